Source: an optimization exercise on an open RTL-to-GDS flow (aim: small area, a short achievable clock period and few clock cycles per item). Production flows keep margins and buffers that such runs may drop.
Function was checked by simulation only, so behaviour that the tests miss may differ from the original.
Order is by start time. A run may have started before the one above it ended, and the first run may already hold edits.
Not every run is shown, and edits may drop behaviour that the tests do not exercise.
Power is estimated from default activity; no workload was simulated.

==> design/flow/design.v <==
package rs_pkg;
   localparam int SYM_W = 6;                         
   localparam logic [SYM_W-1:0] GF_POLY = 6'b00_0011;
   localparam int NUM_SYND = 20;                     
   localparam int NUM_EPS  = 21;                     
   localparam int CNT_W = 5;                         
   localparam logic [CNT_W-1:0] LAST_STEP = 5'd21;
endpackage
module gf_mult
(
   input  logic [rs_pkg::SYM_W-1:0] a,                       
   input  logic [rs_pkg::SYM_W-1:0] b,                       
   output logic [rs_pkg::SYM_W-1:0] p                        
);
   logic [rs_pkg::SYM_W-1:0] acc;                            
   logic [rs_pkg::SYM_W-1:0] a_shift;                        
   always_comb begin
      acc     = '0;
      a_shift = a;
      for (int i = 0; i < rs_pkg::SYM_W; i++) begin
         if (b[i]) begin
            acc = acc ^ a_shift;                     
         end
         if (a_shift[rs_pkg::SYM_W-1]) begin
            a_shift = {a_shift[rs_pkg::SYM_W-2:0], 1'b0} ^ rs_pkg::GF_POLY;   
         end
         else begin
            a_shift = {a_shift[rs_pkg::SYM_W-2:0], 1'b0};
         end
      end
   end
   assign p = acc;
endmodule
module polymul_ctrl
(
   input  logic CLK,                                 
   input  logic RESET,                               
   input  logic enable,                              
   input  logic sync,                                
   output logic load,                                
   output logic step,                                
   output logic done                                 
);
   logic [rs_pkg::CNT_W-1:0] count;                          
   assign load = enable && sync;
   assign step = enable && !sync && (count >= rs_pkg::CNT_W'(1)) && (count < rs_pkg::LAST_STEP);
   assign done = (count == rs_pkg::LAST_STEP);
   always_ff @(posedge CLK or negedge RESET) begin
      if (!RESET) begin
         count <= '0;
      end
      else if (load) begin
         count <= rs_pkg::CNT_W'(1);                         
      end
      else if (enable) begin
         if (step) begin
            count <= count + rs_pkg::CNT_W'(1);
         end
         else begin
            count <= '0;                             
         end
      end
   end
endmodule
module epsilon_shifter
(
   input  logic                            CLK,           
   input  logic                            RESET,         
   input  logic                            load,          
   input  logic                            step,          
   input  logic [rs_pkg::NUM_EPS-1:0][rs_pkg::SYM_W-1:0]   epsilon_in,    
   output logic [rs_pkg::SYM_W-1:0]                epsilon_msb    
);
   logic [rs_pkg::NUM_EPS-1:0][rs_pkg::SYM_W-1:0] eps_reg;           
   always_ff @(posedge CLK or negedge RESET) begin
      if (!RESET) begin
         eps_reg <= '0;
      end
      else if (load) begin
         eps_reg <= {epsilon_in[rs_pkg::NUM_EPS-2:0], {rs_pkg::SYM_W{1'b0}}};
      end
      else if (step) begin
         eps_reg <= {eps_reg[rs_pkg::NUM_EPS-2:0], {rs_pkg::SYM_W{1'b0}}};
      end
   end
   always_comb begin
      if (load) begin
         epsilon_msb = epsilon_in[rs_pkg::NUM_EPS-1];       
      end
      else begin
         epsilon_msb = eps_reg[rs_pkg::NUM_EPS-1];
      end
   end
endmodule
module syndrome_mac
(
   input  logic                            CLK,            
   input  logic                            RESET,          
   input  logic                            load,           
   input  logic                            step,           
   input  logic [rs_pkg::NUM_SYND-1:0][rs_pkg::SYM_W-1:0]  syndrome_in,    
   input  logic [rs_pkg::SYM_W-1:0]                epsilon_msb,    
   output logic [rs_pkg::NUM_SYND-1:0][rs_pkg::SYM_W-1:0]  syndrome_out    
);
   logic [rs_pkg::NUM_SYND-1:0][rs_pkg::SYM_W-1:0] synd_reg;         
   logic [rs_pkg::NUM_SYND-1:0][rs_pkg::SYM_W-1:0] product;          
   logic [rs_pkg::NUM_SYND-1:0][rs_pkg::SYM_W-1:0] acc;              
   logic [rs_pkg::NUM_SYND-1:0][rs_pkg::SYM_W-1:0] acc_next;         
   always_ff @(posedge CLK or negedge RESET) begin
      if (!RESET) begin
         synd_reg <= '0;
      end
      else if (load) begin
         synd_reg <= syndrome_in;
      end
   end
   for (genvar i = 0; i < rs_pkg::NUM_SYND; i++) begin : g_mult
      gf_mult u_mult (
         .a (epsilon_msb),
         .b (synd_reg[i]),
         .p (product[i])
      );
   end
   assign acc_next = {acc[rs_pkg::NUM_SYND-2:0], {rs_pkg::SYM_W{1'b0}}} ^ product;
   always_ff @(posedge CLK or negedge RESET) begin
      if (!RESET) begin
         acc <= '0;
      end
      else if (load) begin
         if (epsilon_msb != '0) begin
            acc <= syndrome_in;                      
         end
         else begin
            acc <= '0;
         end
      end
      else if (step) begin
         acc <= acc_next;
      end
   end
   assign syndrome_out = acc;
endmodule
module rs_polymul
(
   input  logic                            CLK,            
   input  logic                            RESET,          
   input  logic                            enable,         
   input  logic                            sync,           
   input  logic [rs_pkg::NUM_SYND-1:0][rs_pkg::SYM_W-1:0]  syndrome_in,    
   input  logic [rs_pkg::NUM_EPS-1:0][rs_pkg::SYM_W-1:0]   epsilon_in,     
   output logic [rs_pkg::NUM_SYND-1:0][rs_pkg::SYM_W-1:0]  syndrome_out,   
   output logic                            done            
);
   logic             load;                           
   logic             step;                           
   logic [rs_pkg::SYM_W-1:0] epsilon_msb;                    
   polymul_ctrl u_ctrl (
      .CLK    (CLK),
      .RESET  (RESET),
      .enable (enable),
      .sync   (sync),
      .load   (load),
      .step   (step),
      .done   (done)
   );
   epsilon_shifter u_eps (
      .CLK         (CLK),
      .RESET       (RESET),
      .load        (load),
      .step        (step),
      .epsilon_in  (epsilon_in),
      .epsilon_msb (epsilon_msb)
   );
   syndrome_mac u_mac (
      .CLK          (CLK),
      .RESET        (RESET),
      .load         (load),
      .step         (step),
      .syndrome_in  (syndrome_in),
      .epsilon_msb  (epsilon_msb),
      .syndrome_out (syndrome_out)
   );
endmodule
==> design/flow/run.sh <==
#!/bin/bash
# synth_recipe.tcl (not shown) runs the flow's synth.tcl, then flattens the netlist and writes it again
# the make line also repeats each setting of config.mk as NAME=value (left out here)
make -C /OpenROAD-flow-scripts/flow DESIGN_CONFIG=/design/flow/config.mk WORK_HOME=/design/flow/orfs CLKGATE_MAP_FILE= SYNTH_SCRIPT=/design/flow/synth_recipe.tcl finish
==> design/flow/config.mk <==
export PLATFORM = sky130hd
export DESIGN_NAME = rs_polymul
export DESIGN_NICKNAME = rs_polymul
export VERILOG_FILES = /design/flow/design.v
export SDC_FILE = /design/flow/constraint.sdc
export NUM_CORES = 4
export LEC_CHECK = 0
export CAP_MARGIN = 20
export CORE_MARGIN = 2
export CORE_UTILIZATION = 40
export SLEW_MARGIN = 20
==> design/flow/constraint.sdc <==
create_clock -name core_clock -period 5.0 [get_ports {CLK}]
set_input_delay 1.0000 -clock core_clock [delete_from_list [all_inputs] [get_ports {CLK}]]
set_output_delay 1.0000 -clock core_clock [all_outputs]
set_load 0.01 [all_outputs]
==> results of run 1 <==
-- critical path, cell delays in order --
cell and delay (ps):
clkdlybuf4s50_1 840, buf_4 240, and2_4 470, mux2i_4 350, buf_4 490, nand2_1 130, xor2_1 190, xnor2_1 200
xnor2_1 150, o221ai_1 140
-- kinds of logic after synthesis --
kind of cell	Yosys count
AO/OA/AOI/OAI	396
XOR/XNOR	685
adder cells (fa/ha/maj)	3
buffers and inverters	219
flip-flops	365
multiplexers	6
AND/OR/NAND/NOR	1401
-- final cells by class --
type / count / area (µm²) / area share (%)
inverters: 7 / 26.3 / 0.0852
clock inverters: 10 / 76.3 / 0.247
repair buffers: 421 / 4310 / 14.0
clock buffers: 70 / 1380 / 4.48
multi-input cells: 2491 / 14900 / 48.2
well taps: 837 / 1050 / 3.40
flip-flops and latches: 365 / 9130 / 29.6
-- metrics by stage --
step	worst slack, ps	std cells	total power [W]
3_3_place_gp	651	4120	0.0124
6_report	1210	4201	0.0158
3_5_place_dp	563	4120	0.0126
4_1_cts	1200	4200	0.0159
2_1_floorplan	1330	3075	0.00990
5_1_grt	1020	4201	0.0168
-- layout by cell type, fill, tap and decap left out, types with 3 or more instances in the layout --
cell,n
a21oi_1,59
a22o_1,6
a22oi_1,114
a2bb2oi_1,42
a31oi_1,3
and3_1,3
buf_12,16
buf_4,34
clkbuf_1,10
clkbuf_16,46
clkbuf_8,14
clkdlybuf4s50_1,368
clkinv_2,4
clkinvlp_4,3
dfrtp_1,365
inv_1,7
mux2i_4,3
nand2_1,1342
nand3_1,28
nand4_1,13
nor2_1,4
o211ai_1,5
o21a_1,7
o21ai_0,17
o21ai_1,40
o221ai_1,55
o22ai_1,39
xnor2_1,448
xnor2_2,4
xnor3_1,38
xor2_1,195
-- power by group --
part           internal, W  switching (W)
Clock              0.00190        0.00138
Sequential         0.00371        0.00110
Combinational      0.00398        0.00377
Total              0.00959        0.00624
-- path summary, 6_finish.rpt --
path	startpoint	end	slack, ps	depth (start not counted)
worst max-delay path	sync	u_mac.acc[79]$_DFFE_PN0P_	1210	10
worst min-delay path	RESET	u_mac.acc[27]$_DFFE_PN0P_	380	1
worst max register to register	u_ctrl.count[1]$_DFFE_PN0P_	u_eps.eps_reg[11]$_DFFE_PN0P_	1570	9
worst min register to register	u_eps.eps_reg[65]$_DFFE_PN0P_	u_eps.eps_reg[65]$_DFFE_PN0P_	470	2
max in group asynchronous	RESET	u_eps.eps_reg[108]$_DFFE_PN0P_	3500	2
min in group core_clock	u_eps.eps_reg[65]$_DFFE_PN0P_	u_eps.eps_reg[65]$_DFFE_PN0P_	470	2
-- layer usage --
layer  track usage [%]  vias up  routed length [µm]
met1              33.6    11200               34800
met2              43.8      918               40700
met5                 0        -                 138
met3              7.33      218                7860
li1                  -    10500                   -
met4              11.1       22                3330
==> summary.txt, run 1 <==
Routed WL per cell = 20.7 µm
top cells by area, synth = dfrtp_1 (37%), nand2_1 (20%), xnor2_1 (16%), xor2_1 (6.8%), a22oi_1 (3.4%)
Longest Clk Path Bufs = 3
max-slew violations = 0
Post-synth EDFFs = 0
total CTS buffers = 46
vias after detailed routing = 22800
WP data arrival = 4220 ps
worst-skew pair later-pin latency = 600 ps
largest net degree at the start of global routing = 166
TritonCTS clock tree = built
CORE AREA = 0.0617 mm²
Hold Vio Cnt, Final = 0
Mapped Avg Cell Area = 8.11 µm²
DR pass1 iterations = 5
RSZ-0062 raised after global routing = no
# hold bufs at CTS = 0
Fillers = 5978
Achievable Freq = 264 MHz
Net Count, Synth = 3328
Starting Density = 40.4%
Finished Core Util = 50.0%
PwrDens = 513 mW/mm²
placed inst area = 0.0294 mm²
Final ANT Viol Nets = 0
Sink Count = 365
most area-hungry cell type in the Yosys netlist = dfrtp_1
first-pass GRT wire length = 134 mm
initial DRC count = 1754
Port Buf Inserts = 370
setup bufs post-CTS = 0
gr ovfl total = 0
initial antenna violation count = 11
Synth Register Bits = 365
DR DRC count = 0
most numerous cell in the Yosys netlist = nand2_1
startpoint types = input port
row cnt = 91
dominant synthesized flop cell = dfrtp_1
Vias/cell = 5.43
min Tclk post-route = 3790 ps
fin area = 0.0308 mm²
Syn Inst Count = 3075
HP Class = in2async
area delta synth->final = 23.7%
crit path kind = in2reg
crit end category = register
share of cells above drive strength 1 = 4.25%
period utilisation layout = 75.8%
Setup violations, final = 0
adder-cell area share of the yosys netlist = 0.150%
relative slew slack = 16.7%
Synth top area share = 36.6%
setup TNS = 0 ps
WL final = 86.8 mm
Compound-Gate Fraction of Synth Area = 11.1%
Max-cap violations = 0
worst-margin pin slew = 1250 ps
register area share after synthesis = 36.6%
required time of the critical path = 5430 ps
largest family of logic cells by synthesized area = XOR/XNOR gates
number of global-route vias before repair = 23300
die footprint = 0.0644 mm²
Global Route Usage Sum = 26.8%
dpl hpwl = 57.1 mm
antenna cells = 0
library cells used by synthesis = 45
H-tree Lvls = 2
xor and xnor area share after synthesis = 26.1%
Placer Congestion = 0.876
synthesized area = 0.0249 mm²
maximum vdd drop = 0.000267 V
clk slew on worst S/H paths = 60 ps
status = no timing/DRC/antenna violations
I/O Pins = 371
Root Driver = clkbuf_16
die height = 254 µm
nets = 3585
PostCTS Resize Cnt = 0
Leakage = 13.3 nW
hold_ws = 379 ps
multiplexer share of the synthesized area = 0.386%
Max Fanout on Critical Path = 40
clk_skew = 19.0 ps
die width = 254 µm
Post-synth ARST share = 100%
synth warn = 4
most instantiated cells after synthesis = nand2_1 (1342), xnor2_1 (452), dfrtp_1 (365)
Simple-Gate Fraction of Synth Area = 21.5%
Testbench counts, summed over its fixed seeds: cycles 8,064, jobs 384.
==> run 2, diff against run 1 <==
==> design/flow/design.v (replaced) <==
package rs_pkg;
   localparam int SYM_W = 6;                         
   localparam logic [SYM_W-1:0] GF_POLY = 6'b00_0011;
   localparam int NUM_SYND = 20;                     
   localparam int NUM_EPS  = 21;                     
   localparam int NUM_PROD = 15;
endpackage
module gf_expand
(
   input  logic [rs_pkg::SYM_W-1:0]    a,               
   output logic [rs_pkg::NUM_PROD-1:0] f                
);
   logic t0;
   logic t1;
   logic t2;
   logic t3;
   logic t4;
   assign t0 = a[1] ^ a[5];
   assign t1 = a[0] ^ a[4];
   assign t2 = a[2] ^ a[5];
   assign t3 = a[2] ^ t0;
   assign t4 = a[3] ^ a[4];
   assign f[0] = a[4] ^ t2;
   assign f[1] = t3 ^ t4;
   assign f[2] = a[1] ^ a[3];
   assign f[3] = t0;
   assign f[4] = t3;
   assign f[5] = a[2];
   assign f[6] = t1 ^ t2;
   assign f[7] = t1;
   assign f[8] = t2;
   assign f[9] = a[0] ^ t0;
   assign f[10] = a[0] ^ a[3];
   assign f[11] = a[3] ^ t0;
   assign f[12] = a[3] ^ t1;
   assign f[13] = a[0] ^ a[5];
   assign f[14] = a[5] ^ t4;
endmodule
module gf_contract
(
   input  logic [rs_pkg::NUM_PROD-1:0] p,               
   output logic [rs_pkg::SYM_W-1:0]    c                
);
   logic t0;
   logic t1;
   logic t2;
   logic t3;
   logic t4;
   logic t5;
   logic t6;
   logic t7;
   assign t0 = p[0] ^ p[11];
   assign t1 = p[3] ^ p[12];
   assign t2 = p[2] ^ t0;
   assign t3 = p[7] ^ p[8];
   assign t4 = p[10] ^ t1;
   assign t5 = p[4] ^ t3;
   assign t6 = p[5] ^ p[13];
   assign t7 = p[14] ^ t2;
   assign c[0] = p[10] ^ p[12] ^ t3 ^ t7;
   assign c[1] = p[3] ^ p[9] ^ t6 ^ t7;
   assign c[2] = p[6] ^ p[8] ^ t2 ^ t4 ^ t6;
   assign c[3] = p[14] ^ t1 ^ t5;
   assign c[4] = p[5] ^ p[11] ^ p[14] ^ t4;
   assign c[5] = p[1] ^ p[13] ^ t0 ^ t4 ^ t5;
endmodule
module polymul_ctrl
(
   input  logic CLK,                                 
   input  logic RESET,                               
   input  logic enable,                              
   input  logic sync,                                
   output logic load,                                
   output logic done                                 
);
   assign load = enable && sync;
   always_ff @(posedge CLK or negedge RESET) begin
      if (!RESET) begin
         done <= 1'b0;
      end
      else if (enable) begin
         done <= sync;
      end
   end
endmodule
module epsilon_shifter
(
   input  logic                                          CLK,        
   input  logic                                          load,       
   input  logic [rs_pkg::NUM_SYND-1:0][rs_pkg::SYM_W-1:0] d,         
   output logic [rs_pkg::NUM_SYND-1:0][rs_pkg::SYM_W-1:0] q          
);
   always_ff @(posedge CLK) begin
      if (load) begin
         q <= d;
      end
   end
endmodule
module syndrome_mac
(
   input  logic [rs_pkg::NUM_SYND-1:0][rs_pkg::SYM_W-1:0]  syndrome_in,    
   input  logic [rs_pkg::NUM_SYND-1:0][rs_pkg::SYM_W-1:0]  epsilon_in,     
   output logic [rs_pkg::NUM_SYND-1:0][rs_pkg::SYM_W-1:0]  product         
);
   logic [rs_pkg::NUM_SYND-1:0][rs_pkg::NUM_PROD-1:0] s_f;       
   logic [rs_pkg::NUM_SYND-1:0][rs_pkg::NUM_PROD-1:0] e_f;       
   logic [rs_pkg::NUM_SYND-1:0][rs_pkg::NUM_PROD-1:0] acc;       
   for (genvar i = 0; i < rs_pkg::NUM_SYND; i++) begin : g_exp
      gf_expand u_s (.a (syndrome_in[i]), .f (s_f[i]));
      gf_expand u_e (.a (epsilon_in[i]),  .f (e_f[i]));
   end
   always_comb begin
      for (int j = 0; j < rs_pkg::NUM_SYND; j++) begin
         acc[j] = '0;
         for (int k = 0; k <= j; k++) begin
            acc[j] = acc[j] ^ (e_f[k] & s_f[j-k]);
         end
      end
   end
   for (genvar j = 0; j < rs_pkg::NUM_SYND; j++) begin : g_con
      gf_contract u_c (.p (acc[j]), .c (product[j]));
   end
endmodule
module rs_polymul
(
   input  logic                            CLK,            
   input  logic                            RESET,          
   input  logic                            enable,         
   input  logic                            sync,           
   input  logic [rs_pkg::NUM_SYND-1:0][rs_pkg::SYM_W-1:0]  syndrome_in,    
   input  logic [rs_pkg::NUM_EPS-1:0][rs_pkg::SYM_W-1:0]   epsilon_in,     
   output logic [rs_pkg::NUM_SYND-1:0][rs_pkg::SYM_W-1:0]  syndrome_out,   
   output logic                            done            
);
   logic             load;                           
   logic [rs_pkg::NUM_SYND-1:0][rs_pkg::SYM_W-1:0] product;     
   polymul_ctrl u_ctrl (
      .CLK    (CLK),
      .RESET  (RESET),
      .enable (enable),
      .sync   (sync),
      .load   (load),
      .done   (done)
   );
   syndrome_mac u_mac (
      .syndrome_in  (syndrome_in),
      .epsilon_in   (epsilon_in[rs_pkg::NUM_SYND-1:0]),
      .product      (product)
   );
   epsilon_shifter u_res (
      .CLK  (CLK),
      .load (load),
      .d    (product),
      .q    (syndrome_out)
   );
endmodule
==> run 2 against run 1 <==
Against the previous run: the layout now fails its checks (setup timing); sequential share of layout area down 25 points; critical path type unchanged; register-to-register slack better by 2700 ps; largest cell class unchanged; count of clock-buffer cells in the layout down 52; flip-flop and latch count down 244; non-clock buffer count up 1423; highest routed layer unchanged.
==> summary.txt, run 2 <==
crit path kind = in2reg
Setup violations, final = 4
FF-to-FF setup slack = 4260 ps
Max-cap violations = 0
Post-synth EDFFs = 120
most numerous cell in the Yosys netlist = nor2_1
Achievable Freq = 197 MHz
clk slew on worst S/H paths = 60 ps
worst setup path end = u_res.q[104]$_DFFE_PP_
vias after detailed routing = 60200
synthesized area = 0.0571 mm²
period utilisation layout = 102%
worst-skew pair later-pin latency = 510 ps
hold_ws = 517 ps
commonest non-fill, non-tap cell in the layout = nor2_1
end of the worst register-to-register path = u_ctrl.done$_DFFE_PN0P_
placed inst area = 0.0741 mm²
fin area = 0.0748 mm²
Placer Congestion = 1.16
largest family of logic cells by synthesized area = XOR/XNOR gates
first-pass GRT wire length = 496 mm
startpoint types = input port
library cells used by synthesis = 28
most frequent cells in the layout = nor2_1 (2881), xnor2_1 (2778), buf_4 (1321), xor2_1 (625), xnor3_1 (370)
Compound-Gate Fraction of Synth Area = 0.129%
status = complete, but fails checks
max-slew violations = 0
row cnt = 138
Worst Hold Depth = 1
dpl hpwl = 302 mm
Post-synth ARST share = 0.826%
initial DRC count = 8472
area delta synth->final = 31.0%
most instantiated cells after synthesis = nor2_1 (2881), xnor2_1 (2821), xor2_1 (627)
R2R depth = 1
CORE AREA = 0.142 mm²
most area-hungry cell type in the Yosys netlist = xnor2_1
Setup WS post-layout = -80.5 ps
worst-margin pin slew = 1190 ps
max FFs per register = 120
Global Route Usage Sum = 49.9%
Syn Inst Count = 7700
register area share after synthesis = 6.35%
layout check faults = setup timing
Starting Density = 40.4%
adder-cell area share of the yosys netlist = 0%
H-tree Lvls = 4
WL final = 372 mm
initial antenna violation count = 27
Root Driver = clkbuf_16
total CTS buffers = 17
gr ovfl total = 0
Worst Setup SP = syndrome_in[72]
crit end category = register
relative slew slack = 20.3%
nets = 9246
Simple-Gate Fraction of Synth Area = 20.9%
clk_skew = 0 ps
Vias/cell = 5.52
largest net degree at the start of global routing = 58
share of cells above drive strength 1 = 17.6%
DR DRC count = 0
Mapped Avg Cell Area = 7.42 µm²
dominant synthesized flop cell = edfxtp_1
FF-to-FF Start = u_ctrl.done$_DFFE_PN0P_
top cells by area, synth = xnor2_1 (43%), nor2_1 (19%), xnor3_1 (15%), xor2_1 (9.6%), edfxtp_1 (6.3%)
pre-CTS setup slack = -466 ps
TritonCTS clock tree = built
min Tclk post-route = 5080 ps
Final ANT Viol Nets = 0
multiplexer share of the synthesized area = 0.0197%
die footprint = 0.146 mm²
xor and xnor area share after synthesis = 68.3%
Port Buf Inserts = 364
die height = 382 µm
Longest Clk Path Bufs = 2
Most flops, register = u_res.q
Synth top area share = 43.2%
synth warn = 3
required time of the critical path = 5240 ps
Max Fanout on Critical Path = 4
Hold Vio Cnt, Final = 0
Net Count, Synth = 7950
number of global-route vias before repair = 57000
DR pass1 iterations = 8
I/O Pins = 371
WP data arrival = 5320 ps
die width = 382 µm
Synth Register Bits = 121
Sink Count = 121
HP Class = reg2reg
Routed WL per cell = 34.1 µm
run 2: metal layers:
layer  track usage, %  part of all wire, %  up-vias
li1                 -                    -    25700
met1             59.4                   36    29100
met2             71.5                   40     4298
met3             18.2                   13     1086
met4             40.7                   10       18
met5            0.926                0.084        -
run 2: worst min path at each step:
stage / start / endpoint / slack, ps
finish: u_ctrl.done$_DFFE_PN0P_ / u_ctrl.done$_DFFE_PN0P_ / 520
global route: u_ctrl.done$_DFFE_PN0P_ / u_ctrl.done$_DFFE_PN0P_ / 540
CTS: u_ctrl.done$_DFFE_PN0P_ / u_ctrl.done$_DFFE_PN0P_ / 520
detailed placement: u_ctrl.done$_DFFE_PN0P_ / u_ctrl.done$_DFFE_PN0P_ / 500
global placement: u_ctrl.done$_DFFE_PN0P_ / u_ctrl.done$_DFFE_PN0P_ / 490
floorplan: u_ctrl.done$_DFFE_PN0P_ / u_ctrl.done$_DFFE_PN0P_ / 550
run 2: per-stage QoR:
step,setup TNS (ps),instances,utilization [%]
6_report,-251,10900,52.9
5_1_grt,-3.00,10900,52.8
4_1_cts,0,10900,52.8
3_5_place_dp,-8240,10900,52.4
3_3_place_gp,-7680,10900,52.4
2_1_floorplan,0,7700,-
run 2: timing repair:
item	4_1_cts	5_1_grt
resized for setup	0	1
setup buffers	0	0
setup endpoints to repair	0	1
hold buffers	0	0
run 2: worst max-delay path: stages:
cell             delay, ps
clkdlybuf4s50_1        890
xnor3_1                560
nor2_1                 150
xor2_1                 250
xnor2_1                200
xnor3_1                310
xnor2_1                640
xnor3_1                710
xnor3_1                450
xnor2_1                140
run 2: kinds of logic (layout without fill, tap and decap cells):
logic type / after synthesis / in the layout
xor+xnor: 3844 / 3844
simple gates: 3155 / 3155
buf+inv: 568 / 1877
flops: 121 / 121
compound gates: 11 / 11
mux: 1 / 1
other cells: 0 / 18
run 2: layout make-up:
type | instances | area (µm²)
Sequential cell | 121 | 3630
Tap cell | 1890 | 2360
Inverter | 1 | 3.75
Clock buffer | 18 | 429
Fill cell | 13700 | 66700
Antenna cell | 18 | 45.0
Multi-Input combinational cell | 7011 | 51400
Timing Repair Buffer | 1844 | 16700
Clock inverter | 14 | 188
Testbench counts for the RTL of run 2, summed over its fixed seeds: cycles 384, jobs 384.
Power of run 2 is not shown: the default activity estimate is doubtful for this run.
==> run 3, diff against run 2 <==
==> design/flow/flow/run.sh (new file) <==
#!/bin/bash
# Standard ORFS layout; the only change is the cell used for the port
# buffers (a buf_4 instead of the delay buffer buffer_ports picks itself).
set -euo pipefail
bash standard.sh BUFFER_PORTS_ARGS="-buffer_cell sky130_fd_sc_hd__buf_4" finish > standard_flow.log 2>&1
==> design/flow/standard.sh (new file) <==
#!/bin/bash
# synth_recipe.tcl (not shown) runs the flow's synth.tcl, then flattens the netlist and writes it again
# the make line also repeats each setting of config.mk as NAME=value (left out here)
make -C /OpenROAD-flow-scripts/flow DESIGN_CONFIG=/design/flow/config.mk WORK_HOME=/design/flow/orfs CLKGATE_MAP_FILE= SYNTH_SCRIPT=/design/flow/synth_recipe.tcl "${@:-finish}"
--- a/design/flow/config.mk
+++ b/design/flow/config.mk
@@ -7,5 +7,6 @@
 export LEC_CHECK = 0
 export CAP_MARGIN = 20
 export CORE_MARGIN = 2
-export CORE_UTILIZATION = 40
+export CORE_UTILIZATION = 60
+export SETUP_SLACK_MARGIN = 1.0
 export SLEW_MARGIN = 20
removed: design/flow/run.sh
==> run 3 against run 2 <==
Against the previous run: now clean on timing, DRC and antenna; maximum frequency grew 22%; wire length shrank 14%; sequential share of layout area grew 0.56 points; count of clock-buffer cells in the layout is the same; highest routed layer unchanged.
==> summary.txt, run 3 <==
period utilisation layout = 83.3%
H-tree Lvls = 4
commonest non-fill, non-tap cell in the layout = nor2_1
gr ovfl total = 0
Placer Congestion = 1.20
Routed WL per cell = 33.6 µm
worst-skew pair later-pin latency = 460 ps
FF-to-FF Start = u_ctrl.done$_DFFE_PN0P_
Sink Count = 121
Port Buf Inserts = 364
largest net degree at the start of global routing = 73
Max-cap violations = 0
max-slew violations = 0
Synth top area share = 43.2%
R2R depth = 1
Synth Register Bits = 121
WP data arrival = 4380 ps
Most flops, register = u_res.q
dominant synthesized flop cell = edfxtp_1
Fillers = 7585
crit path kind = in2reg
synth warn = 3
Syn Inst Count = 7700
min Tclk post-route = 4160 ps
CORE AREA = 0.0947 mm²
max FFs per register = 120
area of the multi-input gates = 0.0526 mm²
Achievable Freq = 240 MHz
DR DRC count = 0
library cells used by synthesis = 28
relative slew slack = 12.8%
nets = 8492
WL final = 320 mm
area delta synth->final = 17.3%
Worst Setup SP = syndrome_in[84]
setup TNS = 0 ps
Longest Clk Path Bufs = 2
Post-synth ARST share = 0.826%
most instantiated cells after synthesis = nor2_1 (2881), xnor2_1 (2821), xor2_1 (627)
vias after detailed routing = 61700
Root Driver = clkbuf_16
most numerous cell in the Yosys netlist = nor2_1
top cells by area, synth = xnor2_1 (43%), nor2_1 (19%), xnor3_1 (15%), xor2_1 (9.6%), edfxtp_1 (6.3%)
most area-hungry cell type in the Yosys netlist = xnor2_1
clk slew on worst S/H paths = 70 ps
Final ANT Viol Nets = 0
FF-to-FF setup slack = 4220 ps
DR pass1 iterations = 19
FF/Latch Area = 0.00363 mm²
register area share after synthesis = 6.35%
dpl hpwl = 239 mm
row cnt = 113
Starting Density = 60.3%
hold_ws = 298 ps
Max Fanout on Critical Path = 6
startpoint types = input port
worst-margin pin slew = 1300 ps
HP Class = in2async
Global Route Usage Sum = 63.4%
end of the worst register-to-register path = u_ctrl.done$_DFFE_PN0P_
status = no timing/DRC/antenna violations
initial DRC count = 12200
clk_skew = 0 ps
Hold Vio Cnt, Final = 0
synthesized area = 0.0571 mm²
required time of the critical path = 5210 ps
Net Count, Synth = 7950
worst setup path end = u_res.q[119]$_DFFE_PP_
Vias/cell = 6.47
Post-synth EDFFs = 120
TritonCTS clock tree = built
share of cells above drive strength 1 = 16.9%
Mapped Avg Cell Area = 7.42 µm²
initial antenna violation count = 17
Setup violations, final = 0
first-pass GRT wire length = 436 mm
RSZ-0062 raised after global routing = yes
number of global-route vias before repair = 57000
die height = 313 µm
die footprint = 0.0977 mm²
# hold bufs at CTS = 0
total CTS buffers = 17
crit end category = register
die width = 313 µm
I/O Pins = 371
most frequent cells in the layout = nor2_1 (2876), xnor2_1 (2692), buf_4 (1013), xor2_1 (617), xnor3_1 (269)
## run 3: cell counts after synthesis
No cell type changed its count.
## run 3: per-stage QoR
step / setup WS [ps] / instance area [µm²] / cells / utilization (%)
floorplan: 996 / 57200 / 7700 / -
global placement: 222 / 64200 / 9392 / 67.7
detailed placement: 166 / 64200 / 9392 / 67.8
CTS: 901 / 65500 / 9444 / 69.1
global route: 882 / 67000 / 9528 / 70.8
finish: 836 / 67000 / 9536 / 70.8
## run 3: cell families after synthesis
logic type / count (synthesis) / synth area share (%)
xor gates and xnor gates: 3844 / 68.3
muxes: 1 / 0.0197
buffers and inverters: 568 / 4.24
and+or+nand+nor: 3155 / 20.9
DFF: 121 / 6.35
AOI/OAI and AO/OA: 11 / 0.129
## run 3: layer usage
| layer | global-route usage (%) | routed length, µm | vias up |
|---|---|---|---|
| li1 | - | - | 24200 |
| met1 | 66.3 | 97200 | 28400 |
| met2 | 83.4 | 117000 | 6605 |
| met3 | 41.8 | 61600 | 2437 |
| met4 | 57.5 | 41900 | 52 |
| met5 | 19.6 | 2730 | - |
## run 3: timing repair
| item | 4_1_cts | 5_1_grt |
|---|---|---|
| setup endpoints to repair | 54 | 56 |
| pin swaps | 14 | 93 |
| resized for setup | 118 | 188 |
| gates cloned | 0 | 1 |
| setup buffers | 20 | 74 |
## run 3: final cells by class
type / count / area share, %
flip-flops and latches: 121 / 5.41
inverters: 1 / 0.00560
clock buffers: 18 / 0.640
clock inverters: 14 / 0.244
multi-input cells: 7012 / 78.4
repair buffers: 1089 / 12.9
diodes: 16 / 0.0597
well taps: 1265 / 2.36
## run 3: critical path, stage by stage
cell and delay (ps):
buf_4 420, xnor3_2 540, nor2_1 160, xnor2_1 150, xnor2_1 160, xnor2_1 160, xnor3_2 600, xnor3_2 540
xor2_2 270, xnor3_1 360
## run 3: how the worst min path moves through the flow
stage                                  startpoint                 endpoint  depth (start not counted)
after floorplan           u_ctrl.done$_DFFE_PN0P_  u_ctrl.done$_DFFE_PN0P_                          1
after global placement    u_ctrl.done$_DFFE_PN0P_  u_ctrl.done$_DFFE_PN0P_                          1
after detailed placement  u_ctrl.done$_DFFE_PN0P_  u_ctrl.done$_DFFE_PN0P_                          1
after CTS                                   RESET  u_ctrl.done$_DFFE_PN0P_                          1
after global routing                        RESET  u_ctrl.done$_DFFE_PN0P_                          1
final                                       RESET  u_ctrl.done$_DFFE_PN0P_                          1
Power of run 3 is not shown: the default activity estimate is doubtful for this run.
==> run 4, diff against run 3 <==
==> design/flow/flow/run.sh (replaced) <==
#!/bin/bash
# Standard ORFS layout with two changes: the port buffers are buf_4 cells
# (buffer_ports otherwise picks a slow delay buffer), and the 3-input XOR
# cells are not used (two 2-input XORs are smaller and about as fast).
set -euo pipefail
DU="sky130_fd_sc_hd__probe_p_8 sky130_fd_sc_hd__probec_p_8 sky130_fd_sc_hd__lpflow_bleeder_1 sky130_fd_sc_hd__lpflow_clkbufkapwr_1 sky130_fd_sc_hd__lpflow_clkbufkapwr_16 sky130_fd_sc_hd__lpflow_clkbufkapwr_2 sky130_fd_sc_hd__lpflow_clkbufkapwr_4 sky130_fd_sc_hd__lpflow_clkbufkapwr_8 sky130_fd_sc_hd__lpflow_clkinvkapwr_1 sky130_fd_sc_hd__lpflow_clkinvkapwr_16 sky130_fd_sc_hd__lpflow_clkinvkapwr_2 sky130_fd_sc_hd__lpflow_clkinvkapwr_4 sky130_fd_sc_hd__lpflow_clkinvkapwr_8 sky130_fd_sc_hd__lpflow_decapkapwr_12 sky130_fd_sc_hd__lpflow_decapkapwr_3 sky130_fd_sc_hd__lpflow_decapkapwr_4 sky130_fd_sc_hd__lpflow_decapkapwr_6 sky130_fd_sc_hd__lpflow_decapkapwr_8 sky130_fd_sc_hd__lpflow_inputiso0n_1 sky130_fd_sc_hd__lpflow_inputiso0p_1 sky130_fd_sc_hd__lpflow_inputiso1n_1 sky130_fd_sc_hd__lpflow_inputiso1p_1 sky130_fd_sc_hd__lpflow_inputisolatch_1 sky130_fd_sc_hd__lpflow_isobufsrc_1 sky130_fd_sc_hd__lpflow_isobufsrc_16 sky130_fd_sc_hd__lpflow_isobufsrc_2 sky130_fd_sc_hd__lpflow_isobufsrc_4 sky130_fd_sc_hd__lpflow_isobufsrc_8 sky130_fd_sc_hd__lpflow_isobufsrckapwr_16 sky130_fd_sc_hd__lpflow_lsbuf_lh_hl_isowell_tap_1 sky130_fd_sc_hd__lpflow_lsbuf_lh_hl_isowell_tap_2 sky130_fd_sc_hd__lpflow_lsbuf_lh_hl_isowell_tap_4 sky130_fd_sc_hd__lpflow_lsbuf_lh_isowell_4 sky130_fd_sc_hd__lpflow_lsbuf_lh_isowell_tap_1 sky130_fd_sc_hd__lpflow_lsbuf_lh_isowell_tap_2 sky130_fd_sc_hd__lpflow_lsbuf_lh_isowell_tap_4 sky130_fd_sc_hd__xor3_1 sky130_fd_sc_hd__xor3_2 sky130_fd_sc_hd__xor3_4 sky130_fd_sc_hd__xnor3_1 sky130_fd_sc_hd__xnor3_2 sky130_fd_sc_hd__xnor3_4"
bash standard.sh DONT_USE_CELLS="$DU" BUFFER_PORTS_ARGS="-buffer_cell sky130_fd_sc_hd__buf_4" finish > standard_flow.log 2>&1
--- a/design/flow/config.mk
+++ b/design/flow/config.mk
@@ -7,6 +7,6 @@
 export LEC_CHECK = 0
 export CAP_MARGIN = 20
 export CORE_MARGIN = 2
-export CORE_UTILIZATION = 60
+export CORE_UTILIZATION = 50
 export SETUP_SLACK_MARGIN = 1.0
 export SLEW_MARGIN = 20
==> run 4 against run 3 <==
Against the previous run: still clean; setup slack improved by 28 ps; first-iteration DRC count decreased by 30%; area after synthesis decreased by 3.3%; cell area decreased by 1.8%; critical path depth increased by 4; critical path type unchanged; critical endpoint is now u_res.q[80]$_DFFE_PP_.
==> summary.txt, run 4 <==
Synth Register Bits = 121
CORE AREA = 0.109 mm²
Synth top area share = 49.7%
DR DRC count = 0
# hold bufs at CTS = 0
commonest non-fill, non-tap cell in the layout = xnor2_1
R2R depth = 1
startpoint types = input port
RSZ-0062 raised after global routing = yes
max FFs per register = 120
crit path kind = in2reg
Net Count, Synth = 8082
nets = 8682
Routed WL per cell = 31.4 µm
Max-cap violations = 0
total CTS buffers = 17
first-pass GRT wire length = 423 mm
Max Fanout on Critical Path = 7
die height = 336 µm
number of global-route vias before repair = 52400
Setup violations, final = 0
HP Class = in2async
relative slew slack = 16.0%
largest net degree at the start of global routing = 121
TritonCTS clock tree = built
max-slew violations = 0
Longest Clk Path Bufs = 2
WP data arrival = 4350 ps
Global Route Usage Sum = 53.8%
die width = 336 µm
DR pass1 iterations = 6
Starting Density = 50.6%
Achievable Freq = 242 MHz
required time of the critical path = 5210 ps
most numerous cell in the Yosys netlist = xnor2_1
non-filler cells, final = 9924
most frequent CP cell = xnor2_1
register area share after synthesis = 6.56%
most frequent cells in the layout = xnor2_1 (2973), nand2_1 (1684), nor2_1 (1444), buf_4 (1087), xor2_1 (649)
period utilisation layout = 82.7%
dpl hpwl = 247 mm
wl on met1 = 109 mm
most area-hungry cell type in the Yosys netlist = xnor2_1
library cells used by synthesis = 27
met3 WL = 51.7 mm
vias after detailed routing = 56900
Port Buf Inserts = 364
crit end category = register
Hold Vio Cnt, Final = 0
worst-skew pair later-pin latency = 480 ps
synthesized area = 0.0553 mm²
initial DRC count = 8504
most instantiated cells after synthesis = xnor2_1 (3137), nand2_1 (1684), nor2_1 (1444)
sum of buffers and inverters on the critical path = 3
min Tclk post-route = 4140 ps
top cells by area, synth = xnor2_1 (50%), nand2_1 (11%), xor2_1 (10%), nor2_1 (9.8%), edfxtp_1 (6.5%)
clk_skew = 0 ps
Post-synth ARST share = 0.826%
Vias/cell = 5.73
placed insts = 9842
worst-margin pin slew = 1250 ps
row cnt = 121
top sig layer = met5
synth warn = 3
slowest stage cell on the critical path = xnor2_1
Most flops, register = u_res.q
clk slew on worst S/H paths = 70 ps
CP peak stage delay = 710 ps
H-tree Lvls = 4
area delta synth->final = 19.1%
Placer Congestion = 1.14
WL final = 312 mm
status = no timing/DRC/antenna violations
FF-to-FF Start = u_ctrl.done$_DFFE_PN0P_
met2 wire length = 116 mm
end of the worst register-to-register path = u_ctrl.done$_DFFE_PN0P_
die footprint = 0.113 mm²
Crit path max-delay family = XOR/XNOR gates
share of cells above drive strength 1 = 18.2%
Post-synth EDFFs = 120
Root Driver = clkbuf_16
Fillers = 10300
initial antenna violation count = 3
I/O Pins = 371
Final ANT Viol Nets = 0
FF-to-FF setup slack = 4240 ps
crit-path cells = buf_4, xnor2_2, xnor2_2, xnor2_1, nor2_1, xor2_1, xnor2_1, xnor2_1, buf_4, xnor2_1, xnor2_1, buf_4, xnor2_1, xnor2_1
Syn Inst Count = 7832
Sink Count = 121
dominant synthesized flop cell = edfxtp_1
Mapped Avg Cell Area = 7.06 µm²
gr ovfl total = 0
run 4: cell count changes after synthesis, moves of 28 or more:
cell,delta
xnor2_1,+316
clkbuf_1,-116
xnor3_1,-370
xnor2_4,+46
nor2_1,-1437
xnor2_2,+157
nand2_1,+1457
clkbuf_2,+28
buf_2,+70
run 4: area by class of cell:
class / count / area (µm²) / area share (%)
Multi-Input combinational cell: 7171 / 51000 / 77.5
Timing Repair Buffer: 1119 / 8710 / 13.2
Sequential cell: 121 / 3630 / 5.51
Tap cell: 1476 / 1850 / 2.81
Clock buffer: 17 / 425 / 0.646
Clock inverter: 15 / 171 / 0.260
Inverter: 2 / 7.51 / 0.0114
Antenna cell: 3 / 7.51 / 0.0114
run 4: cells by family after synthesis:
group | after synthesis | synth area share [%]
buffers and inverters | 541 | 4.44
XOR/XNOR | 4003 | 67.3
AO/OA/AOI/OAI | 12 | 0.140
AND/OR/NAND/NOR | 3154 | 21.5
multiplexers | 1 | 0.0204
flip-flops | 121 | 6.56
run 4: worst max path at each step:
stage,cells after the start,start,end,slack [ps]
finish,14,syndrome_in[17],u_res.q[80]$_DFFE_PP_,860
global route,14,syndrome_in[17],u_res.q[80]$_DFFE_PP_,880
floorplan,12,epsilon_in[16],u_res.q[51]$_DFFE_PP_,1350
CTS,15,epsilon_in[53],u_res.q[98]$_DFFE_PP_,920
detailed placement,15,epsilon_in[53],u_res.q[98]$_DFFE_PP_,80
global placement,14,epsilon_in[65],u_res.q[80]$_DFFE_PP_,-180
run 4: metal layers:
layer	GRT usage [%]	vias up
li1	-	24400
met4	46.6	4
met2	71.5	4577
met3	25.3	1176
met1	64.0	26700
met5	1.62	-
run 4: stage by stage:
step	setup slack, ps	utilization [%]	TNS (ps)	hold WS, ps	cell area, µm²
detailed placement	79.5	57.9	0	535	63300
CTS	917	58.9	0	268	64400
floorplan	1350	-	0	551	55300
global placement	-176	57.8	-346	491	63200
global route	882	60.2	0	270	65800
finish	864	60.2	0	282	65800
run 4: repair_timing:
item | in CTS | in global routing
pin swaps | 7 | 15
gates cloned | 0 | 1
setup buffers | 14 | 31
gates resized for setup | 40 | 121
endpoints found under the setup margin | 53 | 58
Power of run 4 is not shown: the default activity estimate is doubtful for this run.
==> run 5, diff against run 4 <==
--- a/design/flow/design.v
+++ b/design/flow/design.v
@@ -15,26 +15,30 @@
    logic t2;
    logic t3;
    logic t4;
-   assign t0 = a[1] ^ a[5];
-   assign t1 = a[0] ^ a[4];
-   assign t2 = a[2] ^ a[5];
-   assign t3 = a[2] ^ t0;
-   assign t4 = a[3] ^ a[4];
-   assign f[0] = a[4] ^ t2;
-   assign f[1] = t3 ^ t4;
-   assign f[2] = a[1] ^ a[3];
-   assign f[3] = t0;
-   assign f[4] = t3;
-   assign f[5] = a[2];
-   assign f[6] = t1 ^ t2;
-   assign f[7] = t1;
-   assign f[8] = t2;
-   assign f[9] = a[0] ^ t0;
-   assign f[10] = a[0] ^ a[3];
-   assign f[11] = a[3] ^ t0;
-   assign f[12] = a[3] ^ t1;
-   assign f[13] = a[0] ^ a[5];
-   assign f[14] = a[5] ^ t4;
+   logic t5;
+   logic t6;
+   assign t0 = a[0] ^ a[2];
+   assign t1 = a[0] ^ a[3];
+   assign t2 = a[1] ^ a[2];
+   assign t3 = a[1] ^ a[4];
+   assign t4 = a[1] ^ a[5];
+   assign t5 = a[2] ^ a[3];
+   assign t6 = a[3] ^ a[5];
+   assign f[0] = t0 ^ t4;
+   assign f[1] = t1 ^ t4;
+   assign f[2] = t5;
+   assign f[3] = a[2];
+   assign f[4] = t4;
+   assign f[5] = t2 ^ a[5];
+   assign f[6] = t6;
+   assign f[7] = t3;
+   assign f[8] = t3 ^ t6;
+   assign f[9] = t1 ^ a[1];
+   assign f[10] = t1 ^ t3;
+   assign f[11] = a[4];
+   assign f[12] = t2;
+   assign f[13] = t3 ^ a[0];
+   assign f[14] = t0 ^ a[4];
 endmodule
 module gf_contract
 (
@@ -49,20 +53,20 @@
    logic t5;
    logic t6;
    logic t7;
-   assign t0 = p[0] ^ p[11];
-   assign t1 = p[3] ^ p[12];
-   assign t2 = p[2] ^ t0;
-   assign t3 = p[7] ^ p[8];
-   assign t4 = p[10] ^ t1;
-   assign t5 = p[4] ^ t3;
-   assign t6 = p[5] ^ p[13];
-   assign t7 = p[14] ^ t2;
-   assign c[0] = p[10] ^ p[12] ^ t3 ^ t7;
-   assign c[1] = p[3] ^ p[9] ^ t6 ^ t7;
-   assign c[2] = p[6] ^ p[8] ^ t2 ^ t4 ^ t6;
-   assign c[3] = p[14] ^ t1 ^ t5;
-   assign c[4] = p[5] ^ p[11] ^ p[14] ^ t4;
-   assign c[5] = p[1] ^ p[13] ^ t0 ^ t4 ^ t5;
+   assign t0 = p[3] ^ p[7];
+   assign t1 = p[11] ^ t0;
+   assign t2 = p[0] ^ p[1];
+   assign t3 = p[4] ^ t1;
+   assign t4 = p[10] ^ p[12];
+   assign t5 = p[6] ^ p[9];
+   assign t6 = p[14] ^ t2;
+   assign t7 = t3 ^ t4;
+   assign c[0] = p[5] ^ p[13] ^ t1 ^ t5 ^ t6;
+   assign c[1] = p[6] ^ t6 ^ t7;
+   assign c[2] = p[11] ^ p[13] ^ t2 ^ t4;
+   assign c[3] = p[8] ^ p[13] ^ t7;
+   assign c[4] = p[3] ^ p[4] ^ p[8] ^ p[10] ^ t5;
+   assign c[5] = p[1] ^ p[2] ^ t3 ^ t5;
 endmodule
 module polymul_ctrl
 (
--- a/design/flow/config.mk
+++ b/design/flow/config.mk
@@ -8,5 +8,6 @@
 export CAP_MARGIN = 20
 export CORE_MARGIN = 2
 export CORE_UTILIZATION = 50
+export GPL_TIMING_DRIVEN = 0
 export SETUP_SLACK_MARGIN = 1.0
 export SLEW_MARGIN = 20
==> run 5 against run 4 <==
Against the previous run: setup slack worse by 200 ps; maximum frequency is 4.5% lower; worst hold slack better by 35 ps; critical path depth down 1; final cell count is 0.78% lower; first-iteration DRC count increased by 4.5%; synthesized cell count shrank 0.96%; cell area increased by 10%; via count up 3.0%; count of clock-buffer cells in the layout is the same; wire length increased by 4.6%; critical endpoint is now u_res.q[91]$_DFFE_PP_.
==> summary.txt, run 5 <==
gr ovfl total = 0
crit end category = register
R2R depth = 1
RSZ-0062 raised after global routing = yes
startpoint types = input port
most numerous cell in the Yosys netlist = xnor2_1
end of the worst register-to-register path = u_ctrl.done$_DFFE_PN0P_
required time of the critical path = 5240 ps
initial DRC count = 8888
most area-hungry cell type in the Yosys netlist = xnor2_1
Port Buf Inserts = 236
DR DRC count = 0
FF-to-FF Start = u_ctrl.done$_DFFE_PN0P_
die width = 334 µm
Net Count, Synth = 8007
dpl hpwl = 253 mm
Post-synth EDFFs = 120
Hold Vio Cnt, Final = 0
hold_ws = 316 ps
most frequent cells in the layout = xnor2_1 (2550), nor2_1 (1826), nand2_1 (1266), xor2_1 (603), buf_4 (550)
Synth Register Bits = 121
Final ANT Viol Nets = 0
largest net degree at the start of global routing = 62
Most flops, register = u_res.q
share of cells above drive strength 1 = 23.4%
Synth top area share = 51.0%
Achievable Freq = 231 MHz
status = no timing/DRC/antenna violations
Sink Count = 121
Max Fanout on Critical Path = 10
pre-CTS setup slack = -940 ps
Setup violations, final = 0
total CTS buffers = 17
min Tclk post-route = 4330 ps
H-tree Lvls = 4
worst-skew pair later-pin latency = 440 ps
register area share after synthesis = 6.65%
die height = 334 µm
Vias/cell = 5.95
area delta synth->final = 33.1%
TritonCTS clock tree = built
clk_skew = 0 ps
crit path kind = in2reg
die footprint = 0.112 mm²
vias after detailed routing = 58600
Longest Clk Path Bufs = 2
max FFs per register = 120
worst-margin pin slew = 1290 ps
initial antenna violation count = 13
nets = 8660
fin area = 0.0726 mm²
Post-synth ARST share = 0.826%
period utilisation layout = 86.6%
Fillers = 9119
first-pass GRT wire length = 434 mm
setup TNS = 0 ps
library cells used by synthesis = 22
most instantiated cells after synthesis = xnor2_1 (3179), nor2_1 (1826), nand2_1 (1266)
Syn Inst Count = 7757
placed inst area = 0.0593 mm²
max-slew violations = 0
CORE AREA = 0.109 mm²
Max-cap violations = 0
relative slew slack = 13.4%
commonest non-fill, non-tap cell in the layout = xnor2_1
Starting Density = 50.3%
synth warn = 3
row cnt = 121
DR pass1 iterations = 9
I/O Pins = 371
WP data arrival = 4580 ps
Placer Congestion = 1.15
Setup WS post-layout = 669 ps
Routed WL per cell = 33.1 µm
number of global-route vias before repair = 53200
clk slew on worst S/H paths = 70 ps
Global Route Usage Sum = 55.7%
synthesized area = 0.0546 mm²
top cells by area, synth = xnor2_1 (51%), nor2_1 (13%), xor2_1 (10%), nand2_1 (8.7%), edfxtp_1 (6.6%)
HP Class = in2async
dominant synthesized flop cell = edfxtp_1
Root Driver = clkbuf_16
Mapped Avg Cell Area = 7.03 µm²
# hold bufs at CTS = 0
FF-to-FF setup slack = 4260 ps
WL final = 326 mm
-- run 5: cell types whose count changed after synthesis, sizes merged, moves of 4 or more --
cell    change
nand2     -418
nor2      +384
clkbuf     -40
xor2       -28
nand2b     +23
nor2b      +16
buf         +5
nand3       -5
o21ai       -5
or2b        -4
-- run 5: worst max path at each step --
stage / from / to / slack, ps / cells after the start
finish: syndrome_in[1] / u_res.q[91]$_DFFE_PP_ / 670 / 13
global placement: syndrome_in[71] / u_res.q[82]$_DFFE_PP_ / -1200 / 11
detailed placement: syndrome_in[78] / u_res.q[98]$_DFFE_PP_ / -940 / 12
CTS: syndrome_in[2] / u_res.q[53]$_DFFE_PP_ / 730 / 13
global route: syndrome_in[1] / u_res.q[91]$_DFFE_PP_ / 720 / 13
floorplan: epsilon_in[4] / u_res.q[46]$_DFFE_PP_ / 1220 / 14
-- run 5: critical path, stage by stage --
cell and delay [ps]:
buf_6 180, xnor2_4 370, buf_12 160, clkbuf_2 310, nor2_1 130, xnor2_1 170, xnor2_1 330, xnor2_2 170
xnor2_4 660, xnor2_2 210, xor2_2 230, xnor2_1 300, xor2_1 300
-- run 5: metal layers --
| layer | wire (µm) | vias up | GRT usage (%) |
|---|---|---|---|
| met2 | 126000 | 5131 | 77.4 |
| met4 | 40000 | 8 | 52.1 |
| met5 | 252 | - | 0 |
| met1 | 107000 | 27400 | 62.2 |
| met3 | 51900 | 1652 | 26.3 |
| li1 | - | 24400 | - |
-- run 5: per-stage QoR --
stage	util (%)	instances
after global placement	53.5	9407
after detailed placement	54.6	9437
after floorplan	-	7757
after global routing	66.9	9837
after CTS	62.5	9645
final	66.9	9847
-- run 5: kinds of logic after synthesis --
group | Yosys count | share of synthesized area (%)
AOI/OAI and AO/OA | 1 | 0.0161
xor gates and xnor gates | 3977 | 67.1
buffers and inverters | 504 | 4.20
DFF | 121 | 6.65
muxes | 2 | 0.0413
and+or+nand+nor | 3152 | 22.0
-- run 5: area by class of cell --
| type | count | area, µm² | share of cell area [%] |
|---|---|---|---|
| clock inverter | 15 | 148 | 0.203 |
| buffer | 504 | 3010 | 4.15 |
| tap | 1414 | 1770 | 2.44 |
| multi-input combinational | 7132 | 57200 | 78.7 |
| clock buffer | 17 | 425 | 0.586 |
| timing repair buffer | 634 | 6450 | 8.88 |
| sequential | 121 | 3630 | 5.00 |
| antenna | 10 | 25.0 | 0.0345 |
-- run 5: repair_timing --
action                     CTS  global route
pin swaps                  118           157
gates cloned                 0             0
resized for setup          861           519
setup endpoints to repair  119           109
setup buffers              176           192
Testbench counts for the RTL of run 5, summed over its fixed seeds: cycles 384, jobs 384.
Power of run 5 is left out: the tool's default activity adds up to more than one toggle a clock period on the data nets, which glitch-free logic cannot reach.
==> run 6, diff against run 5 <==
--- a/design/flow/config.mk
+++ b/design/flow/config.mk
@@ -8,6 +8,7 @@
 export CAP_MARGIN = 20
 export CORE_MARGIN = 2
 export CORE_UTILIZATION = 50
-export GPL_TIMING_DRIVEN = 0
+export CTS_CLUSTER_DIAMETER = 50
+export CTS_CLUSTER_SIZE = 8
 export SETUP_SLACK_MARGIN = 1.0
 export SLEW_MARGIN = 20
==> run 6 against run 5 <==
Against the previous run: count of clock-buffer cells in the layout did not move; clock skew did not move; register-to-register slack barely moved; critical path type unchanged.
==> summary.txt, run 6 <==
status = no timing/DRC/antenna violations
most frequent cells in the layout = xnor2_1 (2990), nor2_1 (1826), nand2_1 (1266), buf_4 (1176), xor2_1 (615)
Placer Congestion = 1.23
die footprint = 0.112 mm²
top cells by area, synth = xnor2_1 (51%), nor2_1 (13%), xor2_1 (10%), nand2_1 (8.7%), edfxtp_1 (6.6%)
Mapped Avg Cell Area = 7.03 µm²
HP Class = in2async
clk_skew = 0 ps
share of cells above drive strength 1 = 19.4%
Post-synth ARST share = 0.826%
placed insts = 9829
Max Fanout on Critical Path = 13
total CTS buffers = 17
Routed WL per cell = 31.5 µm
required time of the critical path = 5180 ps
Longest Clk Path Bufs = 2
Root Driver = clkbuf_16
crit end category = register
Achievable Freq = 244 MHz
dominant synthesized flop cell = edfxtp_1
H-tree Lvls = 4
clk slew on worst S/H paths = 70 ps
Syn Inst Count = 7757
die height = 334 µm
Post-synth EDFFs = 120
area delta synth->final = 23.1%
most area-hungry cell type in the Yosys netlist = xnor2_1
hold_ws = 318 ps
library cells used by synthesis = 22
max-slew violations = 0
CORE AREA = 0.109 mm²
most instantiated cells after synthesis = xnor2_1 (3179), nor2_1 (1826), nand2_1 (1266)
setup TNS = 0 ps
FF-to-FF Start = u_ctrl.done$_DFFE_PN0P_
end of the worst register-to-register path = u_ctrl.done$_DFFE_PN0P_
gr ovfl total = 0
Starting Density = 50.3%
Synth Register Bits = 121
DR pass1 iterations = 5
non-filler cells, final = 9951
synthesized area = 0.0546 mm²
R2R depth = 1
commonest non-fill, non-tap cell in the layout = xnor2_1
DR DRC count = 0
Vias/cell = 5.79
first-pass GRT wire length = 428 mm
Net Count, Synth = 8007
dpl hpwl = 248 mm
Global Route Usage Sum = 54.5%
worst-margin pin slew = 1250 ps
max FFs per register = 120
RSZ-0062 raised after global routing = yes
I/O Pins = 371
Most flops, register = u_res.q
Port Buf Inserts = 364
nets = 8768
relative slew slack = 16.6%
min Tclk post-route = 4090 ps
initial DRC count = 8507
die width = 334 µm
WL final = 313 mm
register area share after synthesis = 6.65%
synth warn = 3
Hold Vio Cnt, Final = 0
WP data arrival = 4280 ps
worst-skew pair later-pin latency = 440 ps
most numerous cell in the Yosys netlist = xnor2_1
largest net degree at the start of global routing = 76
FF-to-FF setup slack = 4260 ps
row cnt = 121
Setup violations, final = 0
Sink Count = 121
Synth top area share = 51.0%
vias after detailed routing = 57600
Finished Core Util = 61.9%
initial antenna violation count = 9
number of global-route vias before repair = 53600
Final ANT Viol Nets = 0
crit path kind = in2reg
Max-cap violations = 0
startpoint types = input port
TritonCTS clock tree = built
period utilisation layout = 81.9%
==> run 6: cell counts after synthesis <==
Identical to the previous run, type by type.
==> run 6: cells by family (layout without fill, tap and decap cells) <==
family | after synthesis | count (layout) | synth area share [%]
XOR/XNOR | 3977 | 3977 | 67.1
flip-flops | 121 | 121 | 6.65
multiplexers | 2 | 2 | 0.0413
other | 0 | 6 | 0
buffers and inverters | 504 | 1278 | 4.20
AO/OA/AOI/OAI | 1 | 1 | 0.0161
AND/OR/NAND/NOR | 3152 | 3152 | 22.0
==> run 6: cell type report <==
class                           instances  area (µm²)
Clock buffer                           17         425
Timing Repair Buffer                 1246        9970
Multi-Input combinational cell       7132       51200
Sequential cell                       121        3630
Tap cell                             1414        1770
Antenna cell                            6        15.0
Fill cell                           10000       41400
Clock inverter                         15         154
==> run 6: worst max-delay path by stage <==
stage / to / cells after the start / slack, ps / start
floorplan: u_res.q[46]$_DFFE_PP_ / 14 / 1220 / epsilon_in[4]
global placement: u_res.q[74]$_DFFE_PP_ / 14 / -90 / epsilon_in[73]
detailed placement: u_res.q[102]$_DFFE_PP_ / 14 / 210 / epsilon_in[20]
CTS: u_res.q[85]$_DFFE_PP_ / 14 / 860 / epsilon_in[42]
global route: u_res.q[114]$_DFFE_PP_ / 15 / 920 / syndrome_in[26]
finish: u_res.q[85]$_DFFE_PP_ / 15 / 910 / syndrome_in[62]
==> run 6: per-stage QoR <==
| step | setup WS [ps] | cell area, µm² |
|---|---|---|
| 5_1_grt | 917 | 67100 |
| 3_5_place_dp | 207 | 63500 |
| 4_1_cts | 861 | 65100 |
| 3_3_place_gp | -87.7 | 63300 |
| 6_report | 906 | 67200 |
| 2_1_floorplan | 1220 | 54600 |
==> run 6: worst max-delay path: stages <==
cell,delay (ps)
buf_4,340
xnor2_1,160
xnor2_1,250
buf_4,340
xnor2_4,210
buf_4,180
nor2_1,50
xnor2_1,160
xnor2_1,280
xnor2_1,140
xnor2_1,450
xnor2_2,230
xnor2_1,180
buf_4,160
xnor2_1,120
==> run 6: per-layer routing <==
metal	track usage [%]	routed length, µm
met4	49.1	36200
met1	62.5	107000
met5	0	73
met2	76.3	122000
met3	23.5	47800
==> run 6: timing repair <==
action,4_1_cts,5_1_grt
endpoints found under the hold margin,0,0
setup endpoints to repair,64,74
pin swaps,8,43
setup buffers,9,74
gates cloned,0,0
hold buffers,0,0
gates resized for setup,101,141
Power of run 6 is not shown: the default activity estimate is doubtful for this run.
==> run 7, diff against run 6 <==
--- a/design/flow/config.mk
+++ b/design/flow/config.mk
@@ -10,5 +10,6 @@
 export CORE_UTILIZATION = 50
 export CTS_CLUSTER_DIAMETER = 50
 export CTS_CLUSTER_SIZE = 8
-export SETUP_SLACK_MARGIN = 1.0
+export SETUP_SLACK_MARGIN = 1.2
 export SLEW_MARGIN = 20
+export TNS_END_PERCENT = 5
==> run 7 against run 6 <==
Against the previous run: still clean on timing, DRC and antenna; register-to-register slack barely moved; wire length rose by 0.37%; final cell count rose by 0.44%; cell area rose by 1.4%; non-clock buffer count rose by 39.
==> summary.txt, run 7 <==
dpl hpwl = 248 mm
hold_ws = 325 ps
synth warn = 3
Hold Vio Cnt, Final = 0
Global Route Usage Sum = 54.6%
Synth Register Bits = 121
most frequent cells in the layout = xnor2_1 (2964), nor2_1 (1826), nand2_1 (1266), buf_4 (1182), xor2_1 (613)
I/O Pins = 371
synthesized area = 0.0546 mm²
most numerous cell in the Yosys netlist = xnor2_1
number of global-route vias before repair = 53600
clk slew on worst S/H paths = 70 ps
Placer Congestion = 1.23
required time of the critical path = 5220 ps
DR DRC count = 0
most area-hungry cell type in the Yosys netlist = xnor2_1
WP data arrival = 4210 ps
Most flops, register = u_res.q
max-slew violations = 0
worst-margin pin slew = 1100 ps
CORE AREA = 0.109 mm²
most instantiated cells after synthesis = xnor2_1 (3179), nor2_1 (1826), nand2_1 (1266)
min Tclk post-route = 3990 ps
row cnt = 121
H-tree Lvls = 4
status = no timing/DRC/antenna violations
crit-path cells = buf_4, xnor2_4, buf_12, xnor2_4, buf_6, nor2_1, xor2_1, xnor2_1, xnor2_1, xnor2_2, xnor2_1, buf_4, xor2_2, xnor2_1, buf_4, xnor2_1
Post-synth EDFFs = 120
sum of buffers and inverters on the critical path = 5
Finished Core Util = 62.7%
Crit path max-delay family = XOR/XNOR gates
Routed WL per cell = 31.4 µm
crit path kind = in2reg
Starting Density = 50.3%
startpoint types = input port
RSZ-0062 raised after global routing = yes
Setup violations, final = 0
top cells by area, synth = xnor2_1 (51%), nor2_1 (13%), xor2_1 (10%), nand2_1 (8.7%), edfxtp_1 (6.6%)
total CTS buffers = 17
Achievable Freq = 251 MHz
max FFs per register = 120
wl on met1 = 106 mm
Net Count, Synth = 8007
Root Driver = clkbuf_16
register area share after synthesis = 6.65%
CP peak stage delay = 300 ps
end of the worst register-to-register path = u_ctrl.done$_DFFE_PN0P_
FF-to-FF setup slack = 4260 ps
die height = 334 µm
WL final = 314 mm
initial antenna violation count = 15
Syn Inst Count = 7757
library cells used by synthesis = 22
non-filler cells, final = 9995
Sink Count = 121
placed insts = 9829
Final ANT Viol Nets = 0
Max-cap violations = 0
most frequent CP cell = xnor2_1
R2R depth = 1
worst-skew pair later-pin latency = 440 ps
met3 WL = 49.2 mm
top sig layer = met5
gr ovfl total = 0
HP Class = in2async
period utilisation layout = 79.7%
largest net degree at the start of global routing = 76
met2 wire length = 122 mm
crit end category = register
Synth top area share = 51.0%
die width = 334 µm
relative slew slack = 26.0%
slowest stage cell on the critical path = buf_4
first-pass GRT wire length = 428 mm
share of cells above drive strength 1 = 20.1%
DR pass1 iterations = 6
initial DRC count = 8817
die footprint = 0.112 mm²
area delta synth->final = 24.8%
Longest Clk Path Bufs = 2
Port Buf Inserts = 364
clk_skew = 0 ps
Mapped Avg Cell Area = 7.03 µm²
TritonCTS clock tree = built
commonest non-fill, non-tap cell in the layout = xnor2_1
nets = 8807
Post-synth ARST share = 0.826%
vias after detailed routing = 58300
Max Fanout on Critical Path = 14
FF-to-FF Start = u_ctrl.done$_DFFE_PN0P_
Vias/cell = 5.84
dominant synthesized flop cell = edfxtp_1
[run 7: cell types whose count changed in the layout (fill, tap and decap cells not counted), sizes merged]
cell,previous run,this run
buf,1246,1285
diode,6,11
[run 7: cell type report]
type                    count  area [µm²]
multi-input cells        7132       51600
fillers                  9916       40400
repair buffers           1285       10500
flip-flops and latches    121        3630
well taps                1414        1770
clock buffers              17         425
clock inverters            15         154
diodes                     11        27.5
[run 7: kinds of logic (layout without fill, tap and decap cells)]
family | Yosys count | in the layout | share of synthesized area [%]
XOR/XNOR | 3977 | 3977 | 67.1
flip-flops | 121 | 121 | 6.65
AND/OR/NAND/NOR | 3152 | 3152 | 22.0
buffers and inverters | 504 | 1317 | 4.20
multiplexers | 2 | 2 | 0.0413
AO/OA/AOI/OAI | 1 | 1 | 0.0161
other | 0 | 11 | 0
[run 7: how the worst max path moves through the flow]
| stage | startpoint | to | cells after the start |
|---|---|---|---|
| after floorplan | epsilon_in[4] | u_res.q[46]$_DFFE_PP_ | 14 |
| after global placement | epsilon_in[73] | u_res.q[74]$_DFFE_PP_ | 14 |
| after detailed placement | epsilon_in[20] | u_res.q[102]$_DFFE_PP_ | 14 |
| after CTS | epsilon_in[91] | u_res.q[103]$_DFFE_PP_ | 16 |
| after global routing | epsilon_in[18] | u_res.q[101]$_DFFE_PP_ | 15 |
| final | epsilon_in[6] | u_res.q[80]$_DFFE_PP_ | 16 |
[run 7: timing repair]
item                                    4_1_cts  5_1_grt
resized for setup                           165      148
hold buffers                                  0        0
endpoints found under the setup margin       96       93
setup buffers                                28       95
pin swaps                                    23       63
[run 7: layer usage]
layer  global-route usage, %  vias to the layer above
met5                       0                        -
met4                    49.6                       12
li1                        -                    24600
met3                    22.7                     1435
met2                    76.1                     4972
met1                    63.1                    27300
[run 7: stage by stage]
stage               setup slack, ps  instance area, µm²  TNS (ps)
CTS                            1050               65800         0
detailed placement              207               63500         0
finish                         1010               68100         0
floorplan                      1220               54600         0
global placement              -87.7               63300      -270
global route                    967               68100         0
Power of run 7 is not shown: the default activity estimate is doubtful for this run.
==> run 8, diff against run 7 <==
--- a/design/flow/config.mk
+++ b/design/flow/config.mk
@@ -7,9 +7,8 @@
 export LEC_CHECK = 0
 export CAP_MARGIN = 20
 export CORE_MARGIN = 2
-export CORE_UTILIZATION = 50
+export CORE_UTILIZATION = 60
 export CTS_CLUSTER_DIAMETER = 50
 export CTS_CLUSTER_SIZE = 8
-export SETUP_SLACK_MARGIN = 1.2
+export SETUP_SLACK_MARGIN = 1.3
 export SLEW_MARGIN = 20
-export TNS_END_PERCENT = 5
==> run 8 against run 7 <==
Against the previous run: the flow now stops in 5_1_grt; synthesized cell count stayed put; area after synthesis stayed put.
==> summary.txt, run 8 <==
# hold bufs at CTS = 0
Post-synth EDFFs = 120
Syn Inst Count = 7757
largest family of logic cells by synthesized area = XOR/XNOR gates
Simple-Gate Fraction of Synth Area = 22.0%
largest net degree at the start of global routing = 55
gr ovfl total = 23
row cnt = 110
dominant synthesized flop cell = edfxtp_1
pre-CTS setup slack = -137 ps
multiplexer share of the synthesized area = 0.0413%
most numerous cell in the Yosys netlist = xnor2_1
Net Count, Synth = 8007
xor and xnor area share after synthesis = 67.1%
Sink Count = 121
Root Driver = clkbuf_16
Longest Clk Path Bufs = 2
Global Route Usage Sum = 76.4%
Worst EP Category = register data pin
die width = 306 µm
status = aborted with a tool error
Compound-Gate Fraction of Synth Area = 0.0161%
Last stage = 5_1_grt
top cells by area, synth = xnor2_1 (51%), nor2_1 (13%), xor2_1 (10%), nand2_1 (8.7%), edfxtp_1 (6.6%)
synth warn = 3
Mapped Avg Cell Area = 7.03 µm²
H-tree Lvls = 4
dpl hpwl = 237 mm
die height = 306 µm
Starting Density = 60.6%
Port Buf Inserts = 364
Placer Congestion = 1.18
synthesized area = 0.0546 mm²
Error = [ERROR GRT-0232] Routing congestion too high. Check the congestion heatmap in the GUI.
adder-cell area share of the yosys netlist = 0%
most area-hungry cell type in the Yosys netlist = xnor2_1
Post-synth ARST share = 0.826%
library cells used by synthesis = 22
Worst EP post-GRT repair = u_res.q[96]$_DFFE_PP_/D
placed insts = 9471
Synth Register Bits = 121
Synth top area share = 51.0%
total CTS buffers = 17
most instantiated cells after synthesis = xnor2_1 (3179), nor2_1 (1826), nand2_1 (1266)
I/O Pins = 371
register area share after synthesis = 6.65%
run 8: cell counts after synthesis:
No cell type changed its count.
run 8: stage by stage:
stage	instance area (µm²)	util, %	setup TNS [ps]
4_1_cts	66800	74.3	0
3_5_place_dp	62000	68.9	-367
3_3_place_gp	62000	68.9	-163
2_1_floorplan	54600	-	0
run 8: timing repair:
action / CTS
cloned: 4
gates resized for setup: 314
setup buffers: 145
pin swaps: 59
endpoints found under the setup margin: 103
run 8: layer usage:
metal | track usage (%) | overflow
met5 | 38.9 | 0
met2 | 92.2 | 15
met4 | 73.7 | 7
met1 | 76.7 | 1
met3 | 61.8 | 0
run 8: cells by family after synthesis:
group | Yosys count
XOR/XNOR | 3977
AND/OR/NAND/NOR | 3152
buffers and inverters | 504
flip-flops | 121
multiplexers | 2
AO/OA/AOI/OAI | 1
run 8: worst min-delay path by stage:
stage / end / slack (ps) / depth (start not counted)
after floorplan: u_ctrl.done$_DFFE_PN0P_ / 550 / 1
after global placement: u_ctrl.done$_DFFE_PN0P_ / 500 / 1
after detailed placement: u_ctrl.done$_DFFE_PN0P_ / 510 / 1
after CTS: u_ctrl.done$_DFFE_PN0P_ / 280 / 1
==> run 9, diff against run 8 <==
--- a/design/flow/config.mk
+++ b/design/flow/config.mk
@@ -7,8 +7,9 @@
 export LEC_CHECK = 0
 export CAP_MARGIN = 20
 export CORE_MARGIN = 2
-export CORE_UTILIZATION = 60
+export CORE_UTILIZATION = 55
 export CTS_CLUSTER_DIAMETER = 50
 export CTS_CLUSTER_SIZE = 8
-export SETUP_SLACK_MARGIN = 1.3
+export SETUP_SLACK_MARGIN = 1.5
 export SLEW_MARGIN = 20
+export TNS_END_PERCENT = 5
==> run 9 against run 8 <==
Against the previous run: area after synthesis stayed put; the run now finishes clean; synthesized cell count stayed put.
==> summary.txt, run 9 <==
status = no timing/DRC/antenna violations
CP peak stage delay = 340 ps
Longest Clk Path Bufs = 2
Routed WL per cell = 31.2 µm
HP Class = in2async
TritonCTS clock tree = built
Starting Density = 55.4%
gr ovfl total = 0
crit-path cells = buf_8, xnor2_4, xnor2_4, xnor2_2, buf_6, nor2_1, xnor2_1, xnor2_2, xnor2_2, xnor2_2, xnor2_1, buf_4, xnor2_1, buf_4, xnor2_1, buf_4
total CTS buffers = 17
FF-to-FF setup slack = 4260 ps
I/O Pins = 371
synthesized area = 0.0546 mm²
Fillers = 7449
DR DRC count = 0
Synth Register Bits = 121
FF/Latch Area = 0.00363 mm²
Placer Congestion = 1.20
WP data arrival = 4000 ps
row cnt = 115
Max Fanout on Critical Path = 7
Max-cap violations = 0
placed insts = 9634
Port Buf Inserts = 364
Final ANT Viol Nets = 0
Achievable Freq = 263 MHz
crit end category = register
RSZ-0062 raised after global routing = yes
non-filler cells, final = 10000
max FFs per register = 120
Syn Inst Count = 7757
library cells used by synthesis = 22
Setup violations, final = 0
top cells by area, synth = xnor2_1 (51%), nor2_1 (13%), xor2_1 (10%), nand2_1 (8.7%), edfxtp_1 (6.6%)
Crit path max-delay family = XOR/XNOR gates
# hold bufs at CTS = 0
Vias/cell = 6.10
die footprint = 0.102 mm²
worst-skew pair later-pin latency = 450 ps
number of global-route vias before repair = 55700
die height = 319 µm
most instantiated cells after synthesis = xnor2_1 (3179), nor2_1 (1826), nand2_1 (1266)
initial antenna violation count = 3
Synth top area share = 51.0%
startpoint types = input port
Net Count, Synth = 8007
area of the multi-input gates = 0.0537 mm²
worst-margin pin slew = 1400 ps
nets = 8968
share of cells above drive strength 1 = 23.5%
Mapped Avg Cell Area = 7.03 µm²
WL final = 312 mm
commonest non-fill, non-tap cell in the layout = xnor2_1
die width = 319 µm
most numerous cell in the Yosys netlist = xnor2_1
largest net degree at the start of global routing = 48
max-slew violations = 0
setup TNS = 0 ps
clk_skew = 0 ps
DR pass1 iterations = 10
H-tree Lvls = 4
initial DRC count = 10400
synth warn = 3
period utilisation layout = 76.0%
min Tclk post-route = 3800 ps
area delta synth->final = 34.1%
most area-hungry cell type in the Yosys netlist = xnor2_1
slowest stage cell on the critical path = xnor2_1
first-pass GRT wire length = 423 mm
most frequent cells in the layout = xnor2_1 (2839), nor2_1 (1797), nand2_1 (1266), buf_4 (1051), xor2_1 (610)
Most flops, register = u_res.q
Hold Vio Cnt, Final = 0
crit path kind = in2reg
CORE AREA = 0.0984 mm²
Sink Count = 121
Post-synth ARST share = 0.826%
sum of buffers and inverters on the critical path = 5
clk slew on worst S/H paths = 70 ps
Root Driver = clkbuf_16
register area share after synthesis = 6.65%
relative slew slack = 6.11%
vias after detailed routing = 61100
required time of the critical path = 5200 ps
Post-synth EDFFs = 120
Global Route Usage Sum = 58.2%
dominant synthesized flop cell = edfxtp_1
dpl hpwl = 233 mm
-- run 9: cell counts after synthesis --
No cell type changed its count.
-- run 9: final cells by class --
cell class / count / area share, %
multi-input cells: 7132 / 73.4
repair buffers: 1446 / 18.6
flip-flops and latches: 121 / 4.96
well taps: 1287 / 2.20
clock buffers: 17 / 0.581
clock inverters: 15 / 0.205
diodes: 1 / 0.00342
-- run 9: worst paths after layout --
kind	from	end	cells past startpoint
worst max register to register	u_ctrl.done$_DFFE_PN0P_	u_ctrl.done$_DFFE_PN0P_	1
worst min register to register	u_ctrl.done$_DFFE_PN0P_	u_ctrl.done$_DFFE_PN0P_	1
min in group core_clock	u_ctrl.done$_DFFE_PN0P_	u_ctrl.done$_DFFE_PN0P_	1
max in group asynchronous	RESET	u_ctrl.done$_DFFE_PN0P_	1
worst min-delay path	RESET	u_ctrl.done$_DFFE_PN0P_	1
worst max-delay path	epsilon_in[19]	u_res.q[60]$_DFFE_PP_	16
-- run 9: routing by layer --
layer  share of wire (%)  GRT usage, %  wire [µm]
met5                0.24          4.40        749
met4                  13          54.5      40500
met3                  18          31.2      56200
met2                  37          78.4     116000
met1                  32          64.3      98600
-- run 9: per-stage QoR --
step	worst slack (ps)	hold WS (ps)	instance area, µm²	utilization [%]
6_report	1200	307	73200	74.3
5_1_grt	1170	300	73200	74.3
4_1_cts	1380	294	68700	69.8
3_5_place_dp	147	502	62600	63.6
3_3_place_gp	227	493	62500	63.5
2_1_floorplan	1220	551	54600	-
-- run 9: kinds of logic after synthesis --
family | count (synthesis) | synth area share, %
buffers and inverters | 504 | 4.20
AO/OA/AOI/OAI | 1 | 0.0161
multiplexers | 2 | 0.0413
XOR/XNOR | 3977 | 67.1
AND/OR/NAND/NOR | 3152 | 22.0
flip-flops | 121 | 6.65
-- run 9: what timing repair did --
item	CTS	global route
cloned	0	4
pin swaps	142	288
gates resized for setup	486	460
setup endpoints to repair	108	104
setup buffers	179	169
Power of run 9 is not shown: the default activity estimate is doubtful for this run.
==> run 10, diff against run 9 <==
==> design/flow/flow/run.sh (replaced) <==
#!/bin/bash
# Standard ORFS layout with these changes: the input port buffers are buf_4
# cells (buffer_ports otherwise picks a slow delay buffer), the output port
# buffers are resized to buf_1 right after global placement, and the 3-input
# XOR cells are not used (two 2-input XORs are smaller and about as fast).
set -euo pipefail
HERE=$(cd "$(dirname "$0")" && pwd)
DU="sky130_fd_sc_hd__probe_p_8 sky130_fd_sc_hd__probec_p_8 sky130_fd_sc_hd__lpflow_bleeder_1 sky130_fd_sc_hd__lpflow_clkbufkapwr_1 sky130_fd_sc_hd__lpflow_clkbufkapwr_16 sky130_fd_sc_hd__lpflow_clkbufkapwr_2 sky130_fd_sc_hd__lpflow_clkbufkapwr_4 sky130_fd_sc_hd__lpflow_clkbufkapwr_8 sky130_fd_sc_hd__lpflow_clkinvkapwr_1 sky130_fd_sc_hd__lpflow_clkinvkapwr_16 sky130_fd_sc_hd__lpflow_clkinvkapwr_2 sky130_fd_sc_hd__lpflow_clkinvkapwr_4 sky130_fd_sc_hd__lpflow_clkinvkapwr_8 sky130_fd_sc_hd__lpflow_decapkapwr_12 sky130_fd_sc_hd__lpflow_decapkapwr_3 sky130_fd_sc_hd__lpflow_decapkapwr_4 sky130_fd_sc_hd__lpflow_decapkapwr_6 sky130_fd_sc_hd__lpflow_decapkapwr_8 sky130_fd_sc_hd__lpflow_inputiso0n_1 sky130_fd_sc_hd__lpflow_inputiso0p_1 sky130_fd_sc_hd__lpflow_inputiso1n_1 sky130_fd_sc_hd__lpflow_inputiso1p_1 sky130_fd_sc_hd__lpflow_inputisolatch_1 sky130_fd_sc_hd__lpflow_isobufsrc_1 sky130_fd_sc_hd__lpflow_isobufsrc_16 sky130_fd_sc_hd__lpflow_isobufsrc_2 sky130_fd_sc_hd__lpflow_isobufsrc_4 sky130_fd_sc_hd__lpflow_isobufsrc_8 sky130_fd_sc_hd__lpflow_isobufsrckapwr_16 sky130_fd_sc_hd__lpflow_lsbuf_lh_hl_isowell_tap_1 sky130_fd_sc_hd__lpflow_lsbuf_lh_hl_isowell_tap_2 sky130_fd_sc_hd__lpflow_lsbuf_lh_hl_isowell_tap_4 sky130_fd_sc_hd__lpflow_lsbuf_lh_isowell_4 sky130_fd_sc_hd__lpflow_lsbuf_lh_isowell_tap_1 sky130_fd_sc_hd__lpflow_lsbuf_lh_isowell_tap_2 sky130_fd_sc_hd__lpflow_lsbuf_lh_isowell_tap_4 sky130_fd_sc_hd__xor3_1 sky130_fd_sc_hd__xor3_2 sky130_fd_sc_hd__xor3_4 sky130_fd_sc_hd__xnor3_1 sky130_fd_sc_hd__xnor3_2 sky130_fd_sc_hd__xnor3_4"
bash standard.sh DONT_USE_CELLS="$DU" BUFFER_PORTS_ARGS="-buffer_cell sky130_fd_sc_hd__buf_4" POST_GLOBAL_PLACE_TCL="$HERE/post_gpl.tcl" finish > standard_flow.log 2>&1
==> design/flow/flow/post_gpl.tcl (new file) <==
# The output ports only drive the fixed 0.01 pF load; a buf_1 is enough for
# their port buffers (buffer_ports uses one cell type for every port).
foreach inst [get_cells output*] {
  replace_cell $inst sky130_fd_sc_hd__buf_1
}
--- a/design/flow/config.mk
+++ b/design/flow/config.mk
@@ -10,6 +10,5 @@
 export CORE_UTILIZATION = 55
 export CTS_CLUSTER_DIAMETER = 50
 export CTS_CLUSTER_SIZE = 8
-export SETUP_SLACK_MARGIN = 1.5
+export SETUP_SLACK_MARGIN = 1.3
 export SLEW_MARGIN = 20
-export TNS_END_PERCENT = 5
==> run 10 against run 9 <==
Against the previous run: core utilization shrank 1.9 points; still clean; flip-flop and latch count did not move; largest cell class unchanged; worst hold slack lost 4.4 ps.
==> summary.txt, run 10 <==
initial DRC count = 11400
first-pass GRT wire length = 426 mm
Post-synth EDFFs = 120
RSZ-0062 raised after global routing = yes
status = no timing/DRC/antenna violations
worst-margin pin slew = 1100 ps
relative slew slack = 25.9%
most instantiated cells after synthesis = xnor2_1 (3179), nor2_1 (1826), nand2_1 (1266)
Synth Register Bits = 121
Final ANT Viol Nets = 0
Longest Clk Path Bufs = 2
Net Count, Synth = 8007
Vias/cell = 6.15
register area share after synthesis = 6.65%
largest net degree at the start of global routing = 50
commonest non-fill, non-tap cell in the layout = xnor2_1
min Tclk post-route = 3870 ps
Setup violations, final = 0
dpl hpwl = 240 mm
share of cells above drive strength 1 = 21.3%
H-tree Lvls = 4
DR pass1 iterations = 15
Synth top area share = 51.0%
setup TNS = 0 ps
Max Fanout on Critical Path = 14
HP Class = in2async
number of global-route vias before repair = 56000
Mapped Avg Cell Area = 7.03 µm²
Sink Count = 121
initial antenna violation count = 12
TritonCTS clock tree = built
Post-synth ARST share = 0.826%
fin area = 0.0713 mm²
crit path kind = in2reg
R2R depth = 1
period utilisation layout = 77.5%
most numerous cell in the Yosys netlist = xnor2_1
row cnt = 115
Global Route Usage Sum = 58.8%
dominant synthesized flop cell = edfxtp_1
startpoint types = input port
required time of the critical path = 5190 ps
most area-hungry cell type in the Yosys netlist = xnor2_1
Port Buf Inserts = 364
WP data arrival = 4070 ps
crit end category = register
most frequent cells in the layout = xnor2_1 (2883), nor2_1 (1818), nand2_1 (1266), buf_4 (1075), xor2_1 (613)
placed inst area = 0.0626 mm²
top cells by area, synth = xnor2_1 (51%), nor2_1 (13%), xor2_1 (10%), nand2_1 (8.7%), edfxtp_1 (6.6%)
Starting Density = 55.4%
Max-cap violations = 0
I/O Pins = 371
die footprint = 0.102 mm²
CORE AREA = 0.0984 mm²
Syn Inst Count = 7757
Hold Vio Cnt, Final = 0
max FFs per register = 120
clk slew on worst S/H paths = 70 ps
library cells used by synthesis = 22
Achievable Freq = 258 MHz
synthesized area = 0.0546 mm²
gr ovfl total = 0
total CTS buffers = 17
Root Driver = clkbuf_16
Finished Core Util = 72.4%
DR DRC count = 0
clk_skew = 0 ps
# hold bufs at CTS = 0
synth warn = 3
die height = 319 µm
nets = 8976
Most flops, register = u_res.q
area delta synth->final = 30.7%
worst-skew pair later-pin latency = 460 ps
Routed WL per cell = 31.5 µm
die width = 319 µm
vias after detailed routing = 61700
WL final = 316 mm
max-slew violations = 0
[run 10: cell counts after synthesis]
No cell type changed its count.
[run 10: cells by family (layout without fill, tap and decap cells)]
| kind of cell | count (synthesis) | after routing | synth area share (%) |
|---|---|---|---|
| compound gates | 1 | 1 | 0.0161 |
| xor+xnor | 3977 | 3978 | 67.1 |
| buf+inv | 504 | 1485 | 4.20 |
| flops | 121 | 121 | 6.65 |
| mux | 2 | 2 | 0.0413 |
| other cells | 0 | 6 | 0 |
| simple gates | 3152 | 3152 | 22.0 |
[run 10: through the flow]
stage                     hold WS (ps)  instances  setup WS [ps]
final                              303      10000           1130
after global routing               289      10000           1110
after CTS                          302       9836           1240
after detailed placement           506       9677            118
after global placement             495       9677            113
after floorplan                    551       7757           1300
[run 10: per-layer routing]
metal  track usage, %  vias to the layer above  part of all wire [%]
met2             81.0                     6164                    38
met5             2.03                        -                  0.20
met4             55.2                       19                    13
met3             30.1                     2260                    18
met1             64.6                    28300                    31
li1                 -                    25000                     -
[run 10: critical path, stage by stage]
cell and delay, ps:
buf_4 290, xnor2_4 220, xnor2_4 590, buf_4 290, nor2_1 60, xnor2_1 200, xnor2_1 160, xnor2_1 110
xnor2_1 220, xnor2_1 160, buf_4 250, xnor2_1 170, buf_4 210, xnor2_1 100
[run 10: what timing repair did]
action / CTS / global route
pin swaps: 72 / 155
endpoints found under the setup margin: 101 / 92
gates cloned: 1 / 4
setup buffers: 126 / 186
resized for setup: 311 / 327
[run 10: path summary, 6_finish.rpt]
path / slack (ps) / from / end
max: 1130 / syndrome_in[2] / u_res.q[54]$_DFFE_PP_
min: 300 / RESET / u_ctrl.done$_DFFE_PN0P_
min in group core_clock: 520 / u_ctrl.done$_DFFE_PN0P_ / u_ctrl.done$_DFFE_PN0P_
min reg2reg: 520 / u_ctrl.done$_DFFE_PN0P_ / u_ctrl.done$_DFFE_PN0P_
max reg2reg: 4250 / u_ctrl.done$_DFFE_PN0P_ / u_ctrl.done$_DFFE_PN0P_
max in group asynchronous: 4620 / RESET / u_ctrl.done$_DFFE_PN0P_
[run 10: layout make-up]
cell class | instances | area [µm²]
antenna | 6 | 15.0
clock buffer | 17 | 425
clock inverter | 15 | 153
fill | 7583 | 27100
multi-input combinational | 7133 | 53000
sequential | 121 | 3630
tap | 1287 | 1610
timing repair buffer | 1453 | 12400
Power of run 10 is left out: the tool's default activity adds up to more than one toggle a clock period on the data nets, which glitch-free logic cannot reach.
==> run 11, diff against run 10 <==
==> design/flow/flow/run.sh (replaced) <==
#!/bin/bash
# Standard ORFS layout with two changes: the port buffers are buf_4 cells
# (buffer_ports otherwise picks a slow delay buffer), and the 3-input XOR
# cells are not used (two 2-input XORs are smaller and about as fast).
set -euo pipefail
DU="sky130_fd_sc_hd__probe_p_8 sky130_fd_sc_hd__probec_p_8 sky130_fd_sc_hd__lpflow_bleeder_1 sky130_fd_sc_hd__lpflow_clkbufkapwr_1 sky130_fd_sc_hd__lpflow_clkbufkapwr_16 sky130_fd_sc_hd__lpflow_clkbufkapwr_2 sky130_fd_sc_hd__lpflow_clkbufkapwr_4 sky130_fd_sc_hd__lpflow_clkbufkapwr_8 sky130_fd_sc_hd__lpflow_clkinvkapwr_1 sky130_fd_sc_hd__lpflow_clkinvkapwr_16 sky130_fd_sc_hd__lpflow_clkinvkapwr_2 sky130_fd_sc_hd__lpflow_clkinvkapwr_4 sky130_fd_sc_hd__lpflow_clkinvkapwr_8 sky130_fd_sc_hd__lpflow_decapkapwr_12 sky130_fd_sc_hd__lpflow_decapkapwr_3 sky130_fd_sc_hd__lpflow_decapkapwr_4 sky130_fd_sc_hd__lpflow_decapkapwr_6 sky130_fd_sc_hd__lpflow_decapkapwr_8 sky130_fd_sc_hd__lpflow_inputiso0n_1 sky130_fd_sc_hd__lpflow_inputiso0p_1 sky130_fd_sc_hd__lpflow_inputiso1n_1 sky130_fd_sc_hd__lpflow_inputiso1p_1 sky130_fd_sc_hd__lpflow_inputisolatch_1 sky130_fd_sc_hd__lpflow_isobufsrc_1 sky130_fd_sc_hd__lpflow_isobufsrc_16 sky130_fd_sc_hd__lpflow_isobufsrc_2 sky130_fd_sc_hd__lpflow_isobufsrc_4 sky130_fd_sc_hd__lpflow_isobufsrc_8 sky130_fd_sc_hd__lpflow_isobufsrckapwr_16 sky130_fd_sc_hd__lpflow_lsbuf_lh_hl_isowell_tap_1 sky130_fd_sc_hd__lpflow_lsbuf_lh_hl_isowell_tap_2 sky130_fd_sc_hd__lpflow_lsbuf_lh_hl_isowell_tap_4 sky130_fd_sc_hd__lpflow_lsbuf_lh_isowell_4 sky130_fd_sc_hd__lpflow_lsbuf_lh_isowell_tap_1 sky130_fd_sc_hd__lpflow_lsbuf_lh_isowell_tap_2 sky130_fd_sc_hd__lpflow_lsbuf_lh_isowell_tap_4 sky130_fd_sc_hd__xor3_1 sky130_fd_sc_hd__xor3_2 sky130_fd_sc_hd__xor3_4 sky130_fd_sc_hd__xnor3_1 sky130_fd_sc_hd__xnor3_2 sky130_fd_sc_hd__xnor3_4"
bash standard.sh DONT_USE_CELLS="$DU" BUFFER_PORTS_ARGS="-buffer_cell sky130_fd_sc_hd__buf_4" finish > standard_flow.log 2>&1
--- a/design/flow/config.mk
+++ b/design/flow/config.mk
@@ -10,5 +10,5 @@
 export CORE_UTILIZATION = 55
 export CTS_CLUSTER_DIAMETER = 50
 export CTS_CLUSTER_SIZE = 8
-export SETUP_SLACK_MARGIN = 1.3
+export SETUP_SLACK_MARGIN = 1.2
 export SLEW_MARGIN = 20
removed: design/flow/flow/post_gpl.tcl
==> run 11 against run 10 <==
Against the previous run: still clean; final cell count shrank 2.0%; synthesized cell count is the same; register-to-register slack hardly changed; area after synthesis stayed put; die area unchanged; via count decreased by 3.9%; non-clock buffer count down 202; cell area decreased by 4.4%; worst hold slack gained 8.4 ps.
==> summary.txt, run 11 <==
wl on met1 = 99.2 mm
first-pass GRT wire length = 417 mm
required time of the critical path = 5210 ps
number of global-route vias before repair = 54100
area delta synth->final = 24.9%
hold_ws = 311 ps
most frequent cells in the layout = xnor2_1 (2936), nor2_1 (1826), nand2_1 (1266), buf_4 (1099), xor2_1 (615)
startpoint types = input port
# hold bufs at CTS = 0
DR pass1 iterations = 7
synthesized area = 0.0546 mm²
row cnt = 115
TritonCTS clock tree = built
die footprint = 0.102 mm²
min Tclk post-route = 3940 ps
RSZ-0062 raised after global routing = yes
worst-skew pair later-pin latency = 440 ps
adder-cell area share of the yosys netlist = 0%
most area-hungry cell type in the Yosys netlist = xnor2_1
vias after detailed routing = 59300
Simple-Gate Fraction of Synth Area = 22.0%
R2R depth = 1
share of cells above drive strength 1 = 20.1%
status = no timing/DRC/antenna violations
nets = 8773
H-tree Lvls = 4
die width = 319 µm
WP data arrival = 4140 ps
Mapped Avg Cell Area = 7.03 µm²
Vias/cell = 6.03
Sink Count = 121
Max-cap violations = 0
Post-synth EDFFs = 120
crit-path cells = buf_4, xnor2_4, buf_12, xnor2_1, buf_4, buf_4, nand2_1, xnor2_1, xnor2_1, xnor2_1, xnor2_1, buf_4, xnor2_1, xnor2_1, xnor2_1, buf_4, xnor2_1
HP Class = in2async
DR DRC count = 0
WL final = 303 mm
most numerous cell in the Yosys netlist = xnor2_1
register area share after synthesis = 6.65%
FF-to-FF Start = u_ctrl.done$_DFFE_PN0P_
slowest stage cell on the critical path = xnor2_1
Syn Inst Count = 7757
Final ANT Viol Nets = 0
gr ovfl total = 0
Hold Vio Cnt, Final = 0
period utilisation layout = 78.8%
Starting Density = 55.4%
top sig layer = met5
largest family of logic cells by synthesized area = XOR/XNOR gates
max FFs per register = 120
initial DRC count = 9990
dpl hpwl = 233 mm
Global Route Usage Sum = 57.4%
Most flops, register = u_res.q
CORE AREA = 0.0984 mm²
CP peak stage delay = 460 ps
Max Fanout on Critical Path = 15
met2 wire length = 114 mm
Net Count, Synth = 8007
Post-synth ARST share = 0.826%
commonest non-fill, non-tap cell in the layout = xnor2_1
I/O Pins = 371
library cells used by synthesis = 22
Synth Register Bits = 121
Achievable Freq = 254 MHz
worst-margin pin slew = 1370 ps
largest net degree at the start of global routing = 48
synth warn = 3
Routed WL per cell = 30.9 µm
Compound-Gate Fraction of Synth Area = 0.0161%
total CTS buffers = 17
Setup violations, final = 0
die height = 319 µm
Placer Congestion = 1.20
end of the worst register-to-register path = u_ctrl.done$_DFFE_PN0P_
FF-to-FF setup slack = 4260 ps
most instantiated cells after synthesis = xnor2_1 (3179), nor2_1 (1826), nand2_1 (1266)
top cells by area, synth = xnor2_1 (51%), nor2_1 (13%), xor2_1 (10%), nand2_1 (8.7%), edfxtp_1 (6.6%)
met3 WL = 52.6 mm
clk_skew = 0 ps
setup TNS = 0 ps
crit path kind = in2reg
Root Driver = clkbuf_16
most frequent CP cell = xnor2_1
Synth top area share = 51.0%
dominant synthesized flop cell = edfxtp_1
Port Buf Inserts = 364
xor and xnor area share after synthesis = 67.1%
relative slew slack = 7.73%
crit end category = register
clk slew on worst S/H paths = 70 ps
max-slew violations = 0
multiplexer share of the synthesized area = 0.0413%
initial antenna violation count = 4
Longest Clk Path Bufs = 2
## run 11: cell counts after synthesis
No cell type changed its count.
## run 11: cells by family (layout without fill, tap and decap cells)
group,count (synthesis),in the layout
other cells,0,4
buf+inv,504,1283
mux,2,2
compound gates,1,1
flops,121,121
simple gates,3152,3152
xor+xnor,3977,3977
## run 11: layout make-up
class	count	area, µm²
clock buffers	17	425
well taps	1287	1610
fillers	8320	30300
diodes	4	10.0
repair buffers	1251	10400
clock inverters	15	150
multi-input cells	7132	51900
flip-flops and latches	121	3630
## run 11: worst max-delay path: cells and delay by family
| family | cells | cell delay (ps) |
|---|---|---|
| xor gates and xnor gates | 10 | 1860 |
| buffers and inverters | 6 | 1160 |
| and+or+nand+nor | 1 | 80 |
## run 11: timing repair
action,4_1_cts,5_1_grt
cloned,0,1
pin swaps,28,95
setup buffers,45,111
endpoints found under the setup margin,90,90
gates resized for setup,166,301
## run 11: worst max path at each step
| stage | to | slack [ps] | startpoint | depth (start not counted) |
|---|---|---|---|---|
| after floorplan | u_res.q[46]$_DFFE_PP_ | 1220 | epsilon_in[4] | 14 |
| after global placement | u_res.q[78]$_DFFE_PP_ | 230 | epsilon_in[40] | 14 |
| after detailed placement | u_res.q[79]$_DFFE_PP_ | 150 | syndrome_in[44] | 14 |
| after CTS | u_res.q[109]$_DFFE_PP_ | 1140 | epsilon_in[109] | 16 |
| after global routing | u_res.q[97]$_DFFE_PP_ | 970 | epsilon_in[46] | 14 |
| final | u_res.q[90]$_DFFE_PP_ | 1060 | epsilon_in[43] | 17 |
## run 11: per-stage QoR
step	std cells	setup WS [ps]	util (%)	cell area, µm²
finish	9827	1060	69.2	68100
global route	9824	971	69.2	68100
CTS	9711	1140	66.0	64900
detailed placement	9634	147	63.6	62600
global placement	9633	227	63.5	62500
floorplan	7757	1220	-	54600
## run 11: routing by layer
metal	vias to the layer above	GRT usage, %
met4	16	50.6
met1	27400	64.3
met2	5556	78.1
met3	1805	30.1
li1	24500	-
met5	-	4.44
Power of run 11 is not shown: the default activity estimate is doubtful for this run.
==> run 12, diff against run 11 <==
==> design/flow/flow/run.sh (replaced) <==
#!/bin/bash
# Standard ORFS layout with these changes: the input port buffers are buf_4
# cells (buffer_ports otherwise picks a slow delay buffer), the output port
# buffers are resized to buf_1 right after global placement, and the 3-input
# XOR cells are not used (two 2-input XORs are smaller and about as fast).
# Timing-driven global placement keeps none of its trial buffering.
set -euo pipefail
HERE=$(cd "$(dirname "$0")" && pwd)
DU="sky130_fd_sc_hd__probe_p_8 sky130_fd_sc_hd__probec_p_8 sky130_fd_sc_hd__lpflow_bleeder_1 sky130_fd_sc_hd__lpflow_clkbufkapwr_1 sky130_fd_sc_hd__lpflow_clkbufkapwr_16 sky130_fd_sc_hd__lpflow_clkbufkapwr_2 sky130_fd_sc_hd__lpflow_clkbufkapwr_4 sky130_fd_sc_hd__lpflow_clkbufkapwr_8 sky130_fd_sc_hd__lpflow_clkinvkapwr_1 sky130_fd_sc_hd__lpflow_clkinvkapwr_16 sky130_fd_sc_hd__lpflow_clkinvkapwr_2 sky130_fd_sc_hd__lpflow_clkinvkapwr_4 sky130_fd_sc_hd__lpflow_clkinvkapwr_8 sky130_fd_sc_hd__lpflow_decapkapwr_12 sky130_fd_sc_hd__lpflow_decapkapwr_3 sky130_fd_sc_hd__lpflow_decapkapwr_4 sky130_fd_sc_hd__lpflow_decapkapwr_6 sky130_fd_sc_hd__lpflow_decapkapwr_8 sky130_fd_sc_hd__lpflow_inputiso0n_1 sky130_fd_sc_hd__lpflow_inputiso0p_1 sky130_fd_sc_hd__lpflow_inputiso1n_1 sky130_fd_sc_hd__lpflow_inputiso1p_1 sky130_fd_sc_hd__lpflow_inputisolatch_1 sky130_fd_sc_hd__lpflow_isobufsrc_1 sky130_fd_sc_hd__lpflow_isobufsrc_16 sky130_fd_sc_hd__lpflow_isobufsrc_2 sky130_fd_sc_hd__lpflow_isobufsrc_4 sky130_fd_sc_hd__lpflow_isobufsrc_8 sky130_fd_sc_hd__lpflow_isobufsrckapwr_16 sky130_fd_sc_hd__lpflow_lsbuf_lh_hl_isowell_tap_1 sky130_fd_sc_hd__lpflow_lsbuf_lh_hl_isowell_tap_2 sky130_fd_sc_hd__lpflow_lsbuf_lh_hl_isowell_tap_4 sky130_fd_sc_hd__lpflow_lsbuf_lh_isowell_4 sky130_fd_sc_hd__lpflow_lsbuf_lh_isowell_tap_1 sky130_fd_sc_hd__lpflow_lsbuf_lh_isowell_tap_2 sky130_fd_sc_hd__lpflow_lsbuf_lh_isowell_tap_4 sky130_fd_sc_hd__xor3_1 sky130_fd_sc_hd__xor3_2 sky130_fd_sc_hd__xor3_4 sky130_fd_sc_hd__xnor3_1 sky130_fd_sc_hd__xnor3_2 sky130_fd_sc_hd__xnor3_4"
bash standard.sh DONT_USE_CELLS="$DU" BUFFER_PORTS_ARGS="-buffer_cell sky130_fd_sc_hd__buf_4" POST_GLOBAL_PLACE_TCL="$HERE/post_gpl.tcl" GPL_KEEP_OVERFLOW=0 finish > standard_flow.log 2>&1
==> design/flow/flow/post_gpl.tcl (new file) <==
# The output ports only drive the fixed 0.01 pF load; a buf_1 is enough for
# their port buffers (buffer_ports uses one cell type for every port).
foreach inst [get_cells output*] {
  replace_cell $inst sky130_fd_sc_hd__buf_1
}
==> run 12 against run 11 <==
Against the previous run: the layout now fails its checks (capacitance limit, slew limit); synthesized cell count is the same; cell area increased by 11%; final cell count fell by 0.17%; via count rose by 6.1%; critical endpoint is now u_res.q[108]$_DFFE_PP_.
==> summary.txt, run 12 <==
layout check faults = capacitance limit, slew limit
library cells used by synthesis = 22
DR DRC count = 0
Hold Vio Cnt, Final = 0
Syn Inst Count = 7757
vias after detailed routing = 62900
most frequent CP cell = xnor2_1
initial antenna violation count = 15
Vias/cell = 6.41
Longest Clk Path Bufs = 2
dpl hpwl = 222 mm
Finished Core Util = 77.0%
fin area = 0.0758 mm²
row cnt = 115
sum of buffers and inverters on the critical path = 1
Starting Density = 55.4%
CP peak stage delay = 1650 ps
non-filler cells, final = 9810
placed insts = 9088
most area-hungry cell type in the Yosys netlist = xnor2_1
share of cells above drive strength 1 = 23.1%
die width = 319 µm
period utilisation layout = 94.7%
number of global-route vias before repair = 54800
die height = 319 µm
placed inst area = 0.0607 mm²
nets = 8753
commonest non-fill, non-tap cell in the layout = xnor2_1
largest net degree at the start of global routing = 61
Crit path max-delay family = XOR/XNOR gates
Max Fanout on Critical Path = 5
crit path kind = in2reg
die footprint = 0.102 mm²
Post-synth ARST share = 0.826%
max-slew violations = 6
worst-skew pair later-pin latency = 450 ps
required time of the critical path = 5180 ps
max FFs per register = 120
Most flops, register = u_res.q
relative slew slack = -46.9%
Routed WL per cell = 33.2 µm
Mapped Avg Cell Area = 7.03 µm²
clk_skew = 0 ps
Synth Register Bits = 121
Achievable Freq = 211 MHz
I/O Pins = 371
area delta synth->final = 38.9%
Post-synth EDFFs = 120
CORE AREA = 0.0984 mm²
top cells by area, synth = xnor2_1 (51%), nor2_1 (13%), xor2_1 (10%), nand2_1 (8.7%), edfxtp_1 (6.6%)
startpoint types = input port
synth warn = 3
H-tree Lvls = 4
total CTS buffers = 17
crit-path cells = buf_4, xnor2_1, xnor2_1, nand2_1, xor2_1, xnor2_1, xnor2_1, xnor2_1, xnor2_2, xnor2_4, xnor2_2
synthesized area = 0.0546 mm²
Net Count, Synth = 8007
gr ovfl total = 0
register area share after synthesis = 6.65%
DR pass1 iterations = 14
Sink Count = 121
crit end category = register
Final ANT Viol Nets = 0
Max-cap violations = 3
clk slew on worst S/H paths = 70 ps
most numerous cell in the Yosys netlist = xnor2_1
RSZ-0062 raised after global routing = yes
dominant synthesized flop cell = edfxtp_1
slowest stage cell on the critical path = xnor2_1
Synth top area share = 51.0%
WL final = 326 mm
most frequent cells in the layout = xnor2_1 (2576), nor2_1 (1817), nand2_1 (1263), buf_4 (648), xor2_1 (598)
status = complete, but fails checks
TritonCTS clock tree = built
WP data arrival = 4920 ps
first-pass GRT wire length = 423 mm
min Tclk post-route = 4730 ps
Root Driver = clkbuf_16
most instantiated cells after synthesis = xnor2_1 (3179), nor2_1 (1826), nand2_1 (1266)
Global Route Usage Sum = 58.3%
worst-margin pin slew = 2190 ps
Setup violations, final = 0
initial DRC count = 11800
HP Class = in2async
Port Buf Inserts = 364
## run 12: cell counts after synthesis
Identical to the previous run, type by type.
## run 12: layer usage
layer | wire length, µm | part of all wire, % | vias to the layer above | GRT usage [%]
li1 | - | - | 24600 | -
met1 | 100000 | 31 | 29000 | 63.2
met2 | 121000 | 37 | 6531 | 79.5
met3 | 59800 | 18 | 2765 | 32.8
met4 | 42800 | 13 | 48 | 53.2
met5 | 1800 | 0.55 | - | 6.38
## run 12: stage by stage
step / hold slack [ps] / setup WS [ps] / setup TNS (ps)
2_1_floorplan: 551 / 1220 / 0
3_3_place_gp: 494 / -4370 / -333780
3_5_place_dp: 502 / -1110 / -36120
4_1_cts: 300 / 1070 / 0
5_1_grt: 300 / 468 / 0
6_report: 304 / 266 / 0
## run 12: kinds of logic (layout without fill, tap and decap cells)
family                    count (synthesis)  in the layout  synth area share (%)
xor gates and xnor gates               3977           3979                  67.1
and+or+nand+nor                        3152           3152                  22.0
buffers and inverters                   504           1261                  4.20
DFF                                     121            121                  6.65
muxes                                     2              2                0.0413
AOI/OAI and AO/OA                         1              1                0.0161
other                                     0              7                     0
## run 12: cell type report
type	instances	area (µm²)
fillers	6673	22600
multi-input cells	7134	57500
clock buffers	17	425
well taps	1287	1610
repair buffers	1229	12500
flip-flops and latches	121	3630
diodes	7	17.5
clock inverters	15	156
## run 12: timing repair
action	4_1_cts	5_1_grt
setup endpoints to repair	112	98
pin swaps	174	264
hold endpoints to repair	0	0
gates cloned	2	5
gates resized for setup	467	365
setup buffers	402	274
hold buffers	0	0
## run 12: path summary, 6_finish.rpt
path,slack (ps),to,depth (start not counted),from
hold / removal,300,u_ctrl.done$_DFFE_PN0P_,1,RESET
setup / recovery,270,u_res.q[108]$_DFFE_PP_,11,epsilon_in[108]
setup reg to reg,4260,u_ctrl.done$_DFFE_PN0P_,1,u_ctrl.done$_DFFE_PN0P_
max in group asynchronous,4620,u_ctrl.done$_DFFE_PN0P_,1,RESET
min in group core_clock,510,u_ctrl.done$_DFFE_PN0P_,1,u_ctrl.done$_DFFE_PN0P_
hold reg to reg,510,u_ctrl.done$_DFFE_PN0P_,1,u_ctrl.done$_DFFE_PN0P_
Power of run 12 is not shown: the default activity estimate is doubtful for this run.
==> run 13, diff against run 12 <==
==> design/flow/flow/run.sh (replaced) <==
#!/bin/bash
# Standard ORFS layout with these changes: the input port buffers are buf_4
# cells (buffer_ports otherwise picks a slow delay buffer), the output port
# buffers are resized to buf_1 right after global placement, and the 3-input
# XOR cells are not used (two 2-input XORs are smaller and about as fast).
set -euo pipefail
HERE=$(cd "$(dirname "$0")" && pwd)
DU="sky130_fd_sc_hd__probe_p_8 sky130_fd_sc_hd__probec_p_8 sky130_fd_sc_hd__lpflow_bleeder_1 sky130_fd_sc_hd__lpflow_clkbufkapwr_1 sky130_fd_sc_hd__lpflow_clkbufkapwr_16 sky130_fd_sc_hd__lpflow_clkbufkapwr_2 sky130_fd_sc_hd__lpflow_clkbufkapwr_4 sky130_fd_sc_hd__lpflow_clkbufkapwr_8 sky130_fd_sc_hd__lpflow_clkinvkapwr_1 sky130_fd_sc_hd__lpflow_clkinvkapwr_16 sky130_fd_sc_hd__lpflow_clkinvkapwr_2 sky130_fd_sc_hd__lpflow_clkinvkapwr_4 sky130_fd_sc_hd__lpflow_clkinvkapwr_8 sky130_fd_sc_hd__lpflow_decapkapwr_12 sky130_fd_sc_hd__lpflow_decapkapwr_3 sky130_fd_sc_hd__lpflow_decapkapwr_4 sky130_fd_sc_hd__lpflow_decapkapwr_6 sky130_fd_sc_hd__lpflow_decapkapwr_8 sky130_fd_sc_hd__lpflow_inputiso0n_1 sky130_fd_sc_hd__lpflow_inputiso0p_1 sky130_fd_sc_hd__lpflow_inputiso1n_1 sky130_fd_sc_hd__lpflow_inputiso1p_1 sky130_fd_sc_hd__lpflow_inputisolatch_1 sky130_fd_sc_hd__lpflow_isobufsrc_1 sky130_fd_sc_hd__lpflow_isobufsrc_16 sky130_fd_sc_hd__lpflow_isobufsrc_2 sky130_fd_sc_hd__lpflow_isobufsrc_4 sky130_fd_sc_hd__lpflow_isobufsrc_8 sky130_fd_sc_hd__lpflow_isobufsrckapwr_16 sky130_fd_sc_hd__lpflow_lsbuf_lh_hl_isowell_tap_1 sky130_fd_sc_hd__lpflow_lsbuf_lh_hl_isowell_tap_2 sky130_fd_sc_hd__lpflow_lsbuf_lh_hl_isowell_tap_4 sky130_fd_sc_hd__lpflow_lsbuf_lh_isowell_4 sky130_fd_sc_hd__lpflow_lsbuf_lh_isowell_tap_1 sky130_fd_sc_hd__lpflow_lsbuf_lh_isowell_tap_2 sky130_fd_sc_hd__lpflow_lsbuf_lh_isowell_tap_4 sky130_fd_sc_hd__xor3_1 sky130_fd_sc_hd__xor3_2 sky130_fd_sc_hd__xor3_4 sky130_fd_sc_hd__xnor3_1 sky130_fd_sc_hd__xnor3_2 sky130_fd_sc_hd__xnor3_4"
bash standard.sh DONT_USE_CELLS="$DU" BUFFER_PORTS_ARGS="-buffer_cell sky130_fd_sc_hd__buf_4" POST_GLOBAL_PLACE_TCL="$HERE/post_gpl.tcl" finish > standard_flow.log 2>&1
--- a/design/flow/config.mk
+++ b/design/flow/config.mk
@@ -10,5 +10,6 @@
 export CORE_UTILIZATION = 55
 export CTS_CLUSTER_DIAMETER = 50
 export CTS_CLUSTER_SIZE = 8
+export PLACE_DENSITY = 0.72
 export SETUP_SLACK_MARGIN = 1.2
 export SLEW_MARGIN = 20
==> run 13 against run 12 <==
Against the previous run: now clean on timing, DRC and antenna; critical path depth stayed put; flip-flop and latch count stayed put; core utilization is 7.5 points lower; die area stayed put; non-clock buffer count is 80 higher; final cell count is 0.80% higher; critical path type unchanged; critical endpoint is now u_res.q[21]$_DFFE_PP_; highest routed layer unchanged.
==> summary.txt, run 13 <==
HP Class = in2async
gr ovfl total = 0
crit end category = register
Setup violations, final = 0
nets = 8832
crit-path cells = buf_6, xnor2_4, buf_4, buf_4, buf_4, nor2_1, xor2_1, xnor2_1, xnor2_1, xnor2_1, xnor2_1
most area-hungry cell type in the Yosys netlist = xnor2_1
die width = 319 µm
Mapped Avg Cell Area = 7.03 µm²
area delta synth->final = 25.4%
total CTS buffers = 17
Post-synth EDFFs = 120
I/O Pins = 371
Sink Count = 121
Net Count, Synth = 8007
crit path kind = in2reg
die height = 319 µm
worst-skew pair later-pin latency = 440 ps
setup TNS = 0 ps
die footprint = 0.102 mm²
max FFs per register = 120
H-tree Lvls = 4
Routed WL per cell = 31.5 µm
share of cells above drive strength 1 = 19.6%
required time of the critical path = 5180 ps
adder-cell area share of the yosys netlist = 0%
commonest non-fill, non-tap cell in the layout = xnor2_1
period utilisation layout = 80.7%
clk slew on worst S/H paths = 70 ps
dominant synthesized flop cell = edfxtp_1
CP peak stage delay = 880 ps
Synth top area share = 51.0%
Simple-Gate Fraction of Synth Area = 22.0%
WP data arrival = 4220 ps
xor and xnor area share after synthesis = 67.1%
first-pass GRT wire length = 426 mm
DR DRC count = 0
Starting Density = 55.4%
Achievable Freq = 248 MHz
largest net degree at the start of global routing = 47
most instantiated cells after synthesis = xnor2_1 (3179), nor2_1 (1826), nand2_1 (1266)
Post-synth ARST share = 0.826%
row cnt = 115
Syn Inst Count = 7757
synthesized area = 0.0546 mm²
Global Route Usage Sum = 59.0%
Synth Register Bits = 121
Vias/cell = 6.06
startpoint types = input port
fin area = 0.0684 mm²
Port Buf Inserts = 364
synth warn = 3
TritonCTS clock tree = built
CORE AREA = 0.0984 mm²
Crit path max-delay family = XOR/XNOR gates
initial antenna violation count = 10
worst-margin pin slew = 1350 ps
RSZ-0062 raised after global routing = yes
placed insts = 9693
Most flops, register = u_res.q
number of global-route vias before repair = 55500
DR pass1 iterations = 10
most frequent cells in the layout = xnor2_1 (2914), nor2_1 (1823), nand2_1 (1266), buf_4 (1035), xor2_1 (614)
initial DRC count = 9612
min Tclk post-route = 4040 ps
dpl hpwl = 240 mm
Longest Clk Path Bufs = 2
relative slew slack = 9.09%
sum of buffers and inverters on the critical path = 4
Max-cap violations = 0
Compound-Gate Fraction of Synth Area = 0.0161%
status = no timing/DRC/antenna violations
placed inst area = 0.0627 mm²
register area share after synthesis = 6.65%
library cells used by synthesis = 22
non-filler cells, final = 9888
Hold Vio Cnt, Final = 0
clk_skew = 0 ps
max-slew violations = 0
Final ANT Viol Nets = 0
top cells by area, synth = xnor2_1 (51%), nor2_1 (13%), xor2_1 (10%), nand2_1 (8.7%), edfxtp_1 (6.6%)
most frequent CP cell = xnor2_1
Max Fanout on Critical Path = 18
WL final = 311 mm
vias after detailed routing = 59900
multiplexer share of the synthesized area = 0.0413%
Root Driver = clkbuf_16
largest family of logic cells by synthesized area = XOR/XNOR gates
slowest stage cell on the critical path = xnor2_1
most numerous cell in the Yosys netlist = xnor2_1
[run 13: cell count changes in the layout (fill, tap and decap cells not counted), sizes merged]
cell	change
buf	+82
inv	-3
clkbuf	-2
clkinv	+2
bufinv	+1
diode	-1
xnor2	-1
[run 13: layout make-up]
class	instances	area (µm²)
diodes	6	15.0
clock inverters	15	166
repair buffers	1309	10400
fillers	8121	30000
multi-input cells	7133	52100
clock buffers	17	425
flip-flops and latches	121	3630
well taps	1287	1610
[run 13: repair_timing]
item,CTS,global route
pin swaps,45,107
cloned,0,2
gates resized for setup,188,266
setup buffers,60,93
hold buffers,0,0
endpoints found under the setup margin,90,96
[run 13: metrics by stage]
step / worst slack (ps) / utilization (%) / hold WS, ps
CTS: 1160 / 66.4 / 303
finish: 965 / 69.5 / 319
floorplan: 1220 / - / 551
global placement: 233 / 64.1 / 503
detailed placement: 255 / 63.7 / 503
global route: 1050 / 69.5 / 311
[run 13: cell families (layout without fill, tap and decap cells)]
kind of cell / after synthesis / after routing
AND/OR/NAND/NOR: 3152 / 3152
other: 0 / 6
buffers and inverters: 504 / 1341
AO/OA/AOI/OAI: 1 / 1
XOR/XNOR: 3977 / 3978
multiplexers: 2 / 2
flip-flops: 121 / 121
[run 13: path summary, 6_finish.rpt]
kind                                          from                       to  slack, ps  cells after the start
min in group core_clock    u_ctrl.done$_DFFE_PN0P_  u_ctrl.done$_DFFE_PN0P_        510                      1
max in group asynchronous                    RESET  u_ctrl.done$_DFFE_PN0P_       4600                      1
hold / removal                               RESET  u_ctrl.done$_DFFE_PN0P_        320                      1
hold reg to reg            u_ctrl.done$_DFFE_PN0P_  u_ctrl.done$_DFFE_PN0P_        510                      1
setup / recovery                    syndrome_in[8]    u_res.q[21]$_DFFE_PP_        960                     11
setup reg to reg           u_ctrl.done$_DFFE_PN0P_  u_ctrl.done$_DFFE_PN0P_       4260                      1
[run 13: routing by layer]
metal | vias up | GRT usage (%) | share of wire [%] | wire, µm
li1 | 24700 | - | - | -
met1 | 27700 | 64.8 | 32 | 100000
met2 | 5642 | 80.3 | 38 | 118000
met3 | 1912 | 30.4 | 17 | 53400
met4 | 12 | 57.5 | 13 | 40100
met5 | - | 0.189 | 0.065 | 201
Power of run 13 is not shown: the default activity estimate is doubtful for this run.
==> run 14, diff against run 13 <==
--- a/design/flow/config.mk
+++ b/design/flow/config.mk
@@ -10,6 +10,5 @@
 export CORE_UTILIZATION = 55
 export CTS_CLUSTER_DIAMETER = 50
 export CTS_CLUSTER_SIZE = 8
-export PLACE_DENSITY = 0.72
 export SETUP_SLACK_MARGIN = 1.2
 export SLEW_MARGIN = 20
==> run 14 against run 13 <==
Against the previous run: critical path type unchanged; die area did not move; synthesized cell count did not move; largest cell class unchanged; sequential share of layout area rose by 0.12 points; register-to-register slack is essentially flat; flip-flop and latch count unchanged; still clean; non-clock buffer count down 101.
==> summary.txt, run 14 <==
commonest non-fill, non-tap cell in the layout = xnor2_1
H-tree Lvls = 4
top sig layer = met5
share of cells above drive strength 1 = 18.1%
largest net degree at the start of global routing = 48
CORE AREA = 0.0984 mm²
Longest Clk Path Bufs = 2
area delta synth->final = 22.6%
most area-hungry cell type in the Yosys netlist = xnor2_1
dpl hpwl = 233 mm
WP data arrival = 4200 ps
sum of buffers and inverters on the critical path = 7
crit-path cells = buf_4, xnor2_2, buf_4, buf_4, xnor2_4, buf_6, nand2_1, xnor2_2, xnor2_1, xnor2_1, xnor2_1, xnor2_1, buf_4, xnor2_1, buf_4, xnor2_1, xnor2_1, buf_4
library cells used by synthesis = 22
most instantiated cells after synthesis = xnor2_1 (3179), nor2_1 (1826), nand2_1 (1266)
# hold bufs at CTS = 0
startpoint types = input port
TritonCTS clock tree = built
most numerous cell in the Yosys netlist = xnor2_1
Synth top area share = 51.0%
Crit path max-delay family = XOR/XNOR gates
synth warn = 3
RSZ-0062 raised after global routing = yes
Post-synth ARST share = 0.826%
row cnt = 115
clk_skew = 0 ps
top cells by area, synth = xnor2_1 (51%), nor2_1 (13%), xor2_1 (10%), nand2_1 (8.7%), edfxtp_1 (6.6%)
die footprint = 0.102 mm²
vias after detailed routing = 58400
synthesized area = 0.0546 mm²
worst-margin pin slew = 1320 ps
Syn Inst Count = 7757
Sink Count = 121
register area share after synthesis = 6.65%
met2 wire length = 113 mm
Setup violations, final = 0
total CTS buffers = 17
setup TNS = 0 ps
initial DRC count = 9733
Achievable Freq = 250 MHz
slowest stage cell on the critical path = buf_4
max FFs per register = 120
Global Route Usage Sum = 56.9%
Post-synth EDFFs = 120
I/O Pins = 371
worst-skew pair later-pin latency = 440 ps
Port Buf Inserts = 364
crit path kind = in2reg
Vias/cell = 5.97
most frequent cells in the layout = xnor2_1 (2949), nor2_1 (1825), nand2_1 (1266), buf_4 (977), xor2_1 (618)
WL final = 300 mm
nets = 8730
most frequent CP cell = xnor2_1
DR pass1 iterations = 7
CP peak stage delay = 250 ps
HP Class = in2async
wl on met1 = 97.4 mm
relative slew slack = 11.2%
number of global-route vias before repair = 54000
Hold Vio Cnt, Final = 0
met3 WL = 52.8 mm
Synth Register Bits = 121
gr ovfl total = 0
clk slew on worst S/H paths = 70 ps
Routed WL per cell = 30.6 µm
Root Driver = clkbuf_16
Max Fanout on Critical Path = 7
Fillers = 8467
status = no timing/DRC/antenna violations
die width = 319 µm
first-pass GRT wire length = 413 mm
Starting Density = 55.4%
Final ANT Viol Nets = 0
initial antenna violation count = 7
DR DRC count = 0
max-slew violations = 0
Net Count, Synth = 8007
die height = 319 µm
dominant synthesized flop cell = edfxtp_1
Mapped Avg Cell Area = 7.03 µm²
crit end category = register
Most flops, register = u_res.q
min Tclk post-route = 3990 ps
required time of the critical path = 5200 ps
period utilisation layout = 79.9%
Max-cap violations = 0
FF-to-FF setup slack = 4260 ps
[run 14: worst paths after layout]
check / start / end / cells after the start
max in group asynchronous: RESET / u_ctrl.done$_DFFE_PN0P_ / 1
setup / recovery: epsilon_in[72] / u_res.q[118]$_DFFE_PP_ / 18
hold reg to reg: u_ctrl.done$_DFFE_PN0P_ / u_ctrl.done$_DFFE_PN0P_ / 1
hold / removal: RESET / u_ctrl.done$_DFFE_PN0P_ / 1
setup reg to reg: u_ctrl.done$_DFFE_PN0P_ / u_ctrl.done$_DFFE_PN0P_ / 1
min in group core_clock: u_ctrl.done$_DFFE_PN0P_ / u_ctrl.done$_DFFE_PN0P_ / 1
[run 14: final cells by class]
type,instances,area (µm²),area share [%]
Multi-Input combinational cell,7132,51700,77.3
Timing Repair Buffer,1208,9350,14.0
Sequential cell,121,3630,5.43
Tap cell,1287,1610,2.41
Clock buffer,17,425,0.636
Clock inverter,15,151,0.226
Antenna cell,5,12.5,0.0187
[run 14: logic make-up after synthesis]
kind of cell           share of synthesized area [%]
AND/OR/NAND/NOR                                 22.0
flip-flops                                      6.65
AO/OA/AOI/OAI                                 0.0161
buffers and inverters                           4.20
XOR/XNOR                                        67.1
multiplexers                                  0.0413
[run 14: per-layer routing]
layer	GRT usage, %	vias up
met5	0.804	-
li1	-	24500
met1	64.0	27000
met4	51.1	10
met3	29.5	1704
met2	77.4	5297
[run 14: per-stage QoR]
stage	utilization (%)	worst slack (ps)	hold slack, ps	cells	cell area [µm²]
after floorplan	-	1220	551	7757	54600
after global placement	63.5	227	493	9633	62500
after detailed placement	63.1	145	499	9634	62100
after CTS	65.5	1150	293	9710	64500
after global routing	67.9	1020	308	9781	66900
final	68.0	1010	318	9785	66900
[run 14: repair_timing]
item	in CTS	in global routing
setup endpoints to repair	90	81
pin swaps	31	56
cloned	0	1
gates resized for setup	167	218
setup buffers	44	69
Power of run 14 is not shown: the default activity estimate is doubtful for this run.
==> run 15, diff against run 14 <==
--- a/design/flow/config.mk
+++ b/design/flow/config.mk
@@ -5,10 +5,10 @@
 export SDC_FILE = /design/flow/constraint.sdc
 export NUM_CORES = 4
 export LEC_CHECK = 0
-export CAP_MARGIN = 20
+export CAP_MARGIN = 10
 export CORE_MARGIN = 2
 export CORE_UTILIZATION = 55
 export CTS_CLUSTER_DIAMETER = 50
 export CTS_CLUSTER_SIZE = 8
 export SETUP_SLACK_MARGIN = 1.2
-export SLEW_MARGIN = 20
+export SLEW_MARGIN = 10
==> run 15 against run 14 <==
Against the previous run: synthesized cell count stayed put; die area stayed put; flip-flop and latch count unchanged; critical path type unchanged; global-route usage grew 0.42 points; clock skew stayed put; non-clock buffer count rose by 45.
==> summary.txt, run 15 <==
status = no timing/DRC/antenna violations
Most flops, register = u_res.q
most frequent cells in the layout = xnor2_1 (2929), nor2_1 (1826), nand2_1 (1266), buf_4 (981), xor2_1 (616)
dpl hpwl = 233 mm
DR pass1 iterations = 10
Max-cap violations = 0
RSZ-0062 raised after global routing = yes
period utilisation layout = 78.9%
initial DRC count = 9605
required time of the critical path = 5220 ps
Max Fanout on Critical Path = 20
most area-hungry cell type in the Yosys netlist = xnor2_1
Root Driver = clkbuf_16
synth warn = 3
Starting Density = 55.4%
# hold bufs at CTS = 0
synthesized area = 0.0546 mm²
largest net degree at the start of global routing = 48
most numerous cell in the Yosys netlist = xnor2_1
nets = 8775
total CTS buffers = 17
worst-skew pair later-pin latency = 450 ps
WL final = 302 mm
commonest non-fill, non-tap cell in the layout = xnor2_1
Achievable Freq = 253 MHz
row cnt = 115
worst-margin pin slew = 1440 ps
Synth top area share = 51.0%
Post-synth EDFFs = 120
gr ovfl total = 0
crit end category = register
clk slew on worst S/H paths = 80 ps
startpoint types = input port
crit path kind = in2reg
first-pass GRT wire length = 416 mm
CORE AREA = 0.0984 mm²
area delta synth->final = 24.2%
Setup violations, final = 0
library cells used by synthesis = 22
min Tclk post-route = 3950 ps
Port Buf Inserts = 364
HP Class = in2async
H-tree Lvls = 4
clk_skew = 0 ps
Post-synth ARST share = 0.826%
I/O Pins = 371
Synth Register Bits = 121
die width = 319 µm
Longest Clk Path Bufs = 2
Mapped Avg Cell Area = 7.03 µm²
Global Route Usage Sum = 57.3%
most instantiated cells after synthesis = xnor2_1 (3179), nor2_1 (1826), nand2_1 (1266)
Final ANT Viol Nets = 0
setup TNS = 0 ps
Hold Vio Cnt, Final = 0
DR DRC count = 0
Net Count, Synth = 8007
max-slew violations = 0
relative slew slack = 3.27%
dominant synthesized flop cell = edfxtp_1
top cells by area, synth = xnor2_1 (51%), nor2_1 (13%), xor2_1 (10%), nand2_1 (8.7%), edfxtp_1 (6.6%)
vias after detailed routing = 58900
register area share after synthesis = 6.65%
Sink Count = 121
die footprint = 0.102 mm²
TritonCTS clock tree = built
Routed WL per cell = 30.7 µm
die height = 319 µm
max FFs per register = 120
initial antenna violation count = 3
Syn Inst Count = 7757
share of cells above drive strength 1 = 18.8%
number of global-route vias before repair = 54300
WP data arrival = 4170 ps
Vias/cell = 5.99
==> run 15: cell counts after synthesis <==
Identical to the previous run, type by type.
==> run 15: area by class of cell <==
cell class	count	area, µm²
timing repair buffer	1253	9970
clock inverter	15	155
fill	8389	30600
clock buffer	17	425
multi-input combinational	7132	52000
antenna	5	12.5
tap	1287	1610
sequential	121	3630
==> run 15: worst max-delay path: stages <==
cell and delay (ps):
buf_4 230, xnor2_2 350, buf_8 280, nor2_1 90, xor2_1 170, xnor2_1 140
xnor2_1 330, xnor2_1 160, xnor2_1 160, xnor2_1 280, xor2_1 290, xnor2_2 140
xnor2_2 180, xnor2_2 180, buf_4 150
==> run 15: logic make-up after synthesis <==
family	synth area share, %
DFF	6.65
muxes	0.0413
buffers and inverters	4.20
xor gates and xnor gates	67.1
and+or+nand+nor	22.0
AOI/OAI and AO/OA	0.0161
==> run 15: per-stage QoR <==
step / utilization [%] / instance area [µm²] / std cells / hold slack, ps / setup slack, ps
floorplan: - / 54600 / 7757 / 551 / 1220
detailed placement: 63.1 / 62100 / 9634 / 499 / 141
CTS: 65.9 / 64800 / 9725 / 304 / 1150
global placement: 63.5 / 62500 / 9633 / 493 / 227
global route: 68.9 / 67800 / 9825 / 308 / 961
finish: 68.9 / 67800 / 9830 / 312 / 1050
==> run 15: final timing paths <==
check                                        startpoint                 endpoint  slack [ps]  cells past startpoint
min in group core_clock         u_ctrl.done$_DFFE_PN0P_  u_ctrl.done$_DFFE_PN0P_         510                      1
worst max-delay path                      epsilon_in[4]   u_res.q[109]$_DFFE_PP_        1050                     15
worst min register to register  u_ctrl.done$_DFFE_PN0P_  u_ctrl.done$_DFFE_PN0P_         510                      1
max in group asynchronous                         RESET  u_ctrl.done$_DFFE_PN0P_        4610                      1
worst max register to register  u_ctrl.done$_DFFE_PN0P_  u_ctrl.done$_DFFE_PN0P_        4260                      1
worst min-delay path                              RESET  u_ctrl.done$_DFFE_PN0P_         310                      1
==> run 15: metal layers <==
| layer | track usage, % | wire length, µm | up-vias |
|---|---|---|---|
| met3 | 30.6 | 54200 | 1790 |
| met5 | 1.09 | 114 | - |
| li1 | - | - | 24600 |
| met2 | 77.6 | 113000 | 5436 |
| met1 | 64.0 | 97700 | 27100 |
| met4 | 51.7 | 37100 | 6 |
==> run 15: repair_timing <==
| item | 4_1_cts | 5_1_grt |
|---|---|---|
| resized for setup | 195 | 264 |
| endpoints found under the setup margin | 92 | 91 |
| setup buffers | 59 | 98 |
| cloned | 0 | 2 |
| pin swaps | 35 | 100 |
Power of run 15 is not shown: the default activity estimate is doubtful for this run.

==> re-timing with driven ports <==
Ports are ideal in the flow. The routed layouts listed here were re-timed in OpenROAD.
Step 1 assumes that a clkbuf_16 drives the clock port and a buf_2 every other input.
Step 2 also shifts input and output timing later by t, the mid clock arrival at the registers, as if the neighbouring blocks saw the same clock.
Three values: ideal, step 1, step 2; two values: the first two.
| run | t (ns) | setup slack, ns | worst setup path after step 2 | clock arrival spread, ns | cell pins on the clock port's net |
|---|---|---|---|---|---|
| run 1 | 0.650 | 1.209 / 1.240 / 0.590 | input to register | 0.022 / 0.022 | 1 |
| run 2 | 0.607 | -0.081 / -0.026 / -0.632 | input to register | 0.029 / 0.029 | 1 |
| run 3 | 0.532 | 0.836 / 0.869 / 0.337 | input to register | 0.029 / 0.029 | 1 |
| run 4 | 0.560 | 0.864 / 0.899 / 0.338 | input to register | 0.072 / 0.071 | 1 |
| run 5 | 0.504 | 0.669 / 0.695 / 0.191 | input to register | 0.030 / 0.030 | 1 |
| run 6 | 0.501 | 0.906 / 0.941 / 0.440 | input to register | 0.025 / 0.026 | 1 |
| run 7 | 0.497 | 1.014 / 1.039 / 0.542 | input to register | 0.024 / 0.025 | 1 |
| run 9 | 0.496 | 1.200 / 1.194 / 0.698 | input to register | 0.023 / 0.023 | 1 |
| run 10 | 0.512 | 1.125 / 1.159 / 0.648 | input to register | 0.023 / 0.023 | 1 |
| run 11 | 0.490 | 1.061 / 1.091 / 0.601 | input to register | 0.020 / 0.020 | 1 |
| run 12 | 0.510 | 0.266 / 0.285 / -0.224 | input to register | 0.012 / 0.011 | 1 |
| run 13 | 0.484 | 0.965 / 0.976 / 0.492 | input to register | 0.019 / 0.018 | 1 |
| run 14 | 0.496 | 1.006 / 1.034 / 0.538 | input to register | 0.014 / 0.014 | 1 |
| run 15 | 0.504 | 1.054 / 1.077 / 0.573 | input to register | 0.019 / 0.019 | 1 |
For run 1, which loses most, drivers alone change the setup slack by +0.031 ns; drivers and shift together by -0.619 ns.
